From an optimization exercise on the open Yosys and OpenROAD flow, aimed at small area and a short achievable clock period; shortcuts taken in it are not production practice. RTL that was checked went through simulation tests only; none was proved equivalent to the original. The runs stand in the order in which they began. Some may have run side by side, so a run need not build on the results above it, and the first need not be the original design. The series may have gaps, and a smaller design here may also do less where the tests do not look. The RTL of run 2 was laid out without a check of its function. No activity file was given, so power comes from the tool's default toggle rates.

==> design/flow/design.v <==
module stack_bank #(
   parameter int WIDTH  = 32,
   parameter int DEPTH  = 16,
   parameter int STACKS = 4,
   localparam int SEL_W = (STACKS > 1) ? $clog2(STACKS) : 1,
   localparam int CNT_W = $clog2(DEPTH + 1)
) (
   input  logic             clock,
   input  logic             reset,
   input  logic             req,
   input  logic [1:0]       op,
   input  logic [SEL_W-1:0] sel,
   input  logic [WIDTH-1:0] din,
   input  logic             flush,
   output logic [WIDTH-1:0] dout,
   output logic             dout_valid,
   output logic             overflow,
   output logic             underflow,
   output logic [CNT_W-1:0] count,
   output logic             full,
   output logic             empty
);
   localparam int ADDR_W = (DEPTH > 1) ? $clog2(DEPTH) : 1;
   localparam logic [1:0] OP_PEEK    = 2'b00;
   localparam logic [1:0] OP_PUSH    = 2'b01;
   localparam logic [1:0] OP_POP     = 2'b10;
   localparam logic [1:0] OP_REPLACE = 2'b11;
   logic [CNT_W-1:0]  sp  [STACKS];
   logic [WIDTH-1:0]  mem [STACKS][DEPTH];
   logic              sel_ok;
   logic [CNT_W-1:0]  cur_sp;
   logic              cur_full, cur_empty;
   logic [ADDR_W-1:0] top_idx, wr_idx, wr_addr;
   logic              do_op, is_push;
   logic              push_ok, push_rej, rd_ok, rd_rej, pop_ok, wr_en;
   always_comb begin
      sel_ok    = 32'(sel) < STACKS;
      cur_sp    = sel_ok ? sp[sel] : '0;
      cur_full  = sel_ok && (cur_sp == CNT_W'(DEPTH));
      cur_empty = (cur_sp == '0);
      top_idx   = ADDR_W'(cur_sp - CNT_W'(1));
      wr_idx    = ADDR_W'(cur_sp);
      do_op    = req && !flush && sel_ok;
      is_push  = (op == OP_PUSH);
      push_ok  = do_op && is_push && !cur_full;
      push_rej = do_op && is_push && cur_full;
      rd_ok    = do_op && !is_push && !cur_empty;
      rd_rej   = do_op && !is_push && cur_empty;
      pop_ok   = rd_ok && (op == OP_POP);
      wr_en    = push_ok || (rd_ok && (op == OP_REPLACE));
      wr_addr  = push_ok ? wr_idx : top_idx;
   end
   assign count = cur_sp;
   assign full  = cur_full;
   assign empty = cur_empty;
   always_ff @(posedge clock or posedge reset) begin
      if (reset) begin
         for (int s = 0; s < STACKS; s++) sp[s] <= '0;
         dout       <= '0;
         dout_valid <= 1'b0;
         overflow   <= 1'b0;
         underflow  <= 1'b0;
      end else begin
         for (int s = 0; s < STACKS; s++) begin
            if (sel_ok && (sel == SEL_W'(s))) begin
               if (flush)        sp[s] <= '0;
               else if (push_ok) sp[s] <= sp[s] + CNT_W'(1);
               else if (pop_ok)  sp[s] <= sp[s] - CNT_W'(1);
            end
         end
         dout_valid <= rd_ok;
         overflow   <= push_rej;
         underflow  <= rd_rej;
         if (rd_ok) dout <= mem[sel][top_idx];
      end
   end
   always_ff @(posedge clock) begin
      if (wr_en) mem[sel][wr_addr] <= din;
   end
   logic unused_peek_code;
   assign unused_peek_code = (OP_PEEK == 2'b00);
endmodule
==> design/flow/run.sh <==
#!/bin/bash
# synth_recipe.tcl (not shown) runs the flow's synth.tcl, then flattens the netlist and writes it again
# the make line also repeats each setting of config.mk as NAME=value (left out here)
make -C /OpenROAD-flow-scripts/flow DESIGN_CONFIG=/design/flow/config.mk WORK_HOME=/design/flow/orfs CLKGATE_MAP_FILE= SYNTH_SCRIPT=/design/flow/synth_recipe.tcl finish
==> design/flow/config.mk <==
export PLATFORM = sky130hd
export DESIGN_NAME = stack_bank
export DESIGN_NICKNAME = stack_bank
export VERILOG_FILES = /design/flow/design.v
export SDC_FILE = /design/flow/constraint.sdc
export NUM_CORES = 4
export LEC_CHECK = 0
export CAP_MARGIN = 20
export CORE_MARGIN = 2
export CORE_UTILIZATION = 40
export SETUP_SLACK_MARGIN = 1.0
export SLEW_MARGIN = 20
==> design/flow/constraint.sdc <==
create_clock -name core_clock -period 4.5 [get_ports {clock}]
set_input_delay 0.9000 -clock core_clock [delete_from_list [all_inputs] [get_ports {clock}]]
set_output_delay 0.9000 -clock core_clock [all_outputs]
set_load 0.01 [all_outputs]
==> run summary, run 1 <==
- Setup Skew: approximately 0.024 ns
- Fin crit period: 3.52 ns
- Total nets after synthesis: 4907
- Proportion of synthesized chip area in sequential cells: about three quarters
- Standard cell core area: 0.207 mm²
- Worst-case headroom to the max-slew limit: 32.7%
- Unique cell type count in the Yosys netlist: 64
- Most common library cell in the layout ignoring fill and taps: edfxtp_1
- Routed via count: 49200
- Post-Synthesis Cell Area: 0.0831 mm²
- Via count of the first global-routing pass: 47900
- Worst setup EP type: output port
- Final cell count without fillers: 8413
- Kind of critical path: flip-flop to output port
- Clock Pin Slew Worst Setup and Hold Paths: 0.06 ns
- Die boundary height: 460 µm
- Number of hold-repair buffers added at the cts stage: 0
- Maximum clock insertion buffer count: 3
- VDD IR-drop max: roughly 460 µV
- DIE AREA: 0.211 mm²
- Number of sinks on the clock net: 2103
- First-pass GRT wire length: 343000 µm
- Setup violation total in the final timing report: 0
- Layout-stage area growth over the synthesis result: 22.6%
- Yosys warnings: 2
- Final estimated routing congestion in global placement: 0.827
- Commonest register cell after synthesis: edfxtp_1
- Effective utilization at floorplan: 40.2%
- Maximum capacitance violations: 0
- Maximum number of pins on one net before global-route repair: a little under 100
- Per-cell via count in the routed design: roughly 5.8
- Setup TNS after final layout: 0 ns
- Placed wire-length estimate after detailed placement: 147000 µm
- Residual DRC: 0
- Worst endpoint required time: 3.60 ns
- Fraction of the cycle the final worst path needs: between 70% and 80%
- Number of nets with antenna violations after detailed routing: 0
- Final routed wire length divided by cell count: between 20 and 30 µm
- Count of final hold-check violations: 0
- Post-Syn Instances: 4845
- Achievable clock frequency: 284 MHz
- Status: no timing/DRC/antenna violations
- Synth Area per Inst: between 15 and 20 µm²
- Cts bufs inserted: 205
- Starting DRC count in detailed routing: roughly 5500
- Cell chosen for the clock root: clkbuf_16
- Clock tree from TritonCTS: done
- Worst EP arrival: 2.62 ns
- Leakage power figure: about 34 nW
- Post-synth EDFFs: 2048
- Final hold slack: 0.258 ns
- Unrepaired setup endpoints after global routing: true
- Row count: 167
- Buffers on Ports: 81
- Number of optimization iterations in the first detailed-route pass: 6
- Sort of element at the start of the critical path: flip-flop
- Share of synthesized flip-flops with an asynchronous set or reset: 2.62%
- Slew at the pin with the worst max-slew slack: 1.01 ns
- Most used cells in the layout excluding fill and tap cells: 2048 x edfxtp_1, 490 x buf_4, 473 x mux2i_1
- I/O pin cnt: a little over 80
- Max Fanout on Critical Path: 2
- Fin nets: 5587
- Die width: 460 µm
- Global route total overflow: 0
- Number of slew-limit violations in the final report: 0
- H-tree depth: 4
- Fraction of final layout cells with drive strength greater than 1: 23.8%
- Number of placed instances, taps included: about 8000
- Number of antenna violations at the first check in global routing: 7
- Synthesis-stage register bit count: 2103
- Tightest Hold Check Type: primary input to flip-flop
- Overall routing resource usage: between 20% and 30%
- Power density normalized to cell area: 598 mW/mm²
- Routed Wire Length: 242000 µm
- Total power: around 0.061 W
- Insertion delay of the later-clocked pin in the worst-skew pair: around 0.85 ns
[registers in the layout, indices dropped and copies added, names as in the netlist]
register,count
mem,2048
dout,32
sp,20
dout_valid,1
overflow,1
underflow,1
[stage by stage]
step | instance area (µm²) | setup slack, ns | utilization [%]
after global routing | 102000 | 0.881 | 49.2
final | 102000 | 0.978 | 49.2
after CTS | 101000 | 0.929 | 48.8
after global placement | 93700 | -1.33 | 45.3
after detailed placement | 93700 | -0.658 | 45.3
after floorplan | 83900 | 0.371 | -
[cells by family (layout without fill, tap and decap cells)]
logic type,Yosys count,count (layout),synth area share [%]
AO/OA/AOI/OAI,753,753,6.88
XOR/XNOR,14,14,0.166
other,0,3,0
AND/OR/NAND/NOR,1015,1015,5.95
flip-flops,2103,2103,75.7
buffers and inverters,343,1204,1.94
adder cells (fa/ha/maj),22,22,0.368
multiplexers,595,595,8.99
[power breakdown]
group          switching (W)  internal, W  leakage [nW]  total, W
combinational         0.0124      0.00937          11.5    0.0218
sequential          0.000363       0.0218          19.1    0.0222
clock                0.00742      0.00955          3.22    0.0170
total                 0.0202       0.0407          33.7    0.0609
[timing repair]
action                                  in CTS  in global routing
setup buffers                               18                 32
endpoints found under the setup margin    2106                571
resized for setup                           78                101
gates cloned                                 3                  8
pin swaps                                    6                 20
[Yosys cell counts (all sizes together) (45+ instances only)]
cell type  number  area share, %
nor2           96           0.44
a2111oi       145            1.5
o221ai         72           0.76
o21ai          45           0.27
and3          140            1.1
o311ai         71           0.75
nor2b         142            1.1
clkbuf        182           0.83
mux2i         473            5.7
o22ai          78           0.59
and2           61           0.46
nand3         107           0.64
a21oi         123           0.74
dfrtp          55            1.7
o41ai          70           0.74
edfxtp       2048             74
nand2         419            1.9
buf           153            1.1
mux4          121            3.3
[routing by layer]
layer	vias up	part of all wire (%)	global-route usage (%)
met4	2	2.3	5.52
met1	25800	43	32.7
met3	333	7.6	2.82
met2	2115	47	35.4
li1	20900	-	-
met5	-	0.0041	0
[final timing paths]
kind	from	slack [ns]	endpoint	cells past startpoint
setup reg to reg	sp[3][2]$_DFFE_PP0P_	1.00	dout[3]$_DFFE_PP0P_	12
hold reg to reg	dout[17]$_DFFE_PP0P_	0.53	dout[17]$_DFFE_PP0P_	1
setup / recovery	sp[0][1]$_DFFE_PP0P_	0.98	empty	8
max in group asynchronous	reset	3.25	dout[31]$_DFFE_PP0P_	4
hold / removal	din[11]	0.26	mem[12][11]$_DFFE_PP_	1
min in group asynchronous	reset	0.33	sp[1][2]$_DFFE_PP0P_	2
[cell type report]
cell class	count	area [µm²]
well taps	2704	3380
repair buffers	808	9040
multi-input cells	2399	19800
clock inverters	114	1060
inverters	8	56.3
fillers	17000	105000
diodes	3	7.51
flip-flops and latches	2103	62900
clock buffers	274	5550
[worst max-delay path, stage by stage (launching register included)]
cell and delay, ns:
dfrtp_2 0.42, mux4_2 0.48, inv_2 0.11, buf_6 0.10, ha_4 0.13, buf_6 0.08
nor4b_4 0.21, buf_4 0.16, buf_6 0.09
==> run 2, diff against run 1 <==
==> design/flow/design.v (replaced) <==
module stack_bank #(
   parameter int WIDTH  = 32,
   parameter int DEPTH  = 16,
   parameter int STACKS = 4,
   localparam int SEL_W = (STACKS > 1) ? $clog2(STACKS) : 1,
   localparam int CNT_W = $clog2(DEPTH + 1)
) (
   input  logic             clock,
   input  logic             reset,
   input  logic             req,
   input  logic [1:0]       op,
   input  logic [SEL_W-1:0] sel,
   input  logic [WIDTH-1:0] din,
   input  logic             flush,
   output logic [WIDTH-1:0] dout,
   output logic             dout_valid,
   output logic             overflow,
   output logic             underflow,
   output logic [CNT_W-1:0] count,
   output logic             full,
   output logic             empty
);
   localparam int ADDR_W = (DEPTH > 1) ? $clog2(DEPTH) : 1;
   localparam logic [1:0] OP_PEEK    = 2'b00;
   localparam logic [1:0] OP_PUSH    = 2'b01;
   localparam logic [1:0] OP_POP     = 2'b10;
   localparam logic [1:0] OP_REPLACE = 2'b11;
   logic [STACKS-1:0] sel_hot;
   logic              do_op, is_push, is_pop, is_repl, is_rd;
   always_comb begin
      for (int s = 0; s < STACKS; s++) sel_hot[s] = (sel == SEL_W'(s));
      do_op   = req && !flush;
      is_push = (op == OP_PUSH);
      is_pop  = (op == OP_POP);
      is_repl = (op == OP_REPLACE);
      is_rd   = !is_push;
   end
   logic [CNT_W-1:0]  sp    [STACKS];
   logic [STACKS-1:0] s_full, s_empty;
   logic [WIDTH-1:0]  s_top [STACKS];    
   for (genvar s = 0; s < STACKS; s++) begin : g_stack
      logic [WIDTH-1:0]  row_q [DEPTH];
      logic [ADDR_W-1:0] wr_idx, top_idx;
      logic              push_here, repl_here;
      assign s_full[s]  = (sp[s] == CNT_W'(DEPTH));
      assign s_empty[s] = (sp[s] == '0);
      assign wr_idx     = ADDR_W'(sp[s]);
      assign top_idx    = ADDR_W'(sp[s] - CNT_W'(1));
      assign s_top[s]   = row_q[top_idx];
      assign push_here = sel_hot[s] && do_op && is_push && !s_full[s];
      assign repl_here = sel_hot[s] && do_op && is_repl && !s_empty[s];
      for (genvar i = 0; i < DEPTH; i++) begin : g_row
         logic row_we;
         assign row_we = (push_here && (wr_idx == ADDR_W'(i))) ||
                         (repl_here && (top_idx == ADDR_W'(i)));
         always_ff @(posedge clock) begin
            if (row_we) row_q[i] <= din;
         end
      end
   end
   assign count = sp[sel];
   assign full  = s_full[sel];
   assign empty = s_empty[sel];
   always_ff @(posedge clock or posedge reset) begin
      if (reset) begin
         for (int s = 0; s < STACKS; s++) sp[s] <= '0;
         dout_valid <= 1'b0;
         overflow   <= 1'b0;
         underflow  <= 1'b0;
      end else begin
         for (int s = 0; s < STACKS; s++) begin
            if (sel_hot[s]) begin
               if (flush)                             sp[s] <= '0;
               else if (req && is_push && !s_full[s]) sp[s] <= sp[s] + CNT_W'(1);
               else if (req && is_pop && !s_empty[s]) sp[s] <= sp[s] - CNT_W'(1);
            end
         end
         dout_valid <= do_op && is_rd && !empty;
         overflow   <= do_op && is_push && full;
         underflow  <= do_op && is_rd && empty;
      end
   end
   always_ff @(posedge clock) begin
      dout <= s_top[sel];
   end
endmodule
--- a/design/flow/config.mk
+++ b/design/flow/config.mk
@@ -7,6 +7,6 @@
 export LEC_CHECK = 0
 export CAP_MARGIN = 20
 export CORE_MARGIN = 2
-export CORE_UTILIZATION = 40
+export CORE_UTILIZATION = 60
 export SETUP_SLACK_MARGIN = 1.0
 export SLEW_MARGIN = 20
==> run summary, run 2 <==
- Status: no timing/DRC/antenna violations
- Placed wire-length estimate after detailed placement: 260000 µm
- Area occupied by multi-input gates: about 0.030 mm²
- Filler Cells Inserted: 10100
- Met3 track demand over resource in global routing: 23.6%
- First-pass GRT wire length: 562000 µm
- Buffers & Inverters on Critical Path: 4
- Number of hold-repair buffers added at the cts stage: 0
- FF-to-FF Start: sp[1][0]$_DFFE_PP0P_
- Fin crit period: 3.62 ns
- Insertion delay of the later-clocked pin in the worst-skew pair: 0.86 ns
- Routed via count: 76800
- Setup crit start: sp[1][0]$_DFFE_PP0P_
- Via count of the first global-routing pass: 71700
- Yosys warnings: 7
- Worst R2R End: dout[11]$_DFF_P_
- Setup violation total in the final timing report: 0
- Per-cell via count in the routed design: between 8 and 9
- Total nets after synthesis: 6739
- Buffers on Ports: 81
- Number of slew-limit violations in the final report: 0
- Effective utilization at floorplan: 60.4%
- Unique cell type count in the Yosys netlist: 103
- Biggest register: g_stack.row_q
- Termination of the worst setup path: dout[11]$_DFF_P_
- Clock Pin Slew Worst Setup and Hold Paths: 0.06 ns
- Clock tree from TritonCTS: done
- Area used by sequential logic in the layout: 0.0627 mm²
- Top cells by area, synth: edfxtp_1 66%, a22oi_1 4.2%, mux2i_1 2.2%, nand2_1 1.8%, a221oi_1 1.7%
- Worst endpoint required time: approximately 5.2 ns
- Finished Cell Area: ~0.11 mm²
- Cell with the most instances after synthesis: edfxtp_1
- Most common library cell in the layout ignoring fill and taps: edfxtp_1
- Standard cell core area: ~0.15 mm²
- Setup Skew: 0.0263 ns
- CP Cell Sequence: buf_4, ha_4, buf_4, and4b_1, buf_4, a221o_1, nor3_1, nand4_1, o21ai_1, buf_4, nand4_1
- I/O pin cnt: 82
- Worst-case headroom to the max-slew limit: 20.2%
- Fin nets: 7236
- Synth Area per Inst: 13.9 µm²
- Starting DRC count in detailed routing: between 15000 and 20000
- Regs by FF count: g_stack.row_q (2048), dout (32), sp (20)
- Sort of element at the start of the critical path: flip-flop
- Kind of critical path: flip-flop to flip-flop
- Power density normalized to cell area: 614 mW/mm²
- Most instantiated cells after synthesis: 2048 x edfxtp_1, 526 x a22oi_1, 442 x nand2_1
- H-tree depth: 4
- Commonest register cell after synthesis: edfxtp_1
- Unrepaired setup endpoints after global routing: true
- Row count: 144
- Fraction of final layout cells with drive strength greater than 1: a little over a fifth
- Portion of synthesized cell area occupied by the leading cell type: 66.1%
- Post-Syn Instances: 6675
- Crit-path slowest cell: nand4_1
- Met1 track demand over resource in global routing: 64.7%
- Slew at the pin with the worst max-slew slack: roughly 1.2 ns
- Overall routing resource usage: 51.2%
- Maximum capacitance violations: 0
- Final routed wire length divided by cell count: about 44 µm
- Max FFs per register: 2048
- Share of synthesized flip-flops with an asynchronous set or reset: under 10%
- Leakage power figure: 36.2 nW
- Count of final hold-check violations: 0
- Post-Place Cell Area: 0.100 mm²
- Maximum number of pins on one net before global-route repair: 72
- Met2 usage: 70.4%
- VDD IR-drop max: 484 µV
- Achievable clock frequency: 276 MHz
- Final estimated routing congestion in global placement: around 1.0
- Residual DRC: 0
- DIE AREA: about 0.16 mm²
- Gr busiest metal: met2
- Cts bufs inserted: 210
- Worst setup slack for register-to-register paths: 0.88 ns
- Die boundary height: slightly below 400 µm
- Maximum clock insertion buffer count: 3
- Number of antenna violations at the first check in global routing: 27
- Number of optimization iterations in the first detailed-route pass: 10
- Final hold slack: 0.527 ns
- Most repeated library cell on the critical path: buf_4
- Worst setup EP type: flip-flop
- Proportion of synthesized chip area in sequential cells: ~67%
- Synthesis-stage register bit count: 2103
- Global route total overflow: 0
- Setup TNS after final layout: 0 ns
- Layout-stage area growth over the synthesis result: 18.8%
- Die width: 398 µm
- Fraction of the cycle the final worst path needs: 80.5%
- Routed Wire Length: 414000 µm
- Number of nets with antenna violations after detailed routing: 0
- Max Fanout on Critical Path: 21
- Top Family by Delay on Critical Path: simple AND/OR/NAND/NOR gates
- Number of sinks on the clock net: 2103
- Count of cells along the worst register-to-register path: 11
- Post-Synthesis Cell Area: 0.0930 mm²
- Post-synth EDFFs: 2048
- Logic depth of the worst setup path including buffers: 11
- Cell chosen for the clock root: clkbuf_16
- Delay of the slowest critical-path stage: 0.56 ns
- Worst EP arrival: 4.34 ns
- Tightest Hold Check Type: flip-flop to flip-flop
- Post-synth top area cell: edfxtp_1
- Most used cells in the layout excluding fill and tap cells: 2048 x edfxtp_1, 637 x buf_4, 526 x a22oi_1
run 2: changes by cell type in the layout (fill, tap and decap cells not counted), moves of 131 or more:
cell / previous run / this run
mux2i_1: 473 / 199
a221oi_1: 0 / 173
buf_4: 490 / 637
o21ai_0: 38 / 223
a21oi_1: 122 / 253
a22oi_1: 0 / 526
a22o_1: 0 / 135
run 2: report_power, final:
| group | switching, W | internal (W) |
|---|---|---|
| Sequential | 0.000440 | 0.0218 |
| Clock | 0.00784 | 0.0104 |
| Combinational | 0.0184 | 0.00897 |
| Total | 0.0266 | 0.0412 |
run 2: cell families after synthesis:
kind of cell	count (synthesis)	share of synthesized area (%)
AOI/OAI and AO/OA	2276	18.2
DFF	2103	67.4
and+or+nand+nor	1361	7.68
buffers and inverters	602	2.75
muxes	302	3.51
adders and majority gates	24	0.323
xor gates and xnor gates	7	0.0659
run 2: through the flow:
| stage | utilization, % | cells | worst slack, ns | total power [W] |
|---|---|---|---|---|
| after floorplan | - | 6675 | 0.259 | 0.0336 |
| after global placement | 65.2 | 8866 | 0.105 | 0.0454 |
| after detailed placement | 65.2 | 8866 | 0.130 | 0.0455 |
| after global routing | 71.7 | 9402 | 0.883 | 0.0680 |
| final | 71.7 | 9412 | 0.876 | 0.0678 |
| after CTS | 70.9 | 9359 | 0.898 | 0.0649 |
run 2: repair_timing:
action,CTS,global route
setup endpoints to repair,604,142
pin swaps,44,69
setup buffers,91,42
cloned,4,0
gates resized for setup,235,186
run 2: layout make-up:
| type | count | share of cell area [%] |
|---|---|---|
| tap | 2044 | 2.31 |
| multi-input combinational | 3973 | 27.1 |
| sequential | 2103 | 56.8 |
| inverter | 25 | 0.0906 |
| clock inverter | 128 | 1.29 |
| clock buffer | 270 | 5.12 |
| timing repair buffer | 859 | 7.23 |
| antenna | 10 | 0.0226 |
run 2: worst min-delay path by stage:
stage	startpoint	endpoint	slack [ns]	cells past startpoint
after global placement	g_stack[3].row_q[0][13]$_DFFE_PP_	dout[13]$_DFF_P_	0.47	2
after global routing	g_stack[3].row_q[0][13]$_DFFE_PP_	dout[13]$_DFF_P_	0.55	2
after detailed placement	g_stack[3].row_q[0][13]$_DFFE_PP_	dout[13]$_DFF_P_	0.49	2
after floorplan	g_stack[3].row_q[0][13]$_DFFE_PP_	dout[13]$_DFF_P_	0.46	2
final	g_stack[0].row_q[0][22]$_DFFE_PP_	dout[22]$_DFF_P_	0.53	2
after CTS	g_stack[0].row_q[0][22]$_DFFE_PP_	dout[22]$_DFF_P_	0.53	2
run 2: per-layer routing:
metal / vias to the layer above / part of all wire (%)
met4: 24 / 8.9
met5: - / 0.16
li1: 28800 / -
met3: 2233 / 19
met2: 8662 / 40
met1: 37100 / 32
run 2: worst reg2reg max path, stage by stage (launching register included):
cell,delay [ns]
dfrtp_1,0.40
buf_4,0.24
ha_4,0.30
buf_4,0.26
and4b_1,0.31
buf_4,0.26
a221o_1,0.34
nor3_1,0.23
nand4_1,0.56
o21ai_1,0.36
buf_4,0.15
nand4_1,0.06
==> run 3, diff against run 2 <==
==> design/flow/design.v (replaced) <==
module stack_bank #(
   parameter int WIDTH  = 32,
   parameter int DEPTH  = 16,
   parameter int STACKS = 4,
   localparam int SEL_W = (STACKS > 1) ? $clog2(STACKS) : 1,
   localparam int CNT_W = $clog2(DEPTH + 1)
) (
   input  logic             clock,
   input  logic             reset,
   input  logic             req,
   input  logic [1:0]       op,
   input  logic [SEL_W-1:0] sel,
   input  logic [WIDTH-1:0] din,
   input  logic             flush,
   output logic [WIDTH-1:0] dout,
   output logic             dout_valid,
   output logic             overflow,
   output logic             underflow,
   output logic [CNT_W-1:0] count,
   output logic             full,
   output logic             empty
);
   localparam int ADDR_W = $clog2(DEPTH);
   localparam logic [1:0] OP_PEEK    = 2'b00;
   localparam logic [1:0] OP_PUSH    = 2'b01;
   localparam logic [1:0] OP_POP     = 2'b10;
   localparam logic [1:0] OP_REPLACE = 2'b11;
   logic [STACKS-1:0] sel_hot;
   logic              do_op, push_req, pop_req, repl_req, rd_req;
   always_comb begin
      for (int s = 0; s < STACKS; s++) sel_hot[s] = (sel == SEL_W'(s));
      do_op    = req && !flush;
      push_req = do_op && (op == OP_PUSH);
      pop_req  = do_op && (op == OP_POP);
      repl_req = do_op && (op == OP_REPLACE);
      rd_req   = do_op && (op != OP_PUSH);
   end
   logic [CNT_W-1:0]  sp    [STACKS];
   logic [STACKS-1:0] s_full, s_empty;
   logic [WIDTH-1:0]  s_top [STACKS];    
   for (genvar s = 0; s < STACKS; s++) begin : g_stack
      logic [WIDTH-1:0] row_q [DEPTH];
      logic [DEPTH-1:0] dec;             
      logic             push_here, repl_here;
      assign s_full[s]  = sp[s][ADDR_W];
      assign s_empty[s] = (sp[s] == '0);
      for (genvar k = 0; k < DEPTH; k++) begin : g_dec
         assign dec[k] = (sp[s][ADDR_W-1:0] == ADDR_W'(k));
      end
      logic [WIDTH-1:0] top_or [DEPTH+1];
      assign top_or[0] = '0;
      for (genvar i = 0; i < DEPTH; i++) begin : g_top
         assign top_or[i+1] = top_or[i] | ({WIDTH{dec[(i + 1) % DEPTH]}} & row_q[i]);
      end
      assign s_top[s] = top_or[DEPTH];
      assign push_here = sel_hot[s] && push_req;
      assign repl_here = sel_hot[s] && repl_req;
      for (genvar i = 0; i < DEPTH; i++) begin : g_row
         logic push_row, repl_row, row_we;
         if (i == 0) begin : g_first
            assign push_row = dec[0] && !s_full[s];
         end else begin : g_other
            assign push_row = dec[i];
         end
         if (i == DEPTH - 1) begin : g_last
            assign repl_row = s_full[s];
         end else begin : g_inner
            assign repl_row = dec[i + 1];
         end
         assign row_we = (push_here && push_row) || (repl_here && repl_row);
         always_ff @(posedge clock) begin
            if (row_we) row_q[i] <= din;
         end
      end
   end
   assign count = sp[sel];
   assign full  = s_full[sel];
   assign empty = s_empty[sel];
   always_ff @(posedge clock or posedge reset) begin
      if (reset) begin
         for (int s = 0; s < STACKS; s++) sp[s] <= '0;
         dout_valid <= 1'b0;
         overflow   <= 1'b0;
         underflow  <= 1'b0;
      end else begin
         for (int s = 0; s < STACKS; s++) begin
            if (sel_hot[s]) begin
               if (flush)                          sp[s] <= '0;
               else if (push_req && !s_full[s])    sp[s] <= sp[s] + CNT_W'(1);
               else if (pop_req && !s_empty[s])    sp[s] <= sp[s] - CNT_W'(1);
            end
         end
         dout_valid <= rd_req && !empty;
         overflow   <= push_req && full;
         underflow  <= rd_req && empty;
      end
   end
   logic [WIDTH-1:0] rd_data;
   always_comb begin
      logic [WIDTH-1:0] acc;
      acc = '0;
      for (int s = 0; s < STACKS; s++)
         acc = acc | ({WIDTH{sel_hot[s]}} & s_top[s]);
      rd_data = acc;
   end
   always_ff @(posedge clock) begin
      dout <= rd_data;
   end
endmodule
--- a/design/flow/config.mk
+++ b/design/flow/config.mk
@@ -7,6 +7,6 @@
 export LEC_CHECK = 0
 export CAP_MARGIN = 20
 export CORE_MARGIN = 2
-export CORE_UTILIZATION = 60
-export SETUP_SLACK_MARGIN = 1.0
+export CORE_UTILIZATION = 40
+export SETUP_SLACK_MARGIN = 1.8
 export SLEW_MARGIN = 20
==> run summary, run 3 <==
- Fin nets: 5100
- Die boundary height: 455 µm
- Clock Pin Slew Worst Setup and Hold Paths: ~0.06 ns
- Die width: 455 µm
- Unique cell type count in the Yosys netlist: 80
- Worst setup EP type: output port
- Worst EP arrival: roughly 2.4 ns
- Power density normalized to cell area: 543 mW/mm²
- Maximum number of pins on one net before global-route repair: 65
- Share of synthesized flip-flops with an asynchronous set or reset: 1.09%
- DIE AREA: approximately 0.21 mm²
- Commonest register cell after synthesis: edfxtp_1
- Fin crit period: between 3 and 4 ns
- Insertion delay of the later-clocked pin in the worst-skew pair: 0.86 ns
- Max FFs per register: about 2000
- Synthesis-stage register bit count: 2103
- First-pass GRT wire length: 340000 µm
- Number of slew-limit violations in the final report: 0
- Worst setup slack for register-to-register paths: around 1.7 ns
- Count of cells along the worst register-to-register path: 9
- H-tree depth: 4
- Setup violation total in the final timing report: 0
- Most common library cell in the layout ignoring fill and taps: edfxtp_1
- Slew at the pin with the worst max-slew slack: 1.11 ns
- Post-synth top area cell: edfxtp_1
- Via count of the first global-routing pass: roughly 45000
- Setup TNS after final layout: 0 ns
- Standard cell core area: 0.202 mm²
- Layout-stage area growth over the synthesis result: 19.5%
- Unrepaired setup endpoints after global routing: true
- Total nets after synthesis: 4722
- Maximum capacitance violations: 0
- I/O pin cnt: ~80
- Worst-case headroom to the max-slew limit: between 20% and 30%
- Regs by FF count: g_stack.row_q (2048), dout (32), sp (20)
- Final estimated routing congestion in global placement: 0.898
- Routed via count: 46900
- Count of final hold-check violations: 0
- Fraction of final layout cells with drive strength greater than 1: 23.1%
- Most instantiated cells after synthesis: 2048 x edfxtp_1, 498 x a22oi_1, 288 x mux2i_1
- Number of hold-repair buffers added at the cts stage: 0
- Placement Setup Slack: 0.441 ns
- Fraction of the cycle the final worst path needs: 73.9%
- Worst endpoint required time: 3.60 ns
- Max Fanout on Critical Path: 15
- Proportion of synthesized chip area in sequential cells: about 77%
- Effective utilization at floorplan: 40.2%
- Placed wire-length estimate after detailed placement: 150000 µm
- Clock tree from TritonCTS: done
- Kind of critical path: primary input to output port
- Residual DRC: 0
- Synth Area per Inst: 17.4 µm²
- Total power: 0.0527 W
- Cts bufs inserted: approximately 200
- Cell chosen for the clock root: clkbuf_16
- Sort of element at the start of the critical path: primary input
- Buffers on Ports: 81
- Post-Synthesis Cell Area: 0.0812 mm²
- Leakage power figure: 30.6 nW
- Number of sinks on the clock net: ~2100
- Top cells by area, synth: edfxtp_1 76%, a22oi_1 4.6%, mux2i_1 3.6%, mux2_2 1.3%, mux2_1 1.1%
- FF-to-FF Start: sp[3][1]$_DFFE_PP0P_
- Tightest Hold Check Type: primary input to async pin
- Number of nets with antenna violations after detailed routing: 0
- Per-cell via count in the routed design: between 5 and 6
- Post-Syn Instances: around 4700
- Filler Cells Inserted: 16700
- VDD IR-drop max: 446 µV
- Cell with the most instances after synthesis: edfxtp_1
- Final routed wire length divided by cell count: 30.7 µm
- Most used cells in the layout excluding fill and tap cells: 2048 x edfxtp_1, 470 x a22oi_1, 300 x buf_4
- Maximum clock insertion buffer count: 3
- Status: no timing/DRC/antenna violations
- Biggest register: g_stack.row_q
- Global route total overflow: 0
- Worst R2R End: dout[15]$_DFF_P_
- Setup Skew: 0.0458 ns
- Post-synth EDFFs: 2048
- Routed Wire Length: 242000 µm
- Achievable clock frequency: 301 MHz
- Row count: between 150 and 200
- Number of optimization iterations in the first detailed-route pass: 5
- Yosys warnings: 11
- Overall routing resource usage: 23.0%
- Starting DRC count in detailed routing: 6058
- Core occupancy in the finished layout: roughly half
- Final hold slack: 0.436 ns
- Number of antenna violations at the first check in global routing: 8
- Portion of synthesized cell area occupied by the leading cell type: 75.7%
- Worst-case setup margin in the final layout: between 1 and 1.5 ns
run 3: cell count changes after synthesis, moves of 55 or more:
cell	change
clkbuf_1	-130
nand4_1	-94
a221oi_1	-150
o21ai_0	-167
mux2_1	+77
nand3_1	-178
a222oi_1	-106
a2111oi_0	-55
a21oi_1	-184
mux2i_1	+88
a32oi_1	-59
a22o_1	-57
a31oi_1	-83
nand2_1	-362
run 3: cell families (layout without fill, tap and decap cells):
logic type | after synthesis | after routing | synth area share, %
XOR/XNOR | 8 | 8 | 0.0863
multiplexers | 468 | 468 | 6.14
buffers and inverters | 353 | 907 | 1.89
flip-flops | 2103 | 2103 | 77.2
other | 0 | 6 | 0
adder cells (fa/ha/maj) | 16 | 16 | 0.284
AO/OA/AOI/OAI | 1245 | 1245 | 11.4
AND/OR/NAND/NOR | 473 | 477 | 2.97
run 3: critical path: stages:
cell,delay (ns)
buf_6,0.25
inv_2,0.23
and3_1,0.24
a311oi_4,0.35
a31oi_1,0.09
buf_4,0.20
buf_6,0.12
run 3: layout make-up:
| type | count | area [µm²] | area share [%] |
|---|---|---|---|
| inverters | 21 | 80.1 | 0.0825 |
| repair buffers | 501 | 4900 | 5.05 |
| well taps | 2672 | 3340 | 3.45 |
| clock inverters | 131 | 1390 | 1.43 |
| diodes | 6 | 15.0 | 0.0155 |
| multi-input cells | 2214 | 19000 | 19.6 |
| clock buffers | 254 | 5510 | 5.68 |
| flip-flops and latches | 2103 | 62800 | 64.7 |
run 3: worst max path at each step:
stage | from | slack, ns | end | cells past startpoint
final | sel[0] | 1.17 | empty | 7
after global routing | sp[3][3]$_DFFE_PP0P_ | 1.14 | empty | 6
after CTS | sp[3][2]$_DFFE_PP0P_ | 1.21 | empty | 6
after detailed placement | req | 0.44 | sp[0][4]$_DFFE_PP0P_ | 9
after global placement | req | 0.44 | sp[0][4]$_DFFE_PP0P_ | 9
after floorplan | flush | 1.25 | g_stack[1].row_q[5][0]$_DFFE_PP_ | 5
run 3: per-layer routing:
layer / part of all wire (%) / GRT usage [%]
met1: 41 / 32.3
met2: 46 / 35.5
met3: 8.7 / 4.06
met4: 4.6 / 9.78
met5: 0.0054 / 0
run 3: report_power, final:
group | switching, W | total [W] | internal (W)
registers | 0.000280 | 0.0221 | 0.0218
logic | 0.00831 | 0.0131 | 0.00478
clock network | 0.00737 | 0.0175 | 0.0101
total | 0.0160 | 0.0527 | 0.0367
run 3: metrics by stage:
stage | cells | cell area, µm²
floorplan | 4666 | 81600
global placement | 7415 | 87300
detailed placement | 7417 | 87300
CTS | 7877 | 96300
global route | 7897 | 97000
finish | 7902 | 97000
run 3: what timing repair did:
item                                   in CTS  in global routing
endpoints found under the hold margin       0                  0
gates cloned                               10                  1
setup buffers                              65                 18
setup endpoints to repair                 872                581
pin swaps                                  46                 45
gates resized for setup                   342                114
==> run 4, diff against run 3 <==
--- a/design/flow/config.mk
+++ b/design/flow/config.mk
@@ -7,6 +7,8 @@
 export LEC_CHECK = 0
 export CAP_MARGIN = 20
 export CORE_MARGIN = 2
-export CORE_UTILIZATION = 40
+export CORE_UTILIZATION = 50
+export CTS_BUF_LIST = sky130_fd_sc_hd__clkbuf_8 sky130_fd_sc_hd__clkbuf_16
+export CTS_CLUSTER_SIZE = 30
 export SETUP_SLACK_MARGIN = 1.8
 export SLEW_MARGIN = 20
==> run summary, run 4 <==
- Status: no timing/DRC/antenna violations
- Commonest register cell after synthesis: edfxtp_1
- Final estimated routing congestion in global placement: 0.927
- Most used cells in the layout excluding fill and tap cells: 2048 x edfxtp_1, 465 x a22oi_1, 336 x buf_4
- Number of antenna violations at the first check in global routing: 18
- Cell with the most instances after synthesis: edfxtp_1
- Max Fanout on Critical Path: 13
- Row count: approximately 150
- Post-Synthesis Cell Area: about 0.081 mm²
- Insertion delay of the later-clocked pin in the worst-skew pair: 0.86 ns
- Portion of synthesized cell area occupied by the leading cell type: between 70% and 80%
- Yosys warnings: 11
- Fraction of the cycle the final worst path needs: 71.4%
- First-pass GRT wire length: roughly 340000 µm
- Filler Cells Inserted: roughly 12000
- Die boundary height: a little over 400 µm
- Maximum capacitance violations: 0
- Final routed wire length divided by cell count: 32.8 µm
- Post-Syn Instances: 4666
- Fin crit period: 3.21 ns
- Count of final hold-check violations: 0
- Sort of element at the start of the critical path: flip-flop
- H-tree depth: 4
- I/O pin cnt: 82
- Layout-stage area growth over the synthesis result: 18.1%
- Number of nets with antenna violations after detailed routing: 0
- Regs by FF count: g_stack.row_q (2048), dout (32), sp (20)
- Post-synth EDFFs: 2048
- Worst EP arrival: 2.31 ns
- Length of routed met2 wiring: 111000 µm
- M1 wire length: 99200 µm
- Unrepaired setup endpoints after global routing: true
- Number of hold-repair buffers added at the cts stage: 0
- Per-cell via count in the routed design: between 6 and 7
- Number of optimization iterations in the first detailed-route pass: 6
- CP Cell Sequence: nor2_4, and3_1, a311oi_2, a31oi_4, buf_6
- Tightest Hold Check Type: primary input to flip-flop
- Buffers on Ports: 81
- Setup Skew: between 0.02 and 0.03 ns
- Top Family by Delay on Critical Path: flip-flops
- Cts bufs inserted: 207
- Most common library cell in the layout ignoring fill and taps: edfxtp_1
- Worst setup EP type: output port
- Buffers & Inverters on Critical Path: 1
- Achievable clock frequency: 311 MHz
- Highest signal layer in the routed design: met5
- Overall routing resource usage: 28.9%
- VDD IR-drop max: between 400 and 500 µV
- Setup violation total in the final timing report: 0
- Leakage power figure: between 30 and 40 nW
- Cell chosen for the clock root: clkbuf_16
- Die width: 407 µm
- Most instantiated cells after synthesis: 2048 x edfxtp_1, 498 x a22oi_1, 288 x mux2i_1
- Kind of critical path: flip-flop to output port
- Total nets after synthesis: ~4700
- Starting DRC count in detailed routing: 6187
- Share of synthesized flip-flops with an asynchronous set or reset: 1.09%
- Final hold slack: about 0.33 ns
- Detailed-routed wire length on met3: 22500 µm
- Number of slew-limit violations in the final report: 0
- Max FFs per register: approximately 2000
- Maximum number of pins on one net before global-route repair: between 60 and 70
- Unique cell type count in the Yosys netlist: 80
- Routed Wire Length: 242000 µm
- Slew at the pin with the worst max-slew slack: 1.14 ns
- Proportion of synthesized chip area in sequential cells: 77.2%
- Number of sinks on the clock net: around 2100
- Synth Area per Inst: between 15 and 20 µm²
- Clock Pin Slew Worst Setup and Hold Paths: about 0.060 ns
- Post-synth top area cell: edfxtp_1
- Power density normalized to cell area: between 500 and 600 mW/mm²
- Delay of the slowest critical-path stage: around 0.6 ns
- DIE AREA: 0.166 mm²
- Synthesis-stage register bit count: 2103
- Maximum clock insertion buffer count: 3
- Biggest register: g_stack.row_q
- Crit-path slowest cell: dfrtp_4
- Global route total overflow: 0
- Routed via count: 47300
- Placed wire-length estimate after detailed placement: 144000 µm
- Fraction of final layout cells with drive strength greater than 1: between 20% and 30%
- Setup TNS after final layout: 0 ns
- Clock tree from TritonCTS: done
- Worst endpoint required time: 3.60 ns
- Effective utilization at floorplan: 50.5%
- Standard cell core area: between 0.15 and 0.2 mm²
- Worst-case headroom to the max-slew limit: around a quarter
- Top cells by area, synth: edfxtp_1 76%, a22oi_1 4.6%, mux2i_1 3.6%, mux2_2 1.3%, mux2_1 1.1%
- Residual DRC: 0
- Via count of the first global-routing pass: ~45000
- Fin nets: between 5000 and 6000
## run 4: worst paths after layout
| check | slack [ns] | cells past startpoint | start | endpoint |
|---|---|---|---|---|
| worst max-delay path | 1.29 | 5 | sp[0][3]$_DFFE_PP0P_ | empty |
| worst min-delay path | 0.33 | 2 | flush | dout_valid$_DFF_PP0_ |
| worst max register to register | 1.59 | 10 | sp[2][1]$_DFFE_PP0P_ | dout[0]$_DFF_P_ |
| worst min register to register | 0.60 | 1 | sp[0][4]$_DFFE_PP0P_ | sp[0][4]$_DFFE_PP0P_ |
| max in group asynchronous | 3.72 | 3 | reset | sp[1][3]$_DFFE_PP0P_ |
| min in group asynchronous | 0.56 | 3 | reset | underflow$_DFF_PP0_ |
## run 4: cell families after synthesis
kind of cell    count (synthesis)  share of synthesized area [%]
mux                           468                           6.14
simple gates                  473                           2.97
buf+inv                       353                           1.89
xor+xnor                        8                         0.0863
flops                        2103                           77.2
fa+ha+maj                      16                          0.284
compound gates               1245                           11.4
## run 4: through the flow
step           util (%)  total power, W  std cells  worst slack (ns)  instance area, µm²
4_1_cts            58.8          0.0509       7321              1.29               94600
6_report           59.6          0.0517       7377              1.29               95900
3_5_place_dp       53.8          0.0338       6883             0.629               86600
2_1_floorplan         -          0.0283       4666              1.25               81600
5_1_grt            59.6          0.0530       7367              1.23               95900
3_3_place_gp       53.8          0.0337       6882             0.620               86600
## run 4: routing by layer
| metal | GRT usage (%) | vias up |
|---|---|---|
| met3 | 5.58 | 364 |
| met5 | 0 | - |
| li1 | - | 20000 |
| met1 | 41.5 | 24600 |
| met2 | 44.1 | 2412 |
| met4 | 10.6 | 4 |
## run 4: area by class of cell
class                      count  area [µm²]  share of cell area [%]
tap                         2160        2700                    2.82
inverter                      21        83.8                  0.0874
timing repair buffer         490        4530                    4.72
sequential                  2103       62800                    65.5
clock inverter               155        1090                    1.14
clock buffer                 223        5430                    5.67
antenna                       12        30.0                  0.0313
multi-input combinational   2213       19200                    20.0
## run 4: what timing repair did
action,in CTS,in global routing
setup buffers,56,39
gates resized for setup,297,169
cloned,4,4
pin swaps,13,89
setup endpoints to repair,603,302
## run 4: worst register-to-register path, stage by stage (launching register included)
cell and delay [ns]:
dfrtp_4 0.54, buf_6 0.15, buf_8 0.12, buf_6 0.12
clkbuf_16 0.16, buf_12 0.15, mux2_4 0.30, a22oi_2 0.23
o211ai_1 0.29, o41ai_4 0.59, o32ai_2 0.14
## run 4: report_power, final
group          switching [W]  leakage [nW]  internal (W)  total [W]
sequential          0.000536          19.0        0.0219     0.0224
combinational        0.00820          8.26       0.00456     0.0128
clock                0.00732          3.41       0.00919     0.0165
total                 0.0161          30.6        0.0356     0.0517
==> run 5, diff against run 4 <==
--- a/design/flow/design.v
+++ b/design/flow/design.v
@@ -36,6 +36,7 @@
       rd_req   = do_op && (op != OP_PUSH);
    end
    logic [CNT_W-1:0]  sp    [STACKS];
+   logic [STACKS-1:0] emp_q;             
    logic [STACKS-1:0] s_full, s_empty;
    logic [WIDTH-1:0]  s_top [STACKS];    
    for (genvar s = 0; s < STACKS; s++) begin : g_stack
@@ -43,7 +44,7 @@
       logic [DEPTH-1:0] dec;             
       logic             push_here, repl_here;
       assign s_full[s]  = sp[s][ADDR_W];
-      assign s_empty[s] = (sp[s] == '0);
+      assign s_empty[s] = emp_q[s];
       for (genvar k = 0; k < DEPTH; k++) begin : g_dec
          assign dec[k] = (sp[s][ADDR_W-1:0] == ADDR_W'(k));
       end
@@ -79,15 +80,23 @@
    always_ff @(posedge clock or posedge reset) begin
       if (reset) begin
          for (int s = 0; s < STACKS; s++) sp[s] <= '0;
+         emp_q      <= '1;
          dout_valid <= 1'b0;
          overflow   <= 1'b0;
          underflow  <= 1'b0;
       end else begin
          for (int s = 0; s < STACKS; s++) begin
             if (sel_hot[s]) begin
-               if (flush)                          sp[s] <= '0;
-               else if (push_req && !s_full[s])    sp[s] <= sp[s] + CNT_W'(1);
-               else if (pop_req && !s_empty[s])    sp[s] <= sp[s] - CNT_W'(1);
+               if (flush) begin
+                  sp[s]    <= '0;
+                  emp_q[s] <= 1'b1;
+               end else if (push_req && !s_full[s]) begin
+                  sp[s]    <= sp[s] + CNT_W'(1);
+                  emp_q[s] <= 1'b0;
+               end else if (pop_req && !s_empty[s]) begin
+                  sp[s]    <= sp[s] - CNT_W'(1);
+                  emp_q[s] <= (sp[s] == CNT_W'(1));
+               end
             end
          end
          dout_valid <= rd_req && !empty;
==> design/flow/flow/run.sh (new file) <==
#!/bin/bash
# Own layout flow: the standard synthesis (for the register names and
# cell types), then a hand-mapped netlist of the same logic (flow/gen.py,
# control logic mapped by flow/map.tcl), then the standard layout steps
# from floorplan to finish on that netlist.
set -euo pipefail
cd "$(dirname "$0")/.."
W=$PWD
R=$W/orfs/results/$FLOW_PLATFORM/stack_bank/base
O=$W/orfs/objects/$FLOW_PLATFORM/stack_bank/base
LIB=$FLOW_HOME/platforms/$FLOW_PLATFORM/lib/sky130_fd_sc_hd__tt_025C_1v80.lib
YOSYS=$(command -v yosys || echo "$FLOW_HOME/../tools/install/yosys/bin/yosys")

bash standard.sh synth > "$W/std_synth.log" 2>&1
cp "$R/1_2_yosys.v" "$W/std_1_2_yosys.v"
python3 flow/gen.py "$W/std_1_2_yosys.v" "$W/hand.v" > "$W/gen.log" 2>&1
# every lpflow and probe cell: a superset of the platform's don't-use list
DONT_USE=$(grep -oE 'cell *\( *"?sky130_fd_sc_hd__(lpflow_[a-z0-9_]+|probec?_p_[0-9]+)' "$LIB" | sed -E 's/.*\( *"?//' | sort -u | tr '\n' ' ')
export DONT_USE
MAP_SRC=$W/hand.v MAP_OUT=$W/mapped.v LIB=$LIB \
  ABC_SCRIPT=$FLOW_HOME/scripts/abc_speed.script ABC_CONSTR=$O/abc.constr \
  "$YOSYS" -c flow/map.tcl > "$W/map.log" 2>&1
cp "$W/mapped.v" "$R/1_2_yosys.v"
rm -f "$R/1_synth.odb" "$R/1_synth.sdc"
bash standard.sh finish "BUFFER_PORTS_ARGS=-buffer_cell sky130_fd_sc_hd__buf_4" > "$W/std_finish.log" 2>&1
==> design/flow/flow/gen.py (new file) <==
#!/usr/bin/env python3
"""Write a hand-mapped version of stack_bank for the layout.

usage: gen.py STANDARD_NETLIST OUT.v

The registers are taken, by instance name and cell type, from the standard
synthesis netlist (so the layout keeps exactly its registers). The read path
(row select AND-OR, then the per-stack select) is built from explicit
a222oi/nand/a22oi cells; the small control logic is left as assign
statements for Yosys/ABC to map. The logic is exactly that of
rtl/stack_bank.sv.
"""
import re
import sys

W, D, S = 32, 16, 4
P = "sky130_fd_sc_hd__"

src = open(sys.argv[1]).read()
flops = {}
for m in re.finditer(r"^\s*(" + P + r"(?:e?df\w+))\s+(\\\S+|\w+)\s*\(", src, re.M):
    flops[m.group(2)] = m.group(1)

def name_of(pattern):
    hits = [n for n in flops if re.fullmatch(pattern, n)]
    if len(hits) != 1:
        sys.exit(f"gen.py: expected one register matching {pattern}, found {hits}")
    return hits[0]

used = set()
def ff(pattern):
    n = name_of(pattern)
    used.add(n)
    return n, flops[n]

o = []
emit = o.append
cell_id = [0]
def cell(kind, pins):
    cell_id[0] += 1
    emit(f"  {P}{kind} rm_{cell_id[0]} (" + ", ".join(f".{p}({v})" for p, v in pins) + ");")
emit("module stack_bank(clock, reset, req, op, sel, din, flush, dout, dout_valid, overflow, underflow, count, full, empty);")
emit("  input clock; input reset; input req; input [1:0] op; input [1:0] sel; input [31:0] din; input flush;")
emit("  output [31:0] dout; output dout_valid; output overflow; output underflow;")
emit("  output [4:0] count; output full; output empty;")
emit("  wire [3:0] sel_hot;")
emit("  assign sel_hot[0] = ~sel[1] & ~sel[0];")
emit("  assign sel_hot[1] = ~sel[1] &  sel[0];")
emit("  assign sel_hot[2] =  sel[1] & ~sel[0];")
emit("  assign sel_hot[3] =  sel[1] &  sel[0];")
emit("  wire do_op = req & ~flush;")
emit("  wire push_req = do_op & ~op[1] & op[0];")
emit("  wire pop_req  = do_op & op[1] & ~op[0];")
emit("  wire repl_req = do_op & op[1] & op[0];")
emit("  wire rd_req   = do_op & ~(~op[1] & op[0]);")
emit("  wire reset_n = ~reset;")
for s in range(S):
    emit(f"  wire [4:0] sp{s}; wire [4:0] spn{s}; wire [15:0] dec{s}; wire [15:0] we{s};")
    emit(f"  wire full{s} = sp{s}[4];")
    emit(f"  wire empty{s}; wire empn{s};")
    emit(f"  assign empn{s} = ~sel_hot[{s}] ? empty{s} : flush ? 1'b1 : (push_req & ~full{s}) ? 1'b0 : (pop_req & ~empty{s}) ? (sp{s} == 5'd1) : empty{s};")
    n, c = ff(rf"\\emp_q\[{s}\]\$\S*")
    emit(f"  {c} {n} (.CLK(clock), .D(empn{s}), .SET_B(reset_n), .Q(empty{s}));")
    # two-level row decode: dec[k] = (sp[1:0] == k%4) & (sp[3:2] == k/4),
    # built as nor2 of the inverted 2-bit predecodes.
    emit(f"  wire [3:0] nlo{s}, nhi{s};")
    for j in range(4):
        emit(f"  assign nlo{s}[{j}] = ~(sp{s}[1:0] == 2'd{j});")
        emit(f"  assign nhi{s}[{j}] = ~(sp{s}[3:2] == 2'd{j});")
    for k in range(D):
        cell("nor2_1", [("A", f"nlo{s}[{k % 4}]"), ("B", f"nhi{s}[{k // 4}]"), ("Y", f"dec{s}[{k}]")])
    emit(f"  wire push{s} = sel_hot[{s}] & push_req;")
    emit(f"  wire repl{s} = sel_hot[{s}] & repl_req;")
    for i in range(D):
        pr = f"(dec{s}[0] & ~full{s})" if i == 0 else f"dec{s}[{i}]"
        rr = f"full{s}" if i == D - 1 else f"dec{s}[{i+1}]"
        emit(f"  assign we{s}[{i}] = (push{s} & {pr}) | (repl{s} & {rr});")
    emit(f"  assign spn{s} = ~sel_hot[{s}] ? sp{s} : flush ? 5'd0 : (push_req & ~full{s}) ? sp{s} + 5'd1 : (pop_req & ~empty{s}) ? sp{s} - 5'd1 : sp{s};")
    for k in range(5):
        n, c = ff(rf"\\sp\[{s}\]\[{k}\]\$\S*")
        emit(f"  {c} {n} (.CLK(clock), .D(spn{s}[{k}]), .RESET_B(reset_n), .Q(sp{s}[{k}]));")
emit("  wire [4:0] cnt_sel = sel[1] ? (sel[0] ? sp3 : sp2) : (sel[0] ? sp1 : sp0);")
emit("  wire emp_sel = sel[1] ? (sel[0] ? empty3 : empty2) : (sel[0] ? empty1 : empty0);")
# count/full/empty: AND-OR with their own copy of the sel decode.
emit("  wire [3:0] shc; wire [4:0] cnt_o; wire emp_o;")
cell("nor2_1", [("A", "sel[1]"), ("B", "sel[0]"), ("Y", "shc[0]")])
cell("nor2b_1", [("A", "sel[1]"), ("B_N", "sel[0]"), ("Y", "shc[1]")])
cell("nor2b_1", [("A", "sel[0]"), ("B_N", "sel[1]"), ("Y", "shc[2]")])
cell("and2_1", [("A", "sel[1]"), ("B", "sel[0]"), ("X", "shc[3]")])
for k, src_ in [(k, [f"sp{t}[{k}]" for t in range(S)]) for k in range(5)] + [(5, [f"empty{t}" for t in range(S)])]:
    out = f"cnt_o[{k}]" if k < 5 else "emp_o"
    emit(f"  wire st_{k}_a, st_{k}_b;")
    cell("a22oi_1", [("A1", "shc[0]"), ("A2", src_[0]), ("B1", "shc[1]"), ("B2", src_[1]), ("Y", f"st_{k}_a")])
    cell("a22oi_1", [("A1", "shc[2]"), ("A2", src_[2]), ("B1", "shc[3]"), ("B2", src_[3]), ("Y", f"st_{k}_b")])
    cell("nand2_1", [("A", f"st_{k}_a"), ("B", f"st_{k}_b"), ("Y", out)])
emit("  assign count = cnt_o;")
emit("  assign full = cnt_o[4];")
emit("  assign empty = emp_o;")
for nm, expr in (("dout_valid", "rd_req & ~emp_sel"), ("overflow", "push_req & cnt_sel[4]"), ("underflow", "rd_req & emp_sel")):
    n, c = ff(rf"\\{nm}\$\S*")
    emit(f"  wire {nm}_n = {expr};")
    emit(f"  {c} {n} (.CLK(clock), .D({nm}_n), .RESET_B(reset_n), .Q({nm}));")

# Storage and the read path.
emit("  wire [31:0] rd;")
for s in range(S):
    for i in range(D):
        emit(f"  wire [31:0] m{s}_{i};")
        for b in range(W):
            n, c = ff(rf"\\g_stack\[{s}\]\.row_q\[{i}\]\[{b}\]\$\S*")
            emit(f"  {c} {n} (.CLK(clock), .D(din[{b}]), .DE(we{s}[{i}]), .Q(m{s}_{i}[{b}]));")
    # row i is the top when dec[(i+1)%16]
    emit(f"  wire [15:0] rs{s};")
    for i in range(D):
        emit(f"  assign rs{s}[{i}] = dec{s}[{(i + 1) % D}];")
for b in range(W):
    fin = []
    for s in range(S):
        y = []
        for g in range(5):
            r0 = 3 * g
            nm = f"y_{s}_{b}_{g}"
            emit(f"  wire {nm};")
            cell("a222oi_1", [("A1", f"rs{s}[{r0}]"), ("A2", f"m{s}_{r0}[{b}]"),
                              ("B1", f"rs{s}[{r0+1}]"), ("B2", f"m{s}_{r0+1}[{b}]"),
                              ("C1", f"rs{s}[{r0+2}]"), ("C2", f"m{s}_{r0+2}[{b}]"),
                              ("Y", nm)])
            y.append(nm)
        nm = f"y_{s}_{b}_5"
        emit(f"  wire {nm};")
        cell("nand2_1", [("A", f"rs{s}[15]"), ("B", f"m{s}_15[{b}]"), ("Y", nm)])
        y.append(nm)
        u1, u2 = f"u_{s}_{b}_0", f"u_{s}_{b}_1"
        emit(f"  wire {u1}, {u2};")
        cell("nand3_1", [("A", y[0]), ("B", y[1]), ("C", y[2]), ("Y", u1)])
        cell("nand3_1", [("A", y[3]), ("B", y[4]), ("C", y[5]), ("Y", u2)])
        f = f"f_{s}_{b}"
        emit(f"  wire {f};")
        cell("a22oi_1", [("A1", f"sel_hot[{s}]"), ("A2", u1), ("B1", f"sel_hot[{s}]"), ("B2", u2), ("Y", f)])
        fin.append(f)
    cell("nand4_1", [("A", fin[0]), ("B", fin[1]), ("C", fin[2]), ("D", fin[3]), ("Y", f"rd[{b}]")])
    n, c = ff(rf"\\dout\[{b}\]\$\S*")
    emit(f"  {c} {n} (.CLK(clock), .D(rd[{b}]), .Q(dout[{b}]));")
emit("endmodule")

missing = set(flops) - used
if missing:
    sys.exit(f"gen.py: registers of the standard synthesis not placed: {sorted(missing)[:10]}")
open(sys.argv[2], "w").write("\n".join(o) + "\n")
print(f"gen.py: {len(used)} registers, {cell_id[0]} read-path cells")
==> design/flow/flow/map.tcl (new file) <==
# Maps the hand-built netlist's control logic (assign statements) to sky130hd
# cells; the instantiated cells and registers are kept as they are.
# env: MAP_SRC (input), MAP_OUT (output netlist), LIB (liberty), ABC_SCRIPT
yosys -import
read_liberty -lib $::env(LIB)
read_verilog $::env(MAP_SRC)
hierarchy -check -top stack_bank
synth -top stack_bank -flatten -nofsm -noshare -run :fine
synth -top stack_bank -flatten -nofsm -noshare -run fine:check
opt -purge
set dont_use {}
foreach c [split $::env(DONT_USE) " "] { if {$c ne ""} { lappend dont_use -dont_use $c } }
abc -script $::env(ABC_SCRIPT) -liberty $::env(LIB) {*}$dont_use -constr $::env(ABC_CONSTR) -D 4500
setundef -zero
splitnets
opt_clean -purge
hilomap -singleton -hicell sky130_fd_sc_hd__conb_1 HI -locell sky130_fd_sc_hd__conb_1 LO
insbuf -buf sky130_fd_sc_hd__buf_4 A X
check -assert
tee -o $::env(MAP_OUT).stat stat -liberty $::env(LIB)
write_verilog -noattr -nohex -nodec $::env(MAP_OUT)
==> design/flow/standard.sh (new file) <==
#!/bin/bash
# synth_recipe.tcl (not shown) runs the flow's synth.tcl, then flattens the netlist and writes it again
# the make line also repeats each setting of config.mk as NAME=value (left out here)
make -C /OpenROAD-flow-scripts/flow DESIGN_CONFIG=/design/flow/config.mk WORK_HOME=/design/flow/orfs CLKGATE_MAP_FILE= SYNTH_SCRIPT=/design/flow/synth_recipe.tcl "${@:-finish}"
--- a/design/flow/config.mk
+++ b/design/flow/config.mk
@@ -8,7 +8,8 @@
 export CAP_MARGIN = 20
 export CORE_MARGIN = 2
 export CORE_UTILIZATION = 50
-export CTS_BUF_LIST = sky130_fd_sc_hd__clkbuf_8 sky130_fd_sc_hd__clkbuf_16
-export CTS_CLUSTER_SIZE = 30
-export SETUP_SLACK_MARGIN = 1.8
+export CTS_BUF_LIST = sky130_fd_sc_hd__clkbuf_16
+export CTS_CLUSTER_DIAMETER = 80
+export CTS_CLUSTER_SIZE = 25
+export SETUP_SLACK_MARGIN = 2.0
 export SLEW_MARGIN = 20
removed: design/flow/run.sh
==> run summary, run 5 <==
- FF-to-FF Start: sp[2][2]$_DFFE_PP0P_
- Maximum capacitance violations: 0
- Final routed wire length divided by cell count: 37.4 µm
- Maximum clock insertion buffer count: 3
- Number of optimization iterations in the first detailed-route pass: 13
- Placement Setup Slack: about 0.68 ns
- Clock Pin Slew Worst Setup and Hold Paths: roughly 0.09 ns
- Regs by FF count: g_stack.row_q (2048), dout (32), sp (20)
- Standard cell core area: 0.148 mm²
- Placed wire-length estimate after detailed placement: 121000 µm
- Worst R2R End: dout[30]$_DFF_P_
- Setup violation total in the final timing report: 0
- Total nets after synthesis: approximately 3700
- Post-Syn Instances: 3682
- Worst-case headroom to the max-slew limit: ~30%
- Clock tree from TritonCTS: done
- I/O pin cnt: 82
- Core occupancy in the finished layout: 58.7%
- Unrepaired setup endpoints after global routing: true
- Routed via count: 44400
- Fraction of the cycle the final worst path needs: 61.7%
- Effective utilization at floorplan: about half
- Layout-stage area growth over the synthesis result: 16.5%
- Number of sinks on the clock net: 2107
- Final cell count without fillers: 6206
- Sort of element at the start of the critical path: flip-flop
- Per-cell via count in the routed design: approximately 7
- Worst EP arrival: 1.88 ns
- Count of final hold-check violations: 0
- Setup Skew: 0.0375 ns
- Number of placed instances, taps included: 5715
- Tightest Hold Check Type: primary input to async pin
- Cell chosen for the clock root: clkbuf_16
- Buffers on Ports: 81
- Worst endpoint required time: 3.60 ns
- Achievable clock frequency: 360 MHz
- Cts bufs inserted: 104
- Worst-case setup margin in the final layout: between 1.5 and 2 ns
- Setup TNS after final layout: 0 ns
- Worst setup EP type: output port
- First-pass GRT wire length: ~310000 µm
- Synth Area per Inst: between 20 and 25 µm²
- VDD IR-drop max: 370 µV
- Fin nets: 4247
- Worst setup slack for register-to-register paths: 1.75 ns
- M1 wire length: between 90000 and 100000 µm
- Most common library cell in the layout ignoring fill and taps: edfxtp_1
- Most used cells in the layout excluding fill and tap cells: 2048 x edfxtp_1, 640 x a222oi_1, 268 x buf_4
- H-tree depth: 3
- Kind of critical path: flip-flop to output port
- Starting DRC count in detailed routing: 8425
- Routed Wire Length: roughly 230000 µm
- Number of hold-repair buffers added at the cts stage: 0
- Final estimated routing congestion in global placement: approximately 0.92
- Power density normalized to cell area: 429 mW/mm²
- Residual DRC: 0
- Count of cells along the worst register-to-register path: 8
- Fin crit period: between 2 and 3 ns
- Overall routing resource usage: 29.4%
- Max Fanout on Critical Path: 7
- Number of antenna violations at the first check in global routing: 14
- Slew at the pin with the worst max-slew slack: approximately 1.1 ns
- Insertion delay of the later-clocked pin in the worst-skew pair: between 0.7 and 0.8 ns
- Fraction of final layout cells with drive strength greater than 1: 22.2%
- Leakage power figure: 27.5 nW
- Number of slew-limit violations in the final report: 0
- DIE AREA: 0.152 mm²
- Status: no timing/DRC/antenna violations
- Detailed-routed wire length on met3: between 20000 and 30000 µm
- Highest signal layer in the routed design: met5
- Biggest register: g_stack.row_q
- Final hold slack: 0.211 ns
- Maximum number of pins on one net before global-route repair: between 60 and 70
- Row count: 141
- Die boundary height: 390 µm
- Die width: approximately 400 µm
- Max FFs per register: 2048
- Post-Synthesis Cell Area: ~0.074 mm²
- Length of routed met2 wiring: 106000 µm
- Yosys warnings: 11
- Global route total overflow: 0
- Via count of the first global-routing pass: 39800
- Number of nets with antenna violations after detailed routing: 0
run 5: power breakdown:
group	switching, W	internal [W]
combinational	0.00307	0.00136
clock	0.00619	0.00460
sequential	0.000255	0.0217
total	0.00952	0.0276
run 5: final cells by class:
class                   instances  area, µm²
fillers                     10800      61100
flip-flops and latches       2107      62800
multi-input cells            1602      14400
well taps                    1930       2410
inverters                      15       82.6
diodes                          3       7.51
repair buffers                376       3700
clock inverters                64        518
repair inverters                1       5.00
clock buffers                 108       2700
run 5: how the worst max path moves through the flow:
stage | from | to | depth (start not counted)
after floorplan | flush | g_stack[2].row_q[0][0]$_DFFE_PP_ | 7
final | sp[2][0]$_DFFE_PP0P_ | count[0] | 3
after global routing | sp[2][1]$_DFFE_PP0P_ | count[1] | 3
after detailed placement | flush | g_stack[2].row_q[4][12]$_DFFE_PP_ | 5
after global placement | flush | g_stack[2].row_q[4][1]$_DFFE_PP_ | 5
after CTS | sp[2][3]$_DFFE_PP0P_ | dout[1]$_DFF_P_ | 7
run 5: timing repair:
action / CTS / global route
gates resized for setup: 291 / 126
pin swaps: 144 / 172
gates cloned: 62 / 19
endpoints found under the setup margin: 2087 / 1163
setup buffers: 120 / 115
run 5: layer usage:
| layer | up-vias | track usage, % |
|---|---|---|
| li1 | 17900 | - |
| met1 | 23200 | 43.6 |
| met2 | 2942 | 44.0 |
| met3 | 326 | 5.87 |
| met4 | 6 | 9.58 |
| met5 | - | 0 |
run 5: through the flow:
stage / instance area, µm² / total power, W
6_report: 86700 / 0.0372
5_1_grt: 86700 / 0.0380
4_1_cts: 85000 / 0.0368
3_5_place_dp: 78700 / 0.0258
3_3_place_gp: 78700 / 0.0258
2_1_floorplan: 75300 / 0.0236
run 5: critical path: stages, from the launching register on:
cell	delay, ns
dfrtp_2	0.49
a22oi_2	0.26
nand2_2	0.19
buf_6	0.17
==> run 6, diff against run 5 <==
--- a/design/flow/flow/gen.py
+++ b/design/flow/flow/gen.py
@@ -48,6 +48,7 @@
 emit("  assign sel_hot[1] = ~sel[1] &  sel[0];")
 emit("  assign sel_hot[2] =  sel[1] & ~sel[0];")
 emit("  assign sel_hot[3] =  sel[1] &  sel[0];")
+emit("  wire [3:0] nsel = ~sel_hot;")
 emit("  wire do_op = req & ~flush;")
 emit("  wire push_req = do_op & ~op[1] & op[0];")
 emit("  wire pop_req  = do_op & op[1] & ~op[0];")
@@ -67,14 +68,13 @@
     for j in range(4):
         emit(f"  assign nlo{s}[{j}] = ~(sp{s}[1:0] == 2'd{j});")
         emit(f"  assign nhi{s}[{j}] = ~(sp{s}[3:2] == 2'd{j});")
+    # dec is gated by the stack select: dec[k] = sel_hot & (sp[3:0] == k)
     for k in range(D):
-        cell("nor2_1", [("A", f"nlo{s}[{k % 4}]"), ("B", f"nhi{s}[{k // 4}]"), ("Y", f"dec{s}[{k}]")])
-    emit(f"  wire push{s} = sel_hot[{s}] & push_req;")
-    emit(f"  wire repl{s} = sel_hot[{s}] & repl_req;")
+        cell("nor3_1", [("A", f"nlo{s}[{k % 4}]"), ("B", f"nhi{s}[{k // 4}]"), ("C", f"nsel[{s}]"), ("Y", f"dec{s}[{k}]")])
     for i in range(D):
         pr = f"(dec{s}[0] & ~full{s})" if i == 0 else f"dec{s}[{i}]"
-        rr = f"full{s}" if i == D - 1 else f"dec{s}[{i+1}]"
-        emit(f"  assign we{s}[{i}] = (push{s} & {pr}) | (repl{s} & {rr});")
+        rr = f"(sel_hot[{s}] & full{s})" if i == D - 1 else f"dec{s}[{i+1}]"
+        emit(f"  assign we{s}[{i}] = (push_req & {pr}) | (repl_req & {rr});")
     emit(f"  assign spn{s} = ~sel_hot[{s}] ? sp{s} : flush ? 5'd0 : (push_req & ~full{s}) ? sp{s} + 5'd1 : (pop_req & ~empty{s}) ? sp{s} - 5'd1 : sp{s};")
     for k in range(5):
         n, c = ff(rf"\\sp\[{s}\]\[{k}\]\$\S*")
@@ -114,31 +114,39 @@
     for i in range(D):
         emit(f"  assign rs{s}[{i}] = dec{s}[{(i + 1) % D}];")
 for b in range(W):
-    fin = []
+    # 64 (select, row) pairs; the selects are the sel-gated decodes.
+    pairs = []
     for s in range(S):
-        y = []
-        for g in range(5):
-            r0 = 3 * g
-            nm = f"y_{s}_{b}_{g}"
-            emit(f"  wire {nm};")
-            cell("a222oi_1", [("A1", f"rs{s}[{r0}]"), ("A2", f"m{s}_{r0}[{b}]"),
-                              ("B1", f"rs{s}[{r0+1}]"), ("B2", f"m{s}_{r0+1}[{b}]"),
-                              ("C1", f"rs{s}[{r0+2}]"), ("C2", f"m{s}_{r0+2}[{b}]"),
-                              ("Y", nm)])
-            y.append(nm)
-        nm = f"y_{s}_{b}_5"
+        for i in range(D - 1):
+            pairs.append((f"rs{s}[{i}]", f"m{s}_{i}[{b}]"))
+    for s in range(S):
+        pairs.append((f"rs{s}[{D - 1}]", f"m{s}_{D - 1}[{b}]"))
+    y = []
+    for g in range(0, 63, 3):
+        nm = f"y_{b}_{g // 3}"
         emit(f"  wire {nm};")
-        cell("nand2_1", [("A", f"rs{s}[15]"), ("B", f"m{s}_15[{b}]"), ("Y", nm)])
+        cell("a222oi_1", [("A1", pairs[g][0]), ("A2", pairs[g][1]),
+                          ("B1", pairs[g + 1][0]), ("B2", pairs[g + 1][1]),
+                          ("C1", pairs[g + 2][0]), ("C2", pairs[g + 2][1]), ("Y", nm)])
         y.append(nm)
-        u1, u2 = f"u_{s}_{b}_0", f"u_{s}_{b}_1"
-        emit(f"  wire {u1}, {u2};")
-        cell("nand3_1", [("A", y[0]), ("B", y[1]), ("C", y[2]), ("Y", u1)])
-        cell("nand3_1", [("A", y[3]), ("B", y[4]), ("C", y[5]), ("Y", u2)])
-        f = f"f_{s}_{b}"
-        emit(f"  wire {f};")
-        cell("a22oi_1", [("A1", f"sel_hot[{s}]"), ("A2", u1), ("B1", f"sel_hot[{s}]"), ("B2", u2), ("Y", f)])
-        fin.append(f)
-    cell("nand4_1", [("A", fin[0]), ("B", fin[1]), ("C", fin[2]), ("D", fin[3]), ("Y", f"rd[{b}]")])
+    nm = f"y_{b}_21"
+    emit(f"  wire {nm};")
+    cell("nand2_1", [("A", pairs[63][0]), ("B", pairs[63][1]), ("Y", nm)])
+    y.append(nm)
+    z = []
+    for g in range(5):
+        nm = f"z_{b}_{g}"
+        emit(f"  wire {nm};")
+        cell("nand4_1", [("A", y[4 * g]), ("B", y[4 * g + 1]), ("C", y[4 * g + 2]), ("D", y[4 * g + 3]), ("Y", nm)])
+        z.append(nm)
+    nm = f"z_{b}_5"
+    emit(f"  wire {nm};")
+    cell("nand2_1", [("A", y[20]), ("B", y[21]), ("Y", nm)])
+    z.append(nm)
+    emit(f"  wire w_{b}_0, w_{b}_1;")
+    cell("nor3_1", [("A", z[0]), ("B", z[1]), ("C", z[2]), ("Y", f"w_{b}_0")])
+    cell("nor3_1", [("A", z[3]), ("B", z[4]), ("C", z[5]), ("Y", f"w_{b}_1")])
+    cell("nand2_1", [("A", f"w_{b}_0"), ("B", f"w_{b}_1"), ("Y", f"rd[{b}]")])
     n, c = ff(rf"\\dout\[{b}\]\$\S*")
     emit(f"  {c} {n} (.CLK(clock), .D(rd[{b}]), .Q(dout[{b}]));")
 emit("endmodule")
--- a/design/flow/config.mk
+++ b/design/flow/config.mk
@@ -11,5 +11,5 @@
 export CTS_BUF_LIST = sky130_fd_sc_hd__clkbuf_16
 export CTS_CLUSTER_DIAMETER = 80
 export CTS_CLUSTER_SIZE = 25
-export SETUP_SLACK_MARGIN = 2.0
+export SETUP_SLACK_MARGIN = 2.2
 export SLEW_MARGIN = 20
==> run summary, run 6 <==
- Number of slew-limit violations in the final report: 0
- Post-Syn Instances: about 3500
- Post-Place Cell Area: roughly 0.080 mm²
- Post-Synthesis Cell Area: 0.0737 mm²
- Routed Wire Length: 245000 µm
- Synth Area per Inst: about 21 µm²
- Number of antenna violations at the first check in global routing: 16
- Tightest Hold Check Type: primary input to async pin
- Worst setup EP type: flip-flop
- Final estimated routing congestion in global placement: 0.871
- Worst R2R End: dout[29]$_DFF_P_
- Final routed wire length divided by cell count: 38.7 µm
- Routed via count: 45700
- Worst setup slack for register-to-register paths: around 1.6 ns
- Power density normalized to cell area: 395 mW/mm²
- Number of sinks on the clock net: 2107
- Worst EP arrival: around 3.5 ns
- Biggest register: g_stack.row_q
- Most used cells in the layout excluding fill and tap cells: 2048 x edfxtp_1, 672 x a222oi_1, 426 x buf_4
- Number of nets with antenna violations after detailed routing: 0
- Yosys warnings: 11
- Maximum clock insertion buffer count: 3
- Most common library cell in the layout ignoring fill and taps: edfxtp_1
- Worst endpoint required time: 5.13 ns
- Residual DRC: 0
- Final cell count without fillers: 6317
- H-tree depth: 3
- Via count of the first global-routing pass: 41300
- Fin nets: 4357
- Die width: about 390 µm
- Global route total overflow: 0
- Setup TNS after final layout: 0 ns
- First-pass GRT wire length: 328000 µm
- Number of hold-repair buffers added at the cts stage: 0
- Die boundary height: 388 µm
- VDD IR-drop max: 431 µV
- Total nets after synthesis: 3524
- Overall routing resource usage: a little under a third
- Slew at the pin with the worst max-slew slack: roughly 1.0 ns
- Worst-case headroom to the max-slew limit: 31.2%
- DIE AREA: 0.151 mm²
- Fraction of final layout cells with drive strength greater than 1: between 20% and 30%
- Regs by FF count: g_stack.row_q (2048), dout (32), sp (20)
- Maximum capacitance violations: 0
- Maximum number of pins on one net before global-route repair: 66
- Worst-case setup margin in the final layout: 1.59 ns
- Count of cells along the worst register-to-register path: 10
- Buffers on Ports: 81
- Max FFs per register: 2048
- Unrepaired setup endpoints after global routing: true
- Cts bufs inserted: 98
- Layout-stage area growth over the synthesis result: 22.6%
- FF-to-FF Start: sp[0][2]$_DFFE_PP0P_
- Clock Pin Slew Worst Setup and Hold Paths: 0.09 ns
- Per-cell via count in the routed design: between 7 and 8
- I/O pin cnt: 82
- Sort of element at the start of the critical path: flip-flop
- Insertion delay of the later-clocked pin in the worst-skew pair: 0.76 ns
- Effective utilization at floorplan: approximately 50%
- Cell chosen for the clock root: clkbuf_16
- Starting DRC count in detailed routing: 9711
- Number of placed instances, taps included: 5643
- Clock tree from TritonCTS: done
- Fraction of the cycle the final worst path needs: ~65%
- Count of final hold-check violations: 0
- Kind of critical path: flip-flop to flip-flop
- Standard cell core area: 0.146 mm²
- Setup Skew: approximately 0.039 ns
- Leakage power figure: 29.9 nW
- Setup violation total in the final timing report: 0
- Finished Cell Area: roughly 0.090 mm²
- Row count: 140
- Max Fanout on Critical Path: 7
- Placement Setup Slack: around 0.49 ns
- Fin crit period: 2.91 ns
- Status: no timing/DRC/antenna violations
- Number of optimization iterations in the first detailed-route pass: 14
- Placed wire-length estimate after detailed placement: roughly 130000 µm
- Achievable clock frequency: 344 MHz
run 6: final cells by class:
type | count | area [µm²]
diodes | 6 | 15.0
clock buffers | 101 | 2530
flip-flops and latches | 2107 | 62900
repair inverters | 1 | 8.76
multi-input cells | 1375 | 13500
fillers | 10100 | 55700
clock inverters | 76 | 518
repair buffers | 719 | 8470
inverters | 15 | 81.3
well taps | 1917 | 2400
run 6: where the power goes:
group | total, W | leakage (nW) | internal, W | switching, W
Clock | 0.0105 | 1.68 | 0.00448 | 0.00598
Combinational | 0.00312 | 9.20 | 0.00106 | 0.00206
Sequential | 0.0221 | 19.0 | 0.0217 | 0.000357
run 6: metal layers:
metal	vias to the layer above	part of all wire, %	routed length [µm]	GRT usage (%)
met5	-	0.022	55	0
met4	10	3.6	8790	9.60
met3	377	15	35800	6.80
met2	3487	44	109000	46.3
met1	23800	37	91400	46.4
li1	18000	-	-	-
run 6: repair_timing:
item	in CTS	in global routing
setup endpoints to repair	2098	1155
gates cloned	63	17
setup buffers	274	137
endpoints found under the hold margin	0	0
pin swaps	250	124
resized for setup	369	70
run 6: per-stage QoR:
stage / utilization, % / hold WS [ns] / total power, W
floorplan: - / 0.502 / 0.0231
global placement: 54.5 / 0.556 / 0.0248
detailed placement: 54.5 / 0.554 / 0.0248
CTS: 60.4 / 0.231 / 0.0355
global route: 61.9 / 0.263 / 0.0364
finish: 61.9 / 0.249 / 0.0357
run 6: how the worst max path moves through the flow:
stage | startpoint | to
floorplan | sel[1] | g_stack[3].row_q[0][0]$_DFFE_PP_
global placement | sel[1] | dout[1]$_DFF_P_
detailed placement | sel[1] | dout[29]$_DFF_P_
CTS | sp[2][2]$_DFFE_PP0P_ | count[2]
global route | sp[0][3]$_DFFE_PP0P_ | count[3]
finish | sp[0][2]$_DFFE_PP0P_ | dout[29]$_DFF_P_
run 6: critical path, stage by stage (launching register included):
cell	delay [ns]
dfrtp_2	0.48
buf_6	0.14
buf_6	0.12
nand2_8	0.08
buf_12	0.11
nor3_4	0.07
buf_12	0.15
a222oi_1	0.33
nand4_1	0.69
nor3_4	0.49
nand2_1	0.13
==> run 7, diff against run 6 <==
--- a/design/flow/config.mk
+++ b/design/flow/config.mk
@@ -7,7 +7,7 @@
 export LEC_CHECK = 0
 export CAP_MARGIN = 20
 export CORE_MARGIN = 2
-export CORE_UTILIZATION = 50
+export CORE_UTILIZATION = 60
 export CTS_BUF_LIST = sky130_fd_sc_hd__clkbuf_16
 export CTS_CLUSTER_DIAMETER = 80
 export CTS_CLUSTER_SIZE = 25
==> run summary, run 7 <==
- Power density normalized to cell area: 395 mW/mm²
- Setup violation total in the final timing report: 0
- Cts bufs inserted: 97
- Post-Synthesis Cell Area: about 0.074 mm²
- Buffers & Inverters on Critical Path: 2
- Fin nets: 4300
- Die width: 355 µm
- Top Family by Delay on Critical Path: simple AND/OR/NAND/NOR gates
- Buffers on Ports: a little over 80
- Most common library cell in the layout ignoring fill and taps: edfxtp_1
- Count of final hold-check violations: 0
- Per-cell via count in the routed design: 7.61
- Worst-case setup margin in the final layout: 1.65 ns
- Number of sinks on the clock net: 2107
- Final estimated routing congestion in global placement: around 0.89
- Filler Cells Inserted: just over 7000
- Global route total overflow: 0
- Post-Syn Instances: 3484
- Sort of element at the start of the critical path: flip-flop
- Biggest register: g_stack.row_q
- Placed wire-length estimate after detailed placement: 119000 µm
- Synth Area per Inst: around 21 µm²
- Maximum number of pins on one net before global-route repair: 68
- First-pass GRT wire length: about 310000 µm
- Clock tree from TritonCTS: done
- Maximum clock insertion buffer count: 3
- Area occupied by multi-input gates: 0.0135 mm²
- Yosys warnings: 11
- Maximum capacitance violations: 0
- Setup Skew: 0.0294 ns
- Worst-case headroom to the max-slew limit: between 20% and 30%
- Final routed wire length divided by cell count: 39.0 µm
- Starting DRC count in detailed routing: 9766
- Cell chosen for the clock root: clkbuf_16
- Clock Pin Slew Worst Setup and Hold Paths: 0.10 ns
- Fraction of the cycle the final worst path needs: a little under two thirds
- Max FFs per register: roughly 2000
- Met1 track demand over resource in global routing: 50.1%
- Area used by sequential logic in the layout: roughly 0.063 mm²
- DIE AREA: 0.126 mm²
- Regs by FF count: g_stack.row_q (2048), dout (32), sp (20)
- Most used cells in the layout excluding fill and tap cells: 2048 x edfxtp_1, 672 x a222oi_1, 407 x buf_4
- Standard cell core area: between 0.1 and 0.15 mm²
- Residual DRC: 0
- Number of hold-repair buffers added at the cts stage: 0
- Status: no timing/DRC/antenna violations
- Routed Wire Length: 233000 µm
- Number of nets with antenna violations after detailed routing: 0
- Fraction of final layout cells with drive strength greater than 1: between 20% and 30%
- Worst EP arrival: between 3 and 4 ns
- Number of slew-limit violations in the final report: 0
- Setup TNS after final layout: 0 ns
- Row count: 128
- Number of optimization iterations in the first detailed-route pass: 14
- H-tree depth: 3
- CP Cell Sequence: or2_4, nor3_4, buf_12, buf_12, a222oi_1, nand4_1, nor3_4, nand2_1
- Placement Setup Slack: 0.0450 ns
- Worst endpoint required time: around 5 ns
- Slew at the pin with the worst max-slew slack: between 1 and 1.5 ns
- Overall routing resource usage: 35.7%
- Leakage power figure: roughly 30 nW
- Kind of critical path: flip-flop to flip-flop
- Delay of the slowest critical-path stage: 0.60 ns
- Worst setup EP type: flip-flop
- Achievable clock frequency: approximately 350 MHz
- Max Fanout on Critical Path: 8
- Met2 usage: roughly 56%
- Met3 track demand over resource in global routing: under 10%
- Gr busiest metal: met2
- I/O pin cnt: 82
- Die boundary height: 355 µm
- Fin crit period: approximately 2.9 ns
- Unrepaired setup endpoints after global routing: true
- Routed via count: around 45000
- Tightest Hold Check Type: primary input to async pin
- VDD IR-drop max: 421 µV
- Number of antenna violations at the first check in global routing: 9
- Layout-stage area growth over the synthesis result: 20.8%
- Insertion delay of the later-clocked pin in the worst-skew pair: between 0.7 and 0.8 ns
- Via count of the first global-routing pass: 41600
- Total nets after synthesis: roughly 3500
- Effective utilization at floorplan: 60.5%
- Crit-path slowest cell: nor3_4
-- run 7: report_power, final --
| part | leakage [nW] | switching (W) | internal (W) |
|---|---|---|---|
| logic | 8.80 | 0.00201 | 0.00107 |
| registers | 19.0 | 0.000239 | 0.0217 |
| clock network | 1.69 | 0.00584 | 0.00433 |
-- run 7: worst paths after layout --
check / startpoint / endpoint / slack (ns) / depth (start not counted)
setup / recovery: sp[1][0]$_DFFE_PP0P_ / dout[14]$_DFF_P_ / 1.65 / 8
hold / removal: reset / sp[1][3]$_DFFE_PP0P_ / 0.35 / 2
setup reg to reg: sp[1][0]$_DFFE_PP0P_ / dout[14]$_DFF_P_ / 1.65 / 8
hold reg to reg: g_stack[3].row_q[15][24]$_DFFE_PP_ / dout[24]$_DFF_P_ / 0.56 / 4
max in group asynchronous: reset / sp[3][1]$_DFFE_PP0P_ / 3.62 / 2
min in group core_clock: op[0] / dout_valid$_DFF_PP0_ / 0.53 / 4
-- run 7: layer usage --
metal | wire length, µm | up-vias | share of wire [%]
met5 | 21 | - | 0.0090
met4 | 13100 | 4 | 5.6
met3 | 29400 | 498 | 13
met2 | 110000 | 3642 | 47
met1 | 80900 | 23400 | 35
li1 | - | 17900 | -
-- run 7: what timing repair did --
| action | in CTS | in global routing |
|---|---|---|
| endpoints found under the setup margin | 2106 | 1138 |
| pin swaps | 170 | 141 |
| gates cloned | 55 | 29 |
| setup buffers | 247 | 130 |
| gates resized for setup | 320 | 121 |
-- run 7: area by class of cell --
cell class	instances	area share (%)
Multi-Input combinational cell	1373	15.2
Clock buffer	100	2.81
Clock inverter	81	0.539
Sequential cell	2107	70.6
Timing Repair inverter	3	0.0435
Antenna cell	4	0.0112
Timing Repair Buffer	663	8.49
Inverter	15	0.110
Tap cell	1625	2.28
-- run 7: through the flow --
stage                     std cells  power (W)  utilization [%]  instance area, µm²  hold slack [ns]
final                          5971     0.0352             73.1               89100            0.345
after global routing           5967     0.0360             73.1               89100            0.339
after CTS                      5808     0.0349             71.1               86700            0.306
after detailed placement       5325     0.0246             64.8               79000            0.530
after global placement         5325     0.0246             64.8               79000            0.525
after floorplan                3484     0.0231                -               74900            0.502
==> run 8, diff against run 7 <==
--- a/design/flow/config.mk
+++ b/design/flow/config.mk
@@ -11,5 +11,6 @@
 export CTS_BUF_LIST = sky130_fd_sc_hd__clkbuf_16
 export CTS_CLUSTER_DIAMETER = 80
 export CTS_CLUSTER_SIZE = 25
-export SETUP_SLACK_MARGIN = 2.2
+export SETUP_SLACK_MARGIN = 2.0
 export SLEW_MARGIN = 20
+export TNS_END_PERCENT = 5
==> run summary, run 8 <==
- Status: no timing/DRC/antenna violations
- Layout-stage area growth over the synthesis result: 15.9%
- Final hold slack: 0.247 ns
- First-pass GRT wire length: ~300000 µm
- Setup Skew: 0.0312 ns
- Regs by FF count: g_stack.row_q (2048), dout (32), sp (20)
- Total power: 0.0349 W
- Most common library cell in the layout ignoring fill and taps: edfxtp_1
- Setup TNS after final layout: 0 ns
- Yosys warnings: 11
- Number of hold-repair buffers added at the cts stage: 0
- Filler Cells Inserted: 7475
- CP Cell Sequence: nand2b_4, buf_4, buf_6, nor3_4, buf_6, buf_12, a222oi_1, nand4_1, nor3_2, nand2_1
- Final routed wire length divided by cell count: 39.1 µm
- Slew at the pin with the worst max-slew slack: approximately 1.0 ns
- Worst EP arrival: 3.62 ns
- Max Fanout on Critical Path: 11
- Area used by sequential logic in the layout: 0.0628 mm²
- Row count: 128
- Tightest Hold Check Type: primary input to async pin
- Max FFs per register: 2048
- Placement Setup Slack: roughly 0.09 ns
- H-tree depth: 3
- Post-Synthesis Cell Area: 0.0737 mm²
- Sort of element at the start of the critical path: flip-flop
- Top Family by Delay on Critical Path: simple AND/OR/NAND/NOR gates
- Post-Syn Instances: 3484
- Fin nets: approximately 4000
- Insertion delay of the later-clocked pin in the worst-skew pair: between 0.7 and 0.8 ns
- Buffers & Inverters on Critical Path: 4
- DIE AREA: 0.126 mm²
- Power density normalized to cell area: 409 mW/mm²
- Logic depth of the worst setup path including buffers: 10
- Setup violation total in the final timing report: 0
- Maximum capacitance violations: 0
- Routed via count: 43500
- Clock Pin Slew Worst Setup and Hold Paths: 0.10 ns
- Area occupied by multi-input gates: 0.0125 mm²
- Total nets after synthesis: 3524
- Most repeated library cell on the critical path: buf_6
- Via count of the first global-routing pass: roughly 40000
- Overall routing resource usage: 35.3%
- Buffers on Ports: 81
- Global route total overflow: 0
- Clock tree from TritonCTS: done
- Standard cell core area: 0.122 mm²
- Maximum clock insertion buffer count: 3
- Achievable clock frequency: 335 MHz
- VDD IR-drop max: 341 µV
- Maximum number of pins on one net before global-route repair: 65
- Number of sinks on the clock net: 2107
- Cts bufs inserted: 97
- I/O pin cnt: 82
- Fin crit period: about 3 ns
- Cell chosen for the clock root: clkbuf_16
- Worst-case headroom to the max-slew limit: 33.1%
- Per-cell via count in the routed design: 7.57
- Worst endpoint required time: 5.14 ns
- Starting DRC count in detailed routing: 9554
- Die width: roughly 350 µm
- Count of final hold-check violations: 0
- Count of cells along the worst register-to-register path: 10
- Synth Area per Inst: 21.2 µm²
- Kind of critical path: flip-flop to flip-flop
- Routed Wire Length: 224000 µm
- Worst setup EP type: flip-flop
- Final estimated routing congestion in global placement: 0.911
- Fraction of the cycle the final worst path needs: around two thirds
- Crit-path slowest cell: a222oi_1
- Core occupancy in the finished layout: 70.1%
- Leakage power figure: 27.7 nW
- Delay of the slowest critical-path stage: 0.59 ns
- Number of antenna violations at the first check in global routing: 9
- Effective utilization at floorplan: 60.5%
- Number of slew-limit violations in the final report: 0
- Number of optimization iterations in the first detailed-route pass: 13
- Biggest register: g_stack.row_q
- Unrepaired setup endpoints after global routing: true
- Worst-case setup margin in the final layout: 1.52 ns
- Residual DRC: 0
- Most used cells in the layout excluding fill and tap cells: 2048 x edfxtp_1, 672 x a222oi_1, 339 x buf_4
- Number of nets with antenna violations after detailed routing: 0
- Fraction of final layout cells with drive strength greater than 1: 21.0%
- Placed wire-length estimate after detailed placement: 129000 µm
- Die boundary height: 355 µm
## run 8: area by class of cell
cell class	count	area share, %
flip-flops and latches	2107	73.6
multi-input cells	1328	14.6
repair buffers	485	5.95
clock buffers	99	2.90
well taps	1625	2.38
clock inverters	76	0.502
inverters	15	0.114
diodes	3	0.00879
repair inverters	1	0.00732
## run 8: what timing repair did
| action | 4_1_cts | 5_1_grt |
|---|---|---|
| gates resized for setup | 235 | 48 |
| pin swaps | 161 | 58 |
| setup buffers | 114 | 68 |
| setup endpoints to repair | 1995 | 1544 |
| gates cloned | 18 | 4 |
## run 8: stage by stage
| stage | cell area (µm²) | instances |
|---|---|---|
| finish | 85400 | 5739 |
| global route | 85400 | 5736 |
| CTS | 84500 | 5663 |
| detailed placement | 79200 | 5356 |
| global placement | 79200 | 5356 |
| floorplan | 74800 | 3484 |
## run 8: layer usage
metal	vias up	GRT usage (%)	wire length, µm
li1	17300	-	-
met5	-	0	13
met3	274	7.53	32800
met2	3295	53.1	103000
met1	22600	54.4	83600
met4	2	7.12	5060
## run 8: path summary, 6_finish.rpt
path | start | end | slack [ns]
min | reset | sp[0][0]$_DFFE_PP0P_ | 0.25
max reg2reg | sp[2][1]$_DFFE_PP0P_ | dout[31]$_DFF_P_ | 1.52
min in group core_clock | op[0] | dout_valid$_DFF_PP0_ | 0.53
max | sp[2][1]$_DFFE_PP0P_ | dout[31]$_DFF_P_ | 1.52
min reg2reg | g_stack[3].row_q[15][14]$_DFFE_PP_ | dout[14]$_DFF_P_ | 0.56
max in group asynchronous | reset | sp[3][3]$_DFFE_PP0P_ | 3.79
## run 8: report_power, final
part	total, W	leakage [nW]	internal, W	switching [W]
clock	0.00998	1.62	0.00414	0.00585
combinational	0.00296	7.05	0.000979	0.00198
sequential	0.0220	19.0	0.0217	0.000278
==> run 9, diff against run 8 <==
==> design/flow/flow/gen.py: back to that of run 5 <==
--- a/design/flow/config.mk
+++ b/design/flow/config.mk
@@ -7,7 +7,7 @@
 export LEC_CHECK = 0
 export CAP_MARGIN = 20
 export CORE_MARGIN = 2
-export CORE_UTILIZATION = 60
+export CORE_UTILIZATION = 50
 export CTS_BUF_LIST = sky130_fd_sc_hd__clkbuf_16
 export CTS_CLUSTER_DIAMETER = 80
 export CTS_CLUSTER_SIZE = 25
==> run summary, run 9 <==
- Starting DRC count in detailed routing: 8137
- Kind of critical path: flip-flop to flip-flop
- Delay of the slowest critical-path stage: 0.47 ns
- Max FFs per register: 2048
- Sequential group share of total power: 60.0%
- Final hold slack: 0.221 ns
- Fraction of the cycle the final worst path needs: 62.9%
- Synth Area per Inst: 20.2 µm²
- Setup TNS after final layout: 0 ns
- Die width: a little under 400 µm
- Maximum clock insertion buffer count: 3
- Number of nets with antenna violations after detailed routing: 0
- H-tree depth: 3
- Number of slew-limit violations in the final report: 0
- Top Family by Delay on Critical Path: compound AO/OA/AOI/OAI gates
- Via count of the first global-routing pass: a little under 40000
- VDD IR-drop max: 373 µV
- Fin nets: 4098
- Worst-case setup margin in the final layout: 1.67 ns
- Clock tree from TritonCTS: done
- Final routed wire length divided by cell count: 37.6 µm
- Placed wire-length estimate after detailed placement: approximately 130000 µm
- Unrepaired setup endpoints after global routing: true
- Biggest register: g_stack.row_q
- Layout-stage area growth over the synthesis result: 13.5%
- Max Fanout on Critical Path: 5
- Maximum number of pins on one net before global-route repair: 68
- Buffers & Inverters on Critical Path: 3
- Sw power: 0.00937 W
- Tightest Hold Check Type: primary input to async pin
- Effective utilization at floorplan: 50.4%
- Worst setup slack for register-to-register paths: 1.67 ns
- Global route total overflow: 0
- Sw Ratio: about a quarter
- Routed Wire Length: roughly 230000 µm
- Die boundary height: about 390 µm
- Cell chosen for the clock root: clkbuf_16
- Standard cell core area: approximately 0.15 mm²
- Setup violation total in the final timing report: 0
- Post-Syn Instances: 3682
- Maximum capacitance violations: 0
- CP Cell Sequence: buf_12, buf_4, nand2b_4, nor2_4, bufbuf_16, a222oi_1, nand3_1, a22oi_1, nand4_1
- Worst-case headroom to the max-slew limit: 22.7%
- Row count: roughly 140
- Number of hold-repair buffers added at the cts stage: 0
- Routed via count: 43000
- Clock network power share: 28.8%
- Leakage power figure: 26.5 nW
- Number of antenna violations at the first check in global routing: 13
- Worst endpoint required time: 5.13 ns
- Regs by FF count: g_stack.row_q (2048), dout (32), sp (20)
- Crit-path slowest cell: dfrtp_2
- Setup Skew: between 0.04 and 0.05 ns
- Status: no timing/DRC/antenna violations
- Most used cells in the layout excluding fill and tap cells: 2048 x edfxtp_1, 640 x a222oi_1, 227 x nand3_1, 227 x buf_4, 147 x nand2_1
- Buffers on Ports: 81
- Total nets after synthesis: 3722
- Post-Synthesis Cell Area: 0.0745 mm²
- Most common library cell in the layout ignoring fill and taps: edfxtp_1
- Number of placed instances, taps included: 5734
- Logic pwr share: a little under an eighth
- Worst EP arrival: about 3.5 ns
- Insertion delay of the later-clocked pin in the worst-skew pair: 0.77 ns
- Cts bufs inserted: between 100 and 150
- Count of final hold-check violations: 0
- Residual DRC: 0
- Power density normalized to cell area: approximately 430 mW/mm²
- Achievable clock frequency: 353 MHz
- I/O pin cnt: 82
- Clock Pin Slew Worst Setup and Hold Paths: 0.10 ns
- First-pass GRT wire length: 312000 µm
- Overall routing resource usage: just under 30%
- Number of sinks on the clock net: 2107
- Sort of element at the start of the critical path: flip-flop
- Fraction of final layout cells with drive strength greater than 1: 18.3%
- Core occupancy in the finished layout: 57.1%
- Internal power component: between 0.02 and 0.03 W
- Placement Setup Slack: 0.753 ns
- Worst setup EP type: flip-flop
- Number of optimization iterations in the first detailed-route pass: 14
- Fin crit period: 2.83 ns
- DIE AREA: roughly 0.15 mm²
- Final estimated routing congestion in global placement: 0.901
- Final cell count without fillers: 6066
- Slew at the pin with the worst max-slew slack: 1.16 ns
- Yosys warnings: 11
- Per-cell via count in the routed design: 7.09
[run 9: layout make-up]
| cell class | instances | area, µm² |
|---|---|---|
| flip-flops and latches | 2107 | 62800 |
| diodes | 3 | 7.51 |
| well taps | 1930 | 2410 |
| inverters | 15 | 86.3 |
| clock inverters | 74 | 520 |
| multi-input cells | 1555 | 13400 |
| fillers | 11000 | 63400 |
| repair buffers | 278 | 2600 |
| clock buffers | 104 | 2600 |
[run 9: timing repair]
| action | in CTS | in global routing |
|---|---|---|
| pin swaps | 117 | 39 |
| gates cloned | 32 | 2 |
| setup buffers | 100 | 15 |
| gates resized for setup | 234 | 35 |
| endpoints found under the setup margin | 2040 | 1828 |
[run 9: metrics by stage]
stage | power, W | area (µm²)
finish | 0.0367 | 84500
global route | 0.0376 | 84500
CTS | 0.0366 | 84100
detailed placement | 0.0259 | 78800
global placement | 0.0259 | 78800
floorplan | 0.0236 | 75100
[run 9: worst paths after layout]
path,from,to,depth (start not counted)
max,sp[3][3]$_DFFE_PP0P_,dout[23]$_DFF_P_,9
max in group asynchronous,reset,emp_q[2]$_DFFE_PP1P_,3
min reg2reg,sp[0][3]$_DFFE_PP0P_,sp[0][3]$_DFFE_PP0P_,2
min in group core_clock,sp[0][3]$_DFFE_PP0P_,sp[0][3]$_DFFE_PP0P_,2
max reg2reg,sp[3][3]$_DFFE_PP0P_,dout[23]$_DFF_P_,9
min,reset,dout_valid$_DFF_PP0_,3
[run 9: per-layer routing]
layer	up-vias	share of wire [%]	GRT usage, %
met5	-	0	0
li1	17500	-	-
met1	22400	39	43.7
met2	2788	46	45.9
met4	0	3.5	8.77
met3	298	11	4.32
[run 9: worst reg2reg max path: stages, from the launching register on]
cell and delay, ns:
dfrtp_2 0.47, buf_12 0.16, buf_4 0.14, nand2b_4 0.18, nor2_4 0.11, bufbuf_16 0.29
a222oi_1 0.47, nand3_1 0.31, a22oi_1 0.45, nand4_1 0.14
[run 9: power by group through the flow]
stage	combinational (W)	sequential [W]	clock, W
finish	0.00413	0.0220	0.0106
global route	0.00423	0.0220	0.0114
CTS	0.00397	0.0220	0.0107
detailed placement	0.00346	0.0224	0
global placement	0.00344	0.0225	0
floorplan	0.00140	0.0222	0
==> run 10, diff against run 9 <==
--- a/design/flow/config.mk
+++ b/design/flow/config.mk
@@ -7,7 +7,7 @@
 export LEC_CHECK = 0
 export CAP_MARGIN = 20
 export CORE_MARGIN = 2
-export CORE_UTILIZATION = 50
+export CORE_UTILIZATION = 60
 export CTS_BUF_LIST = sky130_fd_sc_hd__clkbuf_16
 export CTS_CLUSTER_DIAMETER = 80
 export CTS_CLUSTER_SIZE = 25
==> run summary, run 10 <==
- Status: no timing/DRC/antenna violations
- Cell chosen for the clock root: clkbuf_16
- Worst-case headroom to the max-slew limit: 20.6%
- Achievable clock frequency: 336 MHz
- Via count of the first global-routing pass: 40000
- Fin crit period: between 2 and 3 ns
- Layout-stage area growth over the synthesis result: 12.1%
- Setup violation total in the final timing report: 0
- Regs by FF count: g_stack.row_q (2048), dout (32), sp (20)
- Setup TNS after final layout: 0 ns
- Post-Syn Instances: 3682
- Standard cell core area: approximately 0.12 mm²
- Die width: around 360 µm
- Worst setup EP type: flip-flop
- Die boundary height: 356 µm
- Finished Cell Area: 0.0834 mm²
- Final routed wire length divided by cell count: 39.0 µm
- Synth Area per Inst: 20.2 µm²
- I/O pin cnt: 82
- Residual DRC: 0
- Most common library cell in the layout ignoring fill and taps: edfxtp_1
- Placed wire-length estimate after detailed placement: 132000 µm
- Post-Synthesis Cell Area: roughly 0.074 mm²
- H-tree depth: 3
- Worst EP arrival: 3.55 ns
- Post-Place Cell Area: 0.0785 mm²
- Number of hold-repair buffers added at the cts stage: 0
- Fraction of the cycle the final worst path needs: 66.2%
- Maximum number of pins on one net before global-route repair: 69
- Filler Cells Inserted: 8029
- Overall routing resource usage: 35.1%
- Starting DRC count in detailed routing: approximately 9500
- Maximum clock insertion buffer count: 3
- Worst endpoint required time: just over 5 ns
- Insertion delay of the later-clocked pin in the worst-skew pair: 0.74 ns
- Max FFs per register: 2048
- Biggest register: g_stack.row_q
- Total nets after synthesis: between 3000 and 4000
- Effective utilization at floorplan: 60.3%
- Tightest Hold Check Type: primary input to async pin
- Row count: ~130
- Final cell count without fillers: 5753
- Maximum capacitance violations: 0
- Number of nets with antenna violations after detailed routing: 0
- Number of optimization iterations in the first detailed-route pass: 15
- Unrepaired setup endpoints after global routing: true
- Kind of critical path: flip-flop to flip-flop
- Clock Pin Slew Worst Setup and Hold Paths: 0.10 ns
- Final estimated routing congestion in global placement: around 0.91
- Number of antenna violations at the first check in global routing: 10
- Sort of element at the start of the critical path: flip-flop
- Cts bufs inserted: 96
- First-pass GRT wire length: ~310000 µm
- Number of sinks on the clock net: between 2000 and 2500
- Routed Wire Length: between 200000 and 250000 µm
- Leakage power figure: roughly 26 nW
- DIE AREA: roughly 0.13 mm²
- Max Fanout on Critical Path: 9
- Most used cells in the layout excluding fill and tap cells: 2048 x edfxtp_1, 640 x a222oi_1, 245 x buf_4
- Global route total overflow: 0
- Slew at the pin with the worst max-slew slack: 1.19 ns
- Number of placed instances, taps included: 5476
- Count of final hold-check violations: 0
- Power density normalized to cell area: around 430 mW/mm²
- Buffers on Ports: between 80 and 90
- Yosys warnings: 11
- VDD IR-drop max: 418 µV
- Fin nets: 4087
- Setup Skew: about 0.032 ns
- Number of slew-limit violations in the final report: 0
- Count of cells along the worst register-to-register path: 7
- Routed via count: ~43000
- Per-cell via count in the routed design: 7.54
- Clock tree from TritonCTS: done
- Fraction of final layout cells with drive strength greater than 1: 17.5%
==> run 10: changes by cell type in the layout (fill, tap and decap cells not counted), sizes merged, moves of 2 or more <==
cell      delta
a22o         +2
buf         +16
bufbuf       -3
clkbuf       -4
clkinv       -5
clkinvlp     -4
diode        +5
inv          -5
nor2        -18
==> run 10: path summary, 6_finish.rpt <==
path / start / end / slack (ns)
worst max-delay path: sp[1][3]$_DFFE_PP0P_ / dout[7]$_DFF_P_ / 1.52
worst min-delay path: reset / underflow$_DFF_PP0_ / 0.23
worst max register to register: sp[1][3]$_DFFE_PP0P_ / dout[7]$_DFF_P_ / 1.52
worst min register to register: sp[0][3]$_DFFE_PP0P_ / sp[0][3]$_DFFE_PP0P_ / 0.64
max in group asynchronous: reset / sp[2][4]$_DFFE_PP0P_ / 3.88
min in group core_clock: op[0] / dout_valid$_DFF_PP0_ / 0.54
==> run 10: area by class of cell <==
type,count,area (µm²),share of cell area (%)
Tap cell,1637,2050,2.45
Antenna cell,8,20.0,0.0240
Sequential cell,2107,62800,75.3
Multi-Input combinational cell,1537,13100,15.8
Clock inverter,59,357,0.427
Clock buffer,100,2500,3.00
Timing Repair Buffer,290,2460,2.94
Inverter,15,70.1,0.0840
==> run 10: repair_timing <==
item                                   in CTS  in global routing
setup endpoints to repair                1680               2097
pin swaps                                 113                 20
setup buffers                              81                 16
endpoints found under the hold margin       0                  0
cloned                                     10                  2
gates resized for setup                   230                 46
==> run 10: critical path, stage by stage, from the launching register on <==
cell and delay (ns):
dfrtp_2 0.48, nand2b_4 0.18, nor2_4 0.07, buf_12 0.15, a222oi_1 0.76, nand3_2 0.39
a22oi_2 0.55, nand4_1 0.22
==> run 10: layer usage <==
layer  track usage (%)  share of wire (%)
met4              9.70                3.1
met3              5.71                 12
met5                 0              0.022
met1              51.1                 37
met2              56.2                 48
==> run 10: per-stage QoR <==
stage	hold slack [ns]	utilization (%)	power, W	setup slack, ns
after global placement	0.593	63.5	0.0258	0.808
after detailed placement	0.608	63.5	0.0259	0.777
after CTS	0.218	67.2	0.0359	1.63
after floorplan	0.542	-	0.0236	1.86
after global routing	0.260	67.6	0.0368	1.63
final	0.229	67.6	0.0359	1.52
==> run 10: where the power goes <==
group	total, W	internal [W]	switching [W]
combinational	0.00387	0.00112	0.00276
sequential	0.0220	0.0217	0.000356
clock	0.0100	0.00424	0.00576
==> run 11, diff against run 10 <==
--- a/design/flow/config.mk
+++ b/design/flow/config.mk
@@ -7,10 +7,10 @@
 export LEC_CHECK = 0
 export CAP_MARGIN = 20
 export CORE_MARGIN = 2
-export CORE_UTILIZATION = 60
+export CORE_UTILIZATION = 55
 export CTS_BUF_LIST = sky130_fd_sc_hd__clkbuf_16
 export CTS_CLUSTER_DIAMETER = 80
 export CTS_CLUSTER_SIZE = 25
 export SETUP_SLACK_MARGIN = 2.0
 export SLEW_MARGIN = 20
-export TNS_END_PERCENT = 5
+export TNS_END_PERCENT = 30
==> run summary, run 11 <==
- Per-cell via count in the routed design: 7.41
- Total nets after synthesis: roughly 3700
- Power density normalized to cell area: between 400 and 500 mW/mm²
- Effective utilization at floorplan: 55.2%
- Max Fanout on Critical Path: 6
- Worst endpoint required time: 5.12 ns
- Routed Wire Length: 237000 µm
- Post-Place Cell Area: 0.0786 mm²
- Fraction of the cycle the final worst path needs: 64.2%
- Worst-case setup margin in the final layout: between 1.5 and 2 ns
- First-pass GRT wire length: around 310000 µm
- Leakage power figure: between 20 and 30 nW
- Regs by FF count: g_stack.row_q (2048), dout (32), sp (20)
- Row count: ~140
- Length of routed met2 wiring: 108000 µm
- Number of sinks on the clock net: 2107
- Area used by sequential logic in the layout: 0.0628 mm²
- Layout-stage area growth over the synthesis result: 15.2%
- Worst setup EP type: flip-flop
- Count of final hold-check violations: 0
- Placement Setup Slack: roughly 0.67 ns
- Achievable clock frequency: 346 MHz
- Setup TNS after final layout: 0 ns
- Synth Area per Inst: around 20 µm²
- Fin nets: 4217
- VDD IR-drop max: about 400 µV
- Clock Pin Slew Worst Setup and Hold Paths: approximately 0.1 ns
- Unrepaired setup endpoints after global routing: true
- Maximum clock insertion buffer count: 3
- Fraction of final layout cells with drive strength greater than 1: 21.4%
- Biggest register: g_stack.row_q
- Buffers on Ports: 81
- Fin crit period: roughly 2.9 ns
- Final routed wire length divided by cell count: 39.4 µm
- Area occupied by multi-input gates: 0.0140 mm²
- Number of optimization iterations in the first detailed-route pass: 13
- Number of hold-repair buffers added at the cts stage: 0
- Kind of critical path: flip-flop to flip-flop
- Core occupancy in the finished layout: 63.6%
- Max FFs per register: 2048
- Die boundary height: 372 µm
- Die width: about 370 µm
- Post-Synthesis Cell Area: 0.0745 mm²
- Insertion delay of the later-clocked pin in the worst-skew pair: about 0.76 ns
- Worst EP arrival: 3.51 ns
- Maximum capacitance violations: 0
- Number of nets with antenna violations after detailed routing: 0
- Total power: 0.0368 W
- Post-Syn Instances: 3682
- Residual DRC: 0
- Most common library cell in the layout ignoring fill and taps: edfxtp_1
- Starting DRC count in detailed routing: 9850
- Most used cells in the layout excluding fill and tap cells: 2048 x edfxtp_1, 640 x a222oi_1, 269 x buf_4
- Routed via count: 44600
- Number of slew-limit violations in the final report: 0
- Worst-case headroom to the max-slew limit: 16.7%
- Detailed-routed wire length on met3: 29700 µm
- H-tree depth: 3
- Sort of element at the start of the critical path: flip-flop
- Yosys warnings: 11
- Standard cell core area: roughly 0.13 mm²
- Via count of the first global-routing pass: 40300
- Clock tree from TritonCTS: done
- Cell chosen for the clock root: clkbuf_16
- Setup violation total in the final timing report: 0
- Status: no timing/DRC/antenna violations
- Maximum number of pins on one net before global-route repair: 70
- I/O pin cnt: 82
- DIE AREA: 0.138 mm²
- Filler Cells Inserted: 9168
- Overall routing resource usage: 33.1%
- Highest signal layer in the routed design: met5
- Placed wire-length estimate after detailed placement: between 100000 and 150000 µm
- Global route total overflow: 0
- Finished Cell Area: 0.0858 mm²
- Final estimated routing congestion in global placement: between 0.9 and 1
- Cts bufs inserted: 100
- Slew at the pin with the worst max-slew slack: 1.24 ns
- Setup Skew: roughly 0.031 ns
- Tightest Hold Check Type: primary input to async pin
- Number of antenna violations at the first check in global routing: 14
- M1 wire length: 89300 µm
==> run 11: changes by cell type in the layout (fill, tap and decap cells not counted), moves of 6 or more <==
cell and change:
a22o_4 +31, a22oi_1 -27, a22oi_2 +27, buf_6 +27, inv_1 -27, buf_12 +24, buf_4 +24, nor2_4 +15
nand3_1 -7, nand3_2 +6
==> run 11: through the flow <==
step / hold slack (ns) / cells
final: 0.248 / 6011
after detailed placement: 0.607 / 5605
after global routing: 0.269 / 6009
after global placement: 0.603 / 5605
after floorplan: 0.542 / 3682
after CTS: 0.207 / 5922
==> run 11: area by class of cell <==
| class | instances | share of cell area [%] |
|---|---|---|
| Antenna cell | 4 | 0.0117 |
| Clock buffer | 104 | 3.03 |
| Clock inverter | 47 | 0.376 |
| Inverter | 15 | 0.0904 |
| Multi-Input combinational cell | 1577 | 16.4 |
| Sequential cell | 2107 | 73.2 |
| Tap cell | 1781 | 2.60 |
| Timing Repair Buffer | 373 | 4.27 |
| Timing Repair inverter | 3 | 0.0233 |
==> run 11: critical path: stages, from the launching register on <==
cell and delay (ns):
dfrtp_2 0.47, buf_6 0.14, nand2b_4 0.10, nor2_4 0.11, buf_12 0.15, buf_6 0.11
a222oi_1 0.78, nand3_1 0.24, a22oi_2 0.50, nand4_1 0.14
==> run 11: layer usage <==
metal | track usage (%) | vias up
met5 | 0 | -
met4 | 12.5 | 12
met3 | 5.61 | 365
met2 | 50.2 | 3236
met1 | 48.7 | 23100
li1 | - | 17800
==> run 11: repair_timing <==
item | CTS | global route
resized for setup | 360 | 53
setup buffers | 129 | 58
setup endpoints to repair | 2089 | 2003
gates cloned | 37 | 27
pin swaps | 281 | 83
endpoints found under the hold margin | 0 | 0
==> run 11: where the power goes <==
group / leakage (nW) / switching (W) / internal (W) / total, W
sequential: 19.0 / 0.000365 / 0.0217 / 0.0220
combinational: 6.78 / 0.00319 / 0.00141 / 0.00460
clock: 1.50 / 0.00590 / 0.00430 / 0.0102
==> run 11: worst paths after layout <==
kind	startpoint	endpoint	slack, ns	cells past startpoint
worst max register to register	sp[1][0]$_DFFE_PP0P_	dout[5]$_DFF_P_	1.61	9
min in group core_clock	op[0]	dout_valid$_DFF_PP0_	0.53	4
max in group asynchronous	reset	sp[2][1]$_DFFE_PP0P_	3.88	3
worst min register to register	sp[0][3]$_DFFE_PP0P_	sp[0][3]$_DFFE_PP0P_	0.62	2
worst min-delay path	reset	overflow$_DFF_PP0_	0.25	3
worst max-delay path	sp[1][0]$_DFFE_PP0P_	dout[5]$_DFF_P_	1.61	9
==> run 12, diff against run 11 <==
--- a/design/flow/config.mk
+++ b/design/flow/config.mk
@@ -7,10 +7,9 @@
 export LEC_CHECK = 0
 export CAP_MARGIN = 20
 export CORE_MARGIN = 2
-export CORE_UTILIZATION = 55
+export CORE_UTILIZATION = 50
 export CTS_BUF_LIST = sky130_fd_sc_hd__clkbuf_16
-export CTS_CLUSTER_DIAMETER = 80
-export CTS_CLUSTER_SIZE = 25
+export CTS_CLUSTER_DIAMETER = 70
+export CTS_CLUSTER_SIZE = 30
 export SETUP_SLACK_MARGIN = 2.0
 export SLEW_MARGIN = 20
-export TNS_END_PERCENT = 30
==> run summary, run 12 <==
- Number of sinks on the clock net: roughly 2100
- Most used cells in the layout excluding fill and tap cells: 2048 x edfxtp_1, 640 x a222oi_1, 258 x buf_4
- First-pass GRT wire length: 312000 µm
- Final routed wire length divided by cell count: 37.4 µm
- Worst setup EP type: flip-flop
- Sort of element at the start of the critical path: flip-flop
- FF-to-FF Start: sp[2][1]$_DFFE_PP0P_
- Power density normalized to cell area: about 450 mW/mm²
- Status: no timing/DRC/antenna violations
- Die width: 390 µm
- Yosys warnings: 11
- Clock Pin Slew Worst Setup and Hold Paths: 0.10 ns
- Insertion delay of the later-clocked pin in the worst-skew pair: 0.79 ns
- Slew at the pin with the worst max-slew slack: 1.18 ns
- Worst R2R End: dout[17]$_DFF_P_
- Highest signal layer in the routed design: met5
- Achievable clock frequency: 355 MHz
- Maximum clock insertion buffer count: 3
- Length of routed met2 wiring: ~110000 µm
- Regs by FF count: g_stack.row_q (2048), dout (32), sp (20)
- Cts bufs inserted: between 100 and 150
- Row count: about 140
- Biggest register: g_stack.row_q
- Overall routing resource usage: 29.2%
- Leakage power figure: between 20 and 30 nW
- Worst EP arrival: 3.47 ns
- Fin nets: between 4000 and 5000
- Number of nets with antenna violations after detailed routing: 0
- Total nets after synthesis: 3722
- Number of antenna violations at the first check in global routing: 12
- Standard cell core area: about 0.15 mm²
- Routed Wire Length: 232000 µm
- VDD IR-drop max: around 400 µV
- Maximum capacitance violations: 0
- Worst endpoint required time: about 5.2 ns
- Tightest Hold Check Type: primary input to async pin
- Synth Area per Inst: 20.2 µm²
- Per-cell via count in the routed design: about 7.1
- I/O pin cnt: 82
- Maximum number of pins on one net before global-route repair: between 60 and 70
- Worst-case setup margin in the final layout: ~1.7 ns
- Placement Setup Slack: 0.679 ns
- M1 wire length: 90000 µm
- Residual DRC: 0
- Number of slew-limit violations in the final report: 0
- Max FFs per register: 2048
- Count of cells along the worst register-to-register path: 8
- Routed via count: 44400
- Fraction of final layout cells with drive strength greater than 1: 22.6%
- Setup TNS after final layout: 0 ns
- Worst-case headroom to the max-slew limit: 21.0%
- Buffers on Ports: 81
- Kind of critical path: flip-flop to flip-flop
- Via count of the first global-routing pass: around 40000
- Starting DRC count in detailed routing: roughly 8400
- Fraction of the cycle the final worst path needs: 62.6%
- Clock tree from TritonCTS: done
- Filler Cells Inserted: around 11000
- Final estimated routing congestion in global placement: 0.919
- Setup Skew: 0.0393 ns
- Post-Syn Instances: 3682
- Placed wire-length estimate after detailed placement: 121000 µm
- Layout-stage area growth over the synthesis result: 17.2%
- Number of optimization iterations in the first detailed-route pass: 14
- Die boundary height: ~390 µm
- Detailed-routed wire length on met3: 29000 µm
- Cell chosen for the clock root: clkbuf_16
- Unrepaired setup endpoints after global routing: true
- Number of hold-repair buffers added at the cts stage: 0
- H-tree depth: 3
- Effective utilization at floorplan: 50.4%
- Most common library cell in the layout ignoring fill and taps: edfxtp_1
- Post-Synthesis Cell Area: 0.0745 mm²
- Global route total overflow: 0
- Setup violation total in the final timing report: 0
- Worst setup slack for register-to-register paths: ~1.7 ns
- Max Fanout on Critical Path: 32
- DIE AREA: ~0.15 mm²
- Count of final hold-check violations: 0
- Fin crit period: 2.82 ns
==> run 12: what timing repair did <==
item | 4_1_cts | 5_1_grt
setup buffers | 68 | 131
setup endpoints to repair | 2087 | 1080
cloned | 55 | 21
gates resized for setup | 229 | 155
pin swaps | 81 | 191
==> run 12: per-stage QoR <==
step | utilization, % | instance area (µm²) | instances | hold slack, ns | total power (W)
6_report | 59.0 | 87200 | 6210 | 0.202 | 0.0391
4_1_cts | 57.6 | 85100 | 6054 | 0.166 | 0.0386
5_1_grt | 59.0 | 87200 | 6206 | 0.192 | 0.0400
2_1_floorplan | - | 75300 | 3682 | 0.542 | 0.0236
3_5_place_dp | 53.2 | 78700 | 5715 | 0.604 | 0.0258
3_3_place_gp | 53.2 | 78700 | 5715 | 0.603 | 0.0258
==> run 12: worst max-delay path, stage by stage (launching register included) <==
cell and delay (ns):
dfrtp_2 0.51, buf_4 0.18, nand2b_4 0.12, nor2_4 0.07, buf_8 0.18, a222oi_1 0.55, nand3_2 0.29, a22oi_2 0.56
nand4_1 0.18
==> run 12: layer usage <==
| layer | vias to the layer above | track usage [%] |
|---|---|---|
| met5 | - | 0 |
| met4 | 8 | 7.31 |
| met3 | 277 | 6.25 |
| met2 | 2957 | 44.4 |
| met1 | 23200 | 43.2 |
| li1 | 17900 | - |
==> run 12: layout make-up <==
cell class | instances | area, µm² | share of cell area [%]
clock inverter | 101 | 1410 | 1.61
antenna | 4 | 10.0 | 0.0115
multi-input combinational | 1598 | 14300 | 16.4
timing repair inverter | 1 | 5.00 | 0.00574
tap | 1930 | 2410 | 2.77
inverter | 15 | 88.8 | 0.102
timing repair buffer | 339 | 3250 | 3.73
sequential | 2107 | 62800 | 72.0
clock buffer | 115 | 2880 | 3.30
==> run 12: worst max-delay path by stage <==
stage          slack, ns            startpoint                                 to  cells after the start
6_report            1.68  sp[2][1]$_DFFE_PP0P_                   dout[17]$_DFF_P_                      8
5_1_grt             1.66  sp[2][1]$_DFFE_PP0P_                           count[1]                      3
4_1_cts             1.70  sp[2][2]$_DFFE_PP0P_                           count[2]                      3
3_5_place_dp        0.68                 flush  g_stack[2].row_q[4][12]$_DFFE_PP_                      5
3_3_place_gp        0.64                 flush   g_stack[2].row_q[4][1]$_DFFE_PP_                      5
2_1_floorplan       1.86                 flush   g_stack[2].row_q[0][0]$_DFFE_PP_                      7
==> run 12: power breakdown <==
part           leakage (nW)  internal (W)  switching (W)
registers              19.0        0.0217       0.000260
clock network          2.09       0.00578        0.00694
logic                  6.58       0.00135        0.00309
total                  27.6        0.0288         0.0103
==> run 13, diff against run 12 <==
--- a/design/flow/design.v
+++ b/design/flow/design.v
@@ -36,6 +36,7 @@
       rd_req   = do_op && (op != OP_PUSH);
    end
    logic [CNT_W-1:0]  sp    [STACKS];
+   logic [CNT_W-1:0]  cnt_n [STACKS];    
    logic [STACKS-1:0] emp_q;             
    logic [STACKS-1:0] s_full, s_empty;
    logic [WIDTH-1:0]  s_top [STACKS];    
@@ -74,12 +75,15 @@
          end
       end
    end
-   assign count = sp[sel];
-   assign full  = s_full[sel];
+   assign count = ~cnt_n[sel];
+   assign full  = ~cnt_n[sel][ADDR_W];
    assign empty = s_empty[sel];
    always_ff @(posedge clock or posedge reset) begin
       if (reset) begin
-         for (int s = 0; s < STACKS; s++) sp[s] <= '0;
+         for (int s = 0; s < STACKS; s++) begin
+            sp[s]    <= '0;
+            cnt_n[s] <= '1;
+         end
          emp_q      <= '1;
          dout_valid <= 1'b0;
          overflow   <= 1'b0;
@@ -89,18 +93,21 @@
             if (sel_hot[s]) begin
                if (flush) begin
                   sp[s]    <= '0;
+                  cnt_n[s] <= '1;
                   emp_q[s] <= 1'b1;
                end else if (push_req && !s_full[s]) begin
                   sp[s]    <= sp[s] + CNT_W'(1);
+                  cnt_n[s] <= ~(sp[s] + CNT_W'(1));
                   emp_q[s] <= 1'b0;
                end else if (pop_req && !s_empty[s]) begin
                   sp[s]    <= sp[s] - CNT_W'(1);
+                  cnt_n[s] <= ~(sp[s] - CNT_W'(1));
                   emp_q[s] <= (sp[s] == CNT_W'(1));
                end
             end
          end
          dout_valid <= rd_req && !empty;
-         overflow   <= push_req && full;
+         overflow   <= push_req && s_full[sel];
          underflow  <= rd_req && empty;
       end
    end
==> design/flow/flow/gen.py (replaced) <==
#!/usr/bin/env python3
"""Write a hand-mapped version of stack_bank for the layout.

usage: gen.py STANDARD_NETLIST OUT.v

The registers are taken, by instance name and cell type, from the standard
synthesis netlist (so the layout keeps exactly its registers). The read path
(row select a22oi/nand4 AND-OR per stack, then the per-stack select) and the count/full/
empty outputs are built from explicit cells; the small control logic is left
as assign statements for Yosys/ABC to map. The logic is exactly that of
rtl/stack_bank.sv.
"""
import re
import sys

W, D, S = 32, 16, 4
P = "sky130_fd_sc_hd__"

src = open(sys.argv[1]).read()
flops = {}
for m in re.finditer(r"^\s*(" + P + r"(?:e?df\w+))\s+(\\\S+|\w+)\s*\(", src, re.M):
    flops[m.group(2)] = m.group(1)

used = set()
def ff(pattern):
    hits = [n for n in flops if re.fullmatch(pattern, n)]
    if len(hits) != 1:
        sys.exit(f"gen.py: expected one register matching {pattern}, found {hits}")
    used.add(hits[0])
    return hits[0], flops[hits[0]]

o = []
emit = o.append
cell_id = [0]
def cell(kind, pins):
    cell_id[0] += 1
    emit(f"  {P}{kind} rm_{cell_id[0]} (" + ", ".join(f".{p}({v})" for p, v in pins) + ");")

def arff(pattern, d, q):
    """A register with an asynchronous reset (or set) driven from reset."""
    n, c = ff(pattern)
    if "dfrtp" in c:
        emit(f"  {c} {n} (.CLK(clock), .D({d}), .RESET_B(reset_n), .Q({q}));")
    elif "dfstp" in c:
        emit(f"  {c} {n} (.CLK(clock), .D({d}), .SET_B(reset_n), .Q({q}));")
    else:
        sys.exit(f"gen.py: unexpected cell {c} for {n}")

emit("module stack_bank(clock, reset, req, op, sel, din, flush, dout, dout_valid, overflow, underflow, count, full, empty);")
emit("  input clock; input reset; input req; input [1:0] op; input [1:0] sel; input [31:0] din; input flush;")
emit("  output [31:0] dout; output dout_valid; output overflow; output underflow;")
emit("  output [4:0] count; output full; output empty;")
emit("  wire [3:0] sel_hot;")
emit("  assign sel_hot[0] = ~sel[1] & ~sel[0];")
emit("  assign sel_hot[1] = ~sel[1] &  sel[0];")
emit("  assign sel_hot[2] =  sel[1] & ~sel[0];")
emit("  assign sel_hot[3] =  sel[1] &  sel[0];")
emit("  wire do_op = req & ~flush;")
emit("  wire push_req = do_op & ~op[1] & op[0];")
emit("  wire pop_req  = do_op & op[1] & ~op[0];")
emit("  wire repl_req = do_op & op[1] & op[0];")
emit("  wire rd_req   = do_op & ~(~op[1] & op[0]);")
emit("  wire reset_n = ~reset;")
for s in range(S):
    emit(f"  wire [4:0] sp{s}, spn{s}, cn{s}, cnn{s}; wire [15:0] tq{s}, we{s};")
    emit(f"  wire full{s} = sp{s}[4];")
    emit(f"  wire empty{s}; wire empn{s};")
    emit(f"  wire push{s} = sel_hot[{s}] & push_req;")
    emit(f"  wire repl{s} = sel_hot[{s}] & repl_req;")
    emit(f"  wire pushok{s} = push_req & ~full{s};")
    emit(f"  wire popok{s} = pop_req & ~empty{s};")
    emit(f"  assign empn{s} = ~sel_hot[{s}] ? empty{s} : flush ? 1'b1 : pushok{s} ? 1'b0 : popok{s} ? (sp{s} == 5'd1) : empty{s};")
    emit(f"  assign spn{s} = ~sel_hot[{s}] ? sp{s} : flush ? 5'd0 : pushok{s} ? sp{s} + 5'd1 : popok{s} ? sp{s} - 5'd1 : sp{s};")
    emit(f"  assign cnn{s} = ~sel_hot[{s}] ? cn{s} : flush ? 5'h1f : pushok{s} ? ~(sp{s} + 5'd1) : popok{s} ? ~(sp{s} - 5'd1) : cn{s};")
    arff(rf"\\emp_q\[{s}\]\$\S*", f"empn{s}", f"empty{s}")
    for k in range(5):
        arff(rf"\\sp\[{s}\]\[{k}\]\$\S*", f"spn{s}[{k}]", f"sp{s}[{k}]")
        arff(rf"\\cnt_n\[{s}\]\[{k}\]\$\S*", f"cnn{s}[{k}]", f"cn{s}[{k}]")
    # two-level row decode: dec[k] = (sp[1:0] == k%4) & (sp[3:2] == k/4),
    # built as nor2 of the inverted 2-bit predecodes; tq[i] = dec[i+1] marks
    # the top row.
    emit(f"  wire [3:0] nlo{s}, nhi{s}; wire [15:0] dec{s};")
    for j in range(4):
        emit(f"  assign nlo{s}[{j}] = ~(sp{s}[1:0] == 2'd{j});")
        emit(f"  assign nhi{s}[{j}] = ~(sp{s}[3:2] == 2'd{j});")
    for k in range(D):
        cell("nor2_1", [("A", f"nlo{s}[{k % 4}]"), ("B", f"nhi{s}[{k // 4}]"), ("Y", f"dec{s}[{k}]")])
    for i in range(D):
        emit(f"  assign tq{s}[{i}] = dec{s}[{(i + 1) % D}];")
    for i in range(D):
        pr = f"(dec{s}[0] & ~full{s})" if i == 0 else f"dec{s}[{i}]"
        rr = f"full{s}" if i == D - 1 else f"dec{s}[{i+1}]"
        emit(f"  assign we{s}[{i}] = (push{s} & {pr}) | (repl{s} & {rr});")

# dout_valid / overflow / underflow, from their own select of the flags.
emit("  wire emp_sel = sel[1] ? (sel[0] ? empty3 : empty2) : (sel[0] ? empty1 : empty0);")
emit("  wire full_sel = sel[1] ? (sel[0] ? full3 : full2) : (sel[0] ? full1 : full0);")
for nm, expr in (("dout_valid", "rd_req & ~emp_sel"), ("overflow", "push_req & full_sel"), ("underflow", "rd_req & emp_sel")):
    emit(f"  wire {nm}_n = {expr};")
    arff(rf"\\{nm}\$\S*", f"{nm}_n", nm)

# count/full/empty: AND-OR with their own copies of the sel decode.
emit("  wire [3:0] shc0, shc1, shc2; wire [4:0] cnt_o; wire full_o, emp_o;")
for g in range(3):
    cell("nor2_1", [("A", "sel[1]"), ("B", "sel[0]"), ("Y", f"shc{g}[0]")])
    cell("nor2b_1", [("A", "sel[1]"), ("B_N", "sel[0]"), ("Y", f"shc{g}[1]")])
    cell("nor2b_1", [("A", "sel[0]"), ("B_N", "sel[1]"), ("Y", f"shc{g}[2]")])
    cell("and2_1", [("A", "sel[1]"), ("B", "sel[0]"), ("X", f"shc{g}[3]")])
outs = [(f"cnt_o[{k}]", [f"cn{t}[{k}]" for t in range(S)], True) for k in range(5)]
outs.append(("full_o", [f"cn{t}[4]" for t in range(S)], True))
outs.append(("emp_o", [f"empty{t}" for t in range(S)], False))
for j, (out, src_, inv) in enumerate(outs):
    h = f"shc{j * 3 // len(outs)}"
    emit(f"  wire st_{j}_a, st_{j}_b;")
    cell("a22oi_1", [("A1", f"{h}[0]"), ("A2", src_[0]), ("B1", f"{h}[1]"), ("B2", src_[1]), ("Y", f"st_{j}_a")])
    cell("a22oi_1", [("A1", f"{h}[2]"), ("A2", src_[2]), ("B1", f"{h}[3]"), ("B2", src_[3]), ("Y", f"st_{j}_b")])
    # the a22oi pair gives the inverted selected value: and2 for the
    # inverted registers, nand2 for the plain ones.
    cell("and2_1" if inv else "nand2_1", [("A", f"st_{j}_a"), ("B", f"st_{j}_b"), ("X" if inv else "Y", out)])
emit("  assign count = cnt_o;")
emit("  assign full = full_o;")
emit("  assign empty = emp_o;")

# Storage and the read path.
emit("  wire [31:0] rd;")
for s in range(S):
    for i in range(D):
        emit(f"  wire [31:0] m{s}_{i};")
        for b in range(W):
            n, c = ff(rf"\\g_stack\[{s}\]\.row_q\[{i}\]\[{b}\]\$\S*")
            emit(f"  {c} {n} (.CLK(clock), .D(din[{b}]), .DE(we{s}[{i}]), .Q(m{s}_{i}[{b}]));")
for b in range(W):
    fin = []
    for s in range(S):
        y = []
        for g in range(8):
            r0 = 2 * g
            nm = f"y_{s}_{b}_{g}"
            emit(f"  wire {nm};")
            cell("a22oi_1", [("A1", f"tq{s}[{r0}]"), ("A2", f"m{s}_{r0}[{b}]"),
                             ("B1", f"tq{s}[{r0+1}]"), ("B2", f"m{s}_{r0+1}[{b}]"),
                             ("Y", nm)])
            y.append(nm)
        u1, u2 = f"u_{s}_{b}_0", f"u_{s}_{b}_1"
        emit(f"  wire {u1}, {u2};")
        cell("nand4_1", [("A", y[0]), ("B", y[1]), ("C", y[2]), ("D", y[3]), ("Y", u1)])
        cell("nand4_1", [("A", y[4]), ("B", y[5]), ("C", y[6]), ("D", y[7]), ("Y", u2)])
        f = f"f_{s}_{b}"
        emit(f"  wire {f};")
        cell("a22oi_1", [("A1", f"sel_hot[{s}]"), ("A2", u1), ("B1", f"sel_hot[{s}]"), ("B2", u2), ("Y", f)])
        fin.append(f)
    cell("nand4_1", [("A", fin[0]), ("B", fin[1]), ("C", fin[2]), ("D", fin[3]), ("Y", f"rd[{b}]")])
    n, c = ff(rf"\\dout\[{b}\]\$\S*")
    emit(f"  {c} {n} (.CLK(clock), .D(rd[{b}]), .Q(dout[{b}]));")
emit("endmodule")

missing = set(flops) - used
if missing:
    sys.exit(f"gen.py: registers of the standard synthesis not placed: {sorted(missing)[:10]}")
open(sys.argv[2], "w").write("\n".join(o) + "\n")
print(f"gen.py: {len(used)} registers, {cell_id[0]} hand-placed cells")
--- a/design/flow/config.mk
+++ b/design/flow/config.mk
@@ -9,7 +9,7 @@
 export CORE_MARGIN = 2
 export CORE_UTILIZATION = 50
 export CTS_BUF_LIST = sky130_fd_sc_hd__clkbuf_16
-export CTS_CLUSTER_DIAMETER = 70
-export CTS_CLUSTER_SIZE = 30
+export CTS_CLUSTER_DIAMETER = 80
+export CTS_CLUSTER_SIZE = 25
 export SETUP_SLACK_MARGIN = 2.0
 export SLEW_MARGIN = 20
==> run summary, run 13 <==
- Status: no timing/DRC/antenna violations
- Total nets after synthesis: 4137
- Clock Pin Slew Worst Setup and Hold Paths: 0.09 ns
- H-tree depth: 3
- Effective utilization at floorplan: approximately half
- Worst-case headroom to the max-slew limit: 34.5%
- Sort of element at the start of the critical path: primary input
- Cts bufs inserted: 108
- Post-Syn Instances: 4097
- Max Fanout on Critical Path: 22
- Standard cell core area: 0.154 mm²
- Leakage power figure: 27.0 nW
- Fraction of the cycle the final worst path needs: 60.8%
- Number of optimization iterations in the first detailed-route pass: 5
- First-pass GRT wire length: 325000 µm
- Regs by FF count: g_stack.row_q (2048), dout (32)
- Die boundary height: 396 µm
- Most common library cell in the layout ignoring fill and taps: edfxtp_1
- Layout-stage area growth over the synthesis result: 15.2%
- Total power: 0.0395 W
- Most used cells in the layout excluding fill and tap cells: 2048 x edfxtp_1, 1059 x a22oi_1, 297 x buf_4
- Delay of the slowest critical-path stage: 0.26 ns
- VDD IR-drop max: roughly 400 µV
- Worst setup slack for register-to-register paths: 1.79 ns
- Worst setup EP type: output port
- Post-Synthesis Cell Area: 0.0770 mm²
- Overall routing resource usage: 29.4%
- Crit-path slowest cell: a22oi_2
- Tightest Hold Check Type: primary input to async pin
- Final estimated routing congestion in global placement: just under 1
- Slew at the pin with the worst max-slew slack: a little under 1 ns
- Routed via count: 45500
- Number of slew-limit violations in the final report: 0
- Fin crit period: 2.73 ns
- Buffers on Ports: slightly above 80
- Most repeated library cell on the critical path: buf_6
- Global route total overflow: 0
- Fin nets: 4635
- Maximum number of pins on one net before global-route repair: 72
- Count of cells along the worst register-to-register path: 8
- Setup Skew: between 0.04 and 0.05 ns
- CP Cell Sequence: buf_6, nor2_1, a22oi_2, and2_4, buf_6
- Routed Wire Length: 236000 µm
- Maximum capacitance violations: 0
- Number of sinks on the clock net: 2127
- Achievable clock frequency: 366 MHz
- Placed wire-length estimate after detailed placement: 131000 µm
- Fraction of final layout cells with drive strength greater than 1: 20.3%
- Unrepaired setup endpoints after global routing: true
- Setup TNS after final layout: 0 ns
- FF-to-FF Start: sp[0][1]$_DFFE_PP0P_
- Starting DRC count in detailed routing: 6069
- Final routed wire length divided by cell count: 35.2 µm
- Finished Cell Area: 0.0887 mm²
- DIE AREA: 0.157 mm²
- Max FFs per register: between 2000 and 2500
- Number of antenna violations at the first check in global routing: 14
- Insertion delay of the later-clocked pin in the worst-skew pair: around 0.79 ns
- Yosys warnings: 12
- Via count of the first global-routing pass: 41600
- Count of final hold-check violations: 0
- Area occupied by multi-input gates: 0.0159 mm²
- Cell chosen for the clock root: clkbuf_16
- Power density normalized to cell area: 446 mW/mm²
- Synth Area per Inst: 18.8 µm²
- Clock tree from TritonCTS: done
- Filler Cells Inserted: 11600
- Per-cell via count in the routed design: 6.77
- Die width: 396 µm
- I/O pin cnt: 82
- Maximum clock insertion buffer count: 3
- Row count: 144
- Final hold slack: 0.154 ns
- Worst endpoint required time: roughly 3.6 ns
- Kind of critical path: primary input to output port
- Biggest register: g_stack.row_q
- Worst EP arrival: 1.83 ns
- Post-Place Cell Area: approximately 0.08 mm²
- Area used by sequential logic in the layout: around 0.063 mm²
- Number of nets with antenna violations after detailed routing: 0
- Worst R2R End: dout[3]$_DFF_P_
- Setup violation total in the final timing report: 0
- Residual DRC: 0
## run 13: layout make-up
class / instances / area share (%)
Inverter: 11 / 0.0705
Timing Repair Buffer: 366 / 3.80
Antenna cell: 10 / 0.0282
Clock buffer: 112 / 3.16
Sequential cell: 2127 / 71.4
Tap cell: 2044 / 2.88
Multi-Input combinational cell: 1981 / 17.9
Clock inverter: 72 / 0.718
## run 13: repair_timing
action,CTS,global route
resized for setup,241,87
gates cloned,54,9
setup buffers,106,112
pin swaps,118,87
setup endpoints to repair,2073,654
hold buffers,0,0
## run 13: worst max-delay path by stage
stage	startpoint	endpoint	slack, ns	depth (start not counted)
after global routing	sel[0]	count[3]	1.75	5
after global placement	sel[0]	dout[31]$_DFF_P_	0.67	5
after CTS	cnt_n[0][3]$_DFFE_PP1P_	count[3]	1.76	3
after detailed placement	sel[0]	dout[31]$_DFF_P_	0.66	5
final	sel[0]	count[3]	1.77	5
after floorplan	sp[3][2]$_DFFE_PP0P_	g_stack[3].row_q[5][0]$_DFFE_PP_	1.78	5
## run 13: worst max-delay path: cells and delay by family
kind / cells / cell delay (ns)
buffers and inverters: 2 / 0.30
AND/OR/NAND/NOR: 2 / 0.35
AO/OA/AOI/OAI: 1 / 0.26
## run 13: layer usage
metal,GRT usage (%),wire length [µm]
met1,43.4,95200
met2,44.8,108000
met3,5.04,24200
met4,9.53,8960
met5,0,53
## run 13: power breakdown
part           internal (W)  leakage (nW)  switching [W]
combinational       0.00183          6.12        0.00413
sequential           0.0220          19.2       0.000353
clock               0.00485          1.73        0.00644
## run 13: through the flow
step                      std cells  setup WS [ns]  utilization (%)
final                          6723           1.77             57.8
after global routing           6713           1.75             57.8
after CTS                      6592           1.76             56.8
after detailed placement       6248          0.659             52.9
after global placement         6248          0.670             52.9
after floorplan                4097           1.78                -
==> run 14, diff against run 13 <==
--- a/design/flow/config.mk
+++ b/design/flow/config.mk
@@ -11,5 +11,6 @@
 export CTS_BUF_LIST = sky130_fd_sc_hd__clkbuf_16
 export CTS_CLUSTER_DIAMETER = 80
 export CTS_CLUSTER_SIZE = 25
-export SETUP_SLACK_MARGIN = 2.0
+export SETUP_SLACK_MARGIN = 2.3
 export SLEW_MARGIN = 20
+export TNS_END_PERCENT = 30
==> run summary, run 14 <==
- Layout-stage area growth over the synthesis result: 21.1%
- Worst setup EP type: output port
- Via count of the first global-routing pass: 43600
- Status: no timing/DRC/antenna violations
- Most used cells in the layout excluding fill and tap cells: 2048 x edfxtp_1, 932 x a22oi_1, 438 x buf_4
- Kind of critical path: primary input to output port
- Number of slew-limit violations in the final report: 0
- Area occupied by multi-input gates: 0.0174 mm²
- Unrepaired setup endpoints after global routing: true
- Clock tree from TritonCTS: done
- Tightest Hold Check Type: primary input to async pin
- Worst EP arrival: 1.79 ns
- Number of antenna violations at the first check in global routing: 14
- Fraction of final layout cells with drive strength greater than 1: between 20 and 30%
- Filler Cells Inserted: 11100
- Fin crit period: between 2 and 3 ns
- Synth Area per Inst: approximately 19 µm²
- Final cell count without fillers: 7019
- I/O pin cnt: 82
- Number of placed instances, taps included: slightly above 6000
- Clock Pin Slew Worst Setup and Hold Paths: 0.09 ns
- Gr busiest metal: met2
- Max Fanout on Critical Path: 22
- Starting DRC count in detailed routing: 6948
- Leakage power figure: 29.2 nW
- Worst-case headroom to the max-slew limit: 33.0%
- Top Family by Delay on Critical Path: simple AND/OR/NAND/NOR gates
- Biggest register: g_stack.row_q
- Delay of the slowest critical-path stage: around 0.24 ns
- Worst setup slack for register-to-register paths: 1.85 ns
- Per-cell via count in the routed design: 6.82
- Global route total overflow: 0
- Buffers & Inverters on Critical Path: 2
- Worst endpoint required time: 3.60 ns
- Final routed wire length divided by cell count: 36.1 µm
- Buffers on Ports: 81
- Met1 track demand over resource in global routing: about 45%
- Number of hold-repair buffers added at the cts stage: 0
- Die boundary height: 396 µm
- Routed via count: 47800
- Post-Synthesis Cell Area: 0.0770 mm²
- Die width: 396 µm
- Final hold slack: 0.207 ns
- DIE AREA: about 0.16 mm²
- Routed Wire Length: around 250000 µm
- Crit-path slowest cell: and2_4
- Achievable clock frequency: 372 MHz
- Sort of element at the start of the critical path: primary input
- Fin nets: 4943
- Number of nets with antenna violations after detailed routing: 0
- Effective utilization at floorplan: between 50 and 60%
- Total nets after synthesis: 4137
- CP Cell Sequence: buf_8, and2_1, a22oi_2, and2_4, buf_6
- Number of sinks on the clock net: ~2100
- Yosys warnings: 12
- Max FFs per register: 2048
- Post-Syn Instances: between 4000 and 5000
- Slew at the pin with the worst max-slew slack: 1.00 ns
- Met3 track demand over resource in global routing: 5.73%
- Placed wire-length estimate after detailed placement: between 100000 and 150000 µm
- Overall routing resource usage: slightly above 30%
- Cell chosen for the clock root: clkbuf_16
- Area used by sequential logic in the layout: around 0.063 mm²
- First-pass GRT wire length: 341000 µm
- Standard cell core area: 0.154 mm²
- Most common library cell in the layout ignoring fill and taps: edfxtp_1
- VDD IR-drop max: 394 µV
- Core occupancy in the finished layout: 60.7%
- Row count: 144
- Maximum capacitance violations: 0
- Regs by FF count: g_stack.row_q (2048), dout (32)
- Met2 usage: 47.6%
- Maximum clock insertion buffer count: 3
- Setup Skew: 0.0481 ns
- H-tree depth: 3
- Fraction of the cycle the final worst path needs: 59.8%
- Insertion delay of the later-clocked pin in the worst-skew pair: 0.78 ns
- Maximum number of pins on one net before global-route repair: 72
- Residual DRC: 0
- Setup TNS after final layout: 0 ns
- Number of optimization iterations in the first detailed-route pass: 6
- Cts bufs inserted: 104
- Power density normalized to cell area: 432 mW/mm²
- Setup violation total in the final timing report: 0
- Final estimated routing congestion in global placement: between 0.8 and 0.9
- Count of final hold-check violations: 0
run 14: cell types whose count changed in the layout (fill, tap and decap cells not counted), moves of 7 or more:
| cell | before | now |
|---|---|---|
| buf_4 | 297 | 438 |
| a22oi_1 | 1059 | 932 |
| a22oi_2 | 114 | 241 |
| buf_12 | 42 | 96 |
| buf_6 | 22 | 73 |
| a22o_4 | 52 | 92 |
| nor2_4 | 117 | 142 |
| dfxtp_4 | 0 | 10 |
| buf_8 | 3 | 10 |
| dfxtp_1 | 29 | 22 |
| inv_1 | 23 | 30 |
run 14: worst reg2reg max path, delay by kind of cell (launching register included):
kind / cells / cell delay [ns]
simple gates: 4 / 0.69
flops: 1 / 0.46
compound gates: 2 / 0.72
buf+inv: 5 / 0.64
run 14: layer usage:
layer	wire, µm	share of wire, %	vias to the layer above
met5	82	0.032	-
met4	10000	4.0	12
met3	27700	11	370
met2	117000	46	2877
met1	98600	39	25000
li1	-	-	19600
run 14: worst paths after layout:
path                       cells past startpoint                 endpoint               startpoint
min in group core_clock                        1  cnt_n[2][1]$_DFFE_PP1P_  cnt_n[2][1]$_DFFE_PP1P_
max                                            5                 count[1]                   sel[0]
max in group asynchronous                      3  cnt_n[0][2]$_DFFE_PP1P_                    reset
max reg2reg                                   11         dout[31]$_DFF_P_     sp[1][1]$_DFFE_PP0P_
min reg2reg                                    1  cnt_n[2][1]$_DFFE_PP1P_  cnt_n[2][1]$_DFFE_PP1P_
min                                            2     sp[2][3]$_DFFE_PP0P_                    reset
run 14: layout make-up:
type	instances	share of cell area (%)
flip-flops and latches	2127	68.0
multi-input cells	2030	18.7
repair buffers	628	6.93
clock buffers	108	2.90
well taps	2044	2.74
clock inverters	66	0.587
inverters	11	0.0953
diodes	4	0.0107
repair inverters	1	0.00537
run 14: per-stage QoR:
step	area [µm²]	setup slack, ns	total power, W
after floorplan	77900	1.98	0.0245
after global placement	81400	0.779	0.0273
after detailed placement	81400	0.793	0.0273
after CTS	91100	1.81	0.0397
after global routing	93200	1.79	0.0411
final	93200	1.81	0.0402
run 14: where the power goes:
group	switching, W	internal, W
Sequential	0.000373	0.0220
Clock	0.00627	0.00465
Combinational	0.00452	0.00244
Total	0.0112	0.0291
run 14: repair_timing:
action,4_1_cts,5_1_grt
pin swaps,304,131
setup buffers,353,139
endpoints found under the setup margin,2133,1823
resized for setup,477,114
gates cloned,92,32

separate check: timing with driven ports:
Ports are ideal in the flow. The routed layouts listed here were re-timed in OpenROAD. Step 1 (the two cells are an assumption about what drives the block):
set clk [get_ports {clock}]
set_driving_cell -lib_cell sky130_fd_sc_hd__clkbuf_16 $clk
set_driving_cell -lib_cell sky130_fd_sc_hd__buf_2 [delete_from_list [all_inputs] $clk]
Step 2, shift: input delay + t, output delay - t, t = (earliest + latest rising clock arrival at the registers) / 2. This alone moves slack from input paths to output paths. Slacks: no drivers / after step 1 / after step 2; pairs: no drivers / after step 1.
run | t, ns | slack for setup (ns) | hold WS [ns] | worst setup path after step 2 | slew at the worst register clock pin (ns)
run 1 | 0.918 | 0.978 / 0.894 / 0.186 | 0.258 / 0.234 / 0.530 | input to register | 0.07 / 0.07
run 2 | 0.943 | 0.876 / 0.835 / 0.307 | 0.527 / 0.527 / 0.527 | input to register | 0.07 / 0.07
run 3 | 0.930 | 1.174 / 1.090 / 0.983 | 0.436 / 0.370 / 0.621 | input to register | 0.07 / 0.07
run 4 | 0.922 | 1.286 / 1.204 / 1.048 | 0.331 / 0.274 / 0.596 | input to register | 0.07 / 0.07
run 5 | 0.837 | 1.722 / 1.597 / 1.073 | 0.211 / 0.150 / 0.651 | input to register | 0.10 / 0.10
run 6 | 0.826 | 1.594 / 1.511 / 0.724 | 0.249 / 0.187 / 0.569 | input to register | 0.10 / 0.10
run 7 | 0.810 | 1.649 / 1.630 / 0.837 | 0.345 / 0.282 / 0.557 | input to register | 0.10 / 0.10
run 8 | 0.818 | 1.517 / 1.517 / 0.815 | 0.247 / 0.193 / 0.565 | input to register | 0.10 / 0.10
run 9 | 0.839 | 1.669 / 1.638 / 1.015 | 0.221 / 0.158 / 0.602 | input to register | 0.10 / 0.10
run 10 | 0.808 | 1.522 / 1.522 / 0.952 | 0.229 / 0.173 / 0.637 | input to register | 0.11 / 0.11
run 11 | 0.818 | 1.609 / 1.556 / 0.984 | 0.248 / 0.197 / 0.620 | input to register | 0.10 / 0.10
run 12 | 0.862 | 1.681 / 1.619 / 0.964 | 0.202 / 0.138 / 0.599 | input to register | 0.11 / 0.11
run 13 | 0.844 | 1.766 / 1.656 / 1.043 | 0.154 / 0.105 / 0.548 | input to register | 0.10 / 0.10
run 14 | 0.830 | 1.809 / 1.664 / 1.207 | 0.207 / 0.231 / 0.533 | input to register | 0.10 / 0.10
After both steps setup and hold are still met in every run listed. For run 6, which loses most, drivers alone change the setup slack by -0.083 ns; drivers and shift together by -0.870 ns.
